Source: an optimization exercise on an open RTL-to-GDS flow (aim: small area and a short achievable clock period). Production flows keep margins and buffers that such runs may drop. Function was checked by simulation only, so behaviour that the tests miss may differ from the original. Runs are listed by start time; runs that overlapped did not see each other's results, and the first one shown may already differ from the original design. Some runs may be left out. An edit can pass the tests and still lose a function that they never use. No activity file was given, so power comes from the tool's default toggle rates.

<file path="flow/design.v">
`default_nettype none
package mips_pkg;
    typedef logic [31:0] word_t;
    typedef logic [4:0]  reg_addr_t;
    typedef logic [15:0] imm_t;
    typedef logic [4:0]  shamt_t;
    localparam logic [5:0] OPCODE_SPECIAL = 6'b000000;
    localparam logic [5:0] OPCODE_REGIMM  = 6'b000001;
    localparam logic [5:0] OPCODE_BEQ     = 6'b000100;
    localparam logic [5:0] OPCODE_BNE     = 6'b000101;
    localparam logic [5:0] OPCODE_BLEZ    = 6'b000110;
    localparam logic [5:0] OPCODE_BGTZ    = 6'b000111;
    localparam logic [5:0] OPCODE_ADDI    = 6'b001000;
    localparam logic [5:0] OPCODE_ADDIU   = 6'b001001;
    localparam logic [5:0] OPCODE_SLTI    = 6'b001010;
    localparam logic [5:0] OPCODE_SLTIU   = 6'b001011;
    localparam logic [5:0] OPCODE_ANDI    = 6'b001100;
    localparam logic [5:0] OPCODE_ORI     = 6'b001101;
    localparam logic [5:0] OPCODE_XORI    = 6'b001110;
    localparam logic [5:0] OPCODE_AUI     = 6'b001111;
    localparam logic [5:0] FUNCT_SLL  = 6'b000000;
    localparam logic [5:0] FUNCT_SRL  = 6'b000010;
    localparam logic [5:0] FUNCT_SRA  = 6'b000011;
    localparam logic [5:0] FUNCT_SLLV = 6'b000100;
    localparam logic [5:0] FUNCT_SRLV = 6'b000110;
    localparam logic [5:0] FUNCT_SRAV = 6'b000111;
    localparam logic [5:0] FUNCT_ADD  = 6'b100000;
    localparam logic [5:0] FUNCT_ADDU = 6'b100001;
    localparam logic [5:0] FUNCT_SUB  = 6'b100010;
    localparam logic [5:0] FUNCT_SUBU = 6'b100011;
    localparam logic [5:0] FUNCT_AND  = 6'b100100;
    localparam logic [5:0] FUNCT_OR   = 6'b100101;
    localparam logic [5:0] FUNCT_XOR  = 6'b100110;
    localparam logic [5:0] FUNCT_NOR  = 6'b100111;
    localparam logic [5:0] FUNCT_SLT  = 6'b101010;
    localparam logic [5:0] FUNCT_SLTU = 6'b101011;
    localparam logic [4:0] RT_BLTZ = 5'b00000;
    localparam logic [4:0] RT_BGEZ = 5'b00001;
    typedef enum logic [3:0] {
        ALU_OP_ADD, ALU_OP_SUB, ALU_OP_AND, ALU_OP_OR,
        ALU_OP_XOR, ALU_OP_NOR, ALU_OP_SLT, ALU_OP_SLTU,
        ALU_OP_SLL, ALU_OP_SRL, ALU_OP_SRA,
        ALU_OP_SLLV, ALU_OP_SRLV, ALU_OP_SRAV
    } alu_op_t;
    typedef enum logic [1:0] {
        EXT_OP_NOP, EXT_OP_ZE, EXT_OP_SE, EXT_OP_LS
    } ext_op_t;
    typedef enum logic [2:0] {
        BR_NONE, BR_EQ, BR_NE, BR_LEZ, BR_GTZ, BR_GEZ, BR_LTZ
    } branch_op_t;
endpackage
`default_nettype wire
`timescale 1ns/1ps
`default_nettype none
module mips_decode (
    input  wire                     clk,
    input  wire                     reset,
    input  wire                     ins_valid,
    input  wire mips_pkg::word_t    ins,
    output logic                    dec_valid,
    output logic                    reg_wr,
    output logic                    illegal,
    output mips_pkg::alu_op_t       alu_op,
    output mips_pkg::ext_op_t       ext_op,
    output mips_pkg::branch_op_t    branch_op,
    output mips_pkg::imm_t          imm,
    output mips_pkg::shamt_t        shamt,
    output mips_pkg::reg_addr_t     rs_addr,
    output mips_pkg::reg_addr_t     rt_addr,
    output mips_pkg::reg_addr_t     dst_addr
);
    logic [5:0]           opcode;
    logic [5:0]           funct;
    mips_pkg::reg_addr_t  rs_f;
    mips_pkg::reg_addr_t  rt_f;
    mips_pkg::reg_addr_t  rd_f;
    mips_pkg::alu_op_t    alu_d;
    mips_pkg::ext_op_t    ext_d;
    mips_pkg::branch_op_t br_d;
    mips_pkg::reg_addr_t  dst_d;
    logic                 wr_d;
    logic                 ill_d;
    assign opcode = ins[31:26];
    assign rs_f   = ins[25:21];
    assign rt_f   = ins[20:16];
    assign rd_f   = ins[15:11];
    assign funct  = ins[5:0];
    always_comb begin
        alu_d = mips_pkg::ALU_OP_ADD;
        ext_d = mips_pkg::EXT_OP_NOP;
        br_d  = mips_pkg::BR_NONE;
        dst_d = rt_f;
        wr_d  = 1'b0;
        ill_d = 1'b0;
        case (opcode)
            mips_pkg::OPCODE_SPECIAL: begin
                dst_d = rd_f;
                wr_d  = 1'b1;
                case (funct)
                    mips_pkg::FUNCT_SLL:  alu_d = mips_pkg::ALU_OP_SLL;
                    mips_pkg::FUNCT_SRL:  alu_d = mips_pkg::ALU_OP_SRL;
                    mips_pkg::FUNCT_SRA:  alu_d = mips_pkg::ALU_OP_SRA;
                    mips_pkg::FUNCT_SLLV: alu_d = mips_pkg::ALU_OP_SLLV;
                    mips_pkg::FUNCT_SRLV: alu_d = mips_pkg::ALU_OP_SRLV;
                    mips_pkg::FUNCT_SRAV: alu_d = mips_pkg::ALU_OP_SRAV;
                    mips_pkg::FUNCT_ADD,
                    mips_pkg::FUNCT_ADDU: alu_d = mips_pkg::ALU_OP_ADD;
                    mips_pkg::FUNCT_SUB,
                    mips_pkg::FUNCT_SUBU: alu_d = mips_pkg::ALU_OP_SUB;
                    mips_pkg::FUNCT_AND:  alu_d = mips_pkg::ALU_OP_AND;
                    mips_pkg::FUNCT_OR:   alu_d = mips_pkg::ALU_OP_OR;
                    mips_pkg::FUNCT_XOR:  alu_d = mips_pkg::ALU_OP_XOR;
                    mips_pkg::FUNCT_NOR:  alu_d = mips_pkg::ALU_OP_NOR;
                    mips_pkg::FUNCT_SLT:  alu_d = mips_pkg::ALU_OP_SLT;
                    mips_pkg::FUNCT_SLTU: alu_d = mips_pkg::ALU_OP_SLTU;
                    default: begin
                        wr_d  = 1'b0;
                        ill_d = 1'b1;
                    end
                endcase
            end
            mips_pkg::OPCODE_REGIMM: begin
                case (rt_f)
                    mips_pkg::RT_BGEZ: br_d = mips_pkg::BR_GEZ;
                    mips_pkg::RT_BLTZ: br_d = mips_pkg::BR_LTZ;
                    default:           ill_d = 1'b1;
                endcase
            end
            mips_pkg::OPCODE_BEQ:  br_d = mips_pkg::BR_EQ;
            mips_pkg::OPCODE_BNE:  br_d = mips_pkg::BR_NE;
            mips_pkg::OPCODE_BLEZ: br_d = mips_pkg::BR_LEZ;
            mips_pkg::OPCODE_BGTZ: br_d = mips_pkg::BR_GTZ;
            mips_pkg::OPCODE_ADDI,
            mips_pkg::OPCODE_ADDIU: begin
                ext_d = mips_pkg::EXT_OP_SE;
                wr_d  = 1'b1;
            end
            mips_pkg::OPCODE_SLTI: begin
                alu_d = mips_pkg::ALU_OP_SLT;
                ext_d = mips_pkg::EXT_OP_SE;
                wr_d  = 1'b1;
            end
            mips_pkg::OPCODE_SLTIU: begin
                alu_d = mips_pkg::ALU_OP_SLTU;
                ext_d = mips_pkg::EXT_OP_SE;
                wr_d  = 1'b1;
            end
            mips_pkg::OPCODE_ANDI: begin
                alu_d = mips_pkg::ALU_OP_AND;
                ext_d = mips_pkg::EXT_OP_ZE;
                wr_d  = 1'b1;
            end
            mips_pkg::OPCODE_ORI: begin
                alu_d = mips_pkg::ALU_OP_OR;
                ext_d = mips_pkg::EXT_OP_ZE;
                wr_d  = 1'b1;
            end
            mips_pkg::OPCODE_XORI: begin
                alu_d = mips_pkg::ALU_OP_XOR;
                ext_d = mips_pkg::EXT_OP_ZE;
                wr_d  = 1'b1;
            end
            mips_pkg::OPCODE_AUI: begin
                ext_d = mips_pkg::EXT_OP_LS;
                wr_d  = 1'b1;
            end
            default: ill_d = 1'b1;
        endcase
    end
    always_ff @(posedge clk) begin
        if (reset) begin
            dec_valid <= 1'b0;
            reg_wr    <= 1'b0;
            illegal   <= 1'b0;
            branch_op <= mips_pkg::BR_NONE;
        end else begin
            dec_valid <= ins_valid;
            if (ins_valid) begin
                reg_wr    <= wr_d && (dst_d != '0);
                illegal   <= ill_d;
                branch_op <= br_d;
            end
        end
    end
    always_ff @(posedge clk) begin
        if (ins_valid) begin
            alu_op   <= alu_d;
            ext_op   <= ext_d;
            imm      <= ins[15:0];
            shamt    <= ins[10:6];
            rs_addr  <= rs_f;
            rt_addr  <= rt_f;
            dst_addr <= dst_d;
        end
    end
endmodule
`default_nettype wire
`timescale 1ns/1ps
`default_nettype none
module mips_execute (
    input  wire mips_pkg::alu_op_t      alu_op,
    input  wire mips_pkg::ext_op_t      ext_op,
    input  wire mips_pkg::branch_op_t   branch_op,
    input  wire mips_pkg::imm_t         imm,
    input  wire mips_pkg::shamt_t       shamt,
    input  wire mips_pkg::word_t        rs_data,
    input  wire mips_pkg::word_t        rt_data,
    output mips_pkg::word_t             result,
    output logic                        branch_en,
    output logic                        branch_taken
);
    mips_pkg::word_t opnd_b;
    logic [4:0]      rs_sh;
    assign rs_sh = rs_data[4:0];
    always_comb begin
        case (ext_op)
            mips_pkg::EXT_OP_ZE: opnd_b = {16'h0000, imm};
            mips_pkg::EXT_OP_SE: opnd_b = {{16{imm[15]}}, imm};
            mips_pkg::EXT_OP_LS: opnd_b = {imm, 16'h0000};
            default:             opnd_b = rt_data;
        endcase
    end
    always_comb begin
        case (alu_op)
            mips_pkg::ALU_OP_ADD:  result = rs_data + opnd_b;
            mips_pkg::ALU_OP_SUB:  result = rs_data - opnd_b;
            mips_pkg::ALU_OP_AND:  result = rs_data & opnd_b;
            mips_pkg::ALU_OP_OR:   result = rs_data | opnd_b;
            mips_pkg::ALU_OP_XOR:  result = rs_data ^ opnd_b;
            mips_pkg::ALU_OP_NOR:  result = ~(rs_data | opnd_b);
            mips_pkg::ALU_OP_SLT:  result = {31'b0, $signed(rs_data) < $signed(opnd_b)};
            mips_pkg::ALU_OP_SLTU: result = {31'b0, rs_data < opnd_b};
            mips_pkg::ALU_OP_SLL:  result = rt_data << shamt;
            mips_pkg::ALU_OP_SRL:  result = rt_data >> shamt;
            mips_pkg::ALU_OP_SRA:  result = $signed(rt_data) >>> shamt;
            mips_pkg::ALU_OP_SLLV: result = rt_data << rs_sh;
            mips_pkg::ALU_OP_SRLV: result = rt_data >> rs_sh;
            mips_pkg::ALU_OP_SRAV: result = $signed(rt_data) >>> rs_sh;
            default:               result = '0;
        endcase
    end
    assign branch_en = (branch_op != mips_pkg::BR_NONE);
    always_comb begin
        case (branch_op)
            mips_pkg::BR_EQ:  branch_taken = (rs_data == rt_data);
            mips_pkg::BR_NE:  branch_taken = (rs_data != rt_data);
            mips_pkg::BR_LEZ: branch_taken = ($signed(rs_data) <= 0);
            mips_pkg::BR_GTZ: branch_taken = ($signed(rs_data) > 0);
            mips_pkg::BR_GEZ: branch_taken = ~rs_data[31];
            mips_pkg::BR_LTZ: branch_taken = rs_data[31];
            default:          branch_taken = 1'b0;
        endcase
    end
endmodule
`default_nettype wire
`timescale 1ns/1ps
`default_nettype none
module mips_result (
    input  wire                         clk,
    input  wire                         reset,
    input  wire                         dec_valid,
    input  wire                         reg_wr,
    input  wire                         illegal,
    input  wire mips_pkg::reg_addr_t    dst_addr,
    input  wire mips_pkg::reg_addr_t    rs_addr,
    input  wire mips_pkg::reg_addr_t    rt_addr,
    input  wire mips_pkg::word_t        result,
    input  wire                         branch_en,
    input  wire                         branch_taken,
    output mips_pkg::word_t             rs_data,
    output mips_pkg::word_t             rt_data,
    output logic                        wb_valid,
    output mips_pkg::reg_addr_t         wb_addr,
    output mips_pkg::word_t             wb_data,
    output logic                        branch_valid,
    output logic                        branch_taken_q,
    output logic                        ins_illegal
);
    mips_pkg::word_t regs [1:31];
    assign rs_data = (rs_addr == '0) ? '0 : regs[rs_addr];
    assign rt_data = (rt_addr == '0) ? '0 : regs[rt_addr];
    always_ff @(posedge clk) begin
        if (reset) begin
            for (int i = 1; i < 32; i++) begin
                regs[i] <= '0;
            end
        end else if (dec_valid && reg_wr) begin
            regs[dst_addr] <= result;
        end
    end
    always_ff @(posedge clk) begin
        if (reset) begin
            wb_valid     <= 1'b0;
            branch_valid <= 1'b0;
            ins_illegal  <= 1'b0;
        end else begin
            wb_valid     <= dec_valid && reg_wr;
            branch_valid <= dec_valid && branch_en && !illegal;
            ins_illegal  <= dec_valid && illegal;
        end
    end
    always_ff @(posedge clk) begin
        wb_addr        <= dst_addr;
        wb_data        <= result;
        branch_taken_q <= branch_taken;
    end
endmodule
`default_nettype wire
`timescale 1ns/1ps
`default_nettype none
module mips_core (
    input  wire                         clk,
    input  wire                         reset,
    input  wire                         ins_valid,
    input  wire mips_pkg::word_t        ins,
    output logic                        wb_valid,
    output mips_pkg::reg_addr_t         wb_addr,
    output mips_pkg::word_t             wb_data,
    output logic                        branch_valid,
    output logic                        branch_taken,
    output logic                        ins_illegal
);
    logic                 dec_valid;
    logic                 reg_wr;
    logic                 illegal;
    mips_pkg::alu_op_t    alu_op;
    mips_pkg::ext_op_t    ext_op;
    mips_pkg::branch_op_t branch_op;
    mips_pkg::imm_t       imm;
    mips_pkg::shamt_t     shamt;
    mips_pkg::reg_addr_t  rs_addr;
    mips_pkg::reg_addr_t  rt_addr;
    mips_pkg::reg_addr_t  dst_addr;
    mips_pkg::word_t      rs_data;
    mips_pkg::word_t      rt_data;
    mips_pkg::word_t      result;
    logic                 branch_en;
    logic                 exe_taken;
    mips_decode u_decode (
        .clk       (clk),
        .reset     (reset),
        .ins_valid (ins_valid),
        .ins       (ins),
        .dec_valid (dec_valid),
        .reg_wr    (reg_wr),
        .illegal   (illegal),
        .alu_op    (alu_op),
        .ext_op    (ext_op),
        .branch_op (branch_op),
        .imm       (imm),
        .shamt     (shamt),
        .rs_addr   (rs_addr),
        .rt_addr   (rt_addr),
        .dst_addr  (dst_addr)
    );
    mips_execute u_execute (
        .alu_op       (alu_op),
        .ext_op       (ext_op),
        .branch_op    (branch_op),
        .imm          (imm),
        .shamt        (shamt),
        .rs_data      (rs_data),
        .rt_data      (rt_data),
        .result       (result),
        .branch_en    (branch_en),
        .branch_taken (exe_taken)
    );
    mips_result u_result (
        .clk            (clk),
        .reset          (reset),
        .dec_valid      (dec_valid),
        .reg_wr         (reg_wr),
        .illegal        (illegal),
        .dst_addr       (dst_addr),
        .rs_addr        (rs_addr),
        .rt_addr        (rt_addr),
        .result         (result),
        .branch_en      (branch_en),
        .branch_taken   (exe_taken),
        .rs_data        (rs_data),
        .rt_data        (rt_data),
        .wb_valid       (wb_valid),
        .wb_addr        (wb_addr),
        .wb_data        (wb_data),
        .branch_valid   (branch_valid),
        .branch_taken_q (branch_taken),
        .ins_illegal    (ins_illegal)
    );
endmodule
`default_nettype wire
</file>
<file path="flow/run.sh">
#!/bin/bash
# synth_recipe.tcl (not shown) runs the flow's synth.tcl, then flattens the netlist and writes it again
# the make line also repeats each setting of config.mk as NAME=value (left out here)
make -C /OpenROAD-flow-scripts/flow DESIGN_CONFIG=/design/flow/config.mk WORK_HOME=/design/flow/orfs CLKGATE_MAP_FILE= SYNTH_SCRIPT=/design/flow/synth_recipe.tcl finish
</file>
<file path="flow/config.mk">
export PLATFORM = sky130hd
export DESIGN_NAME = mips_core
export DESIGN_NICKNAME = mips_core
export VERILOG_FILES = /design/flow/design.v
export SDC_FILE = /design/flow/constraint.sdc
export NUM_CORES = 4
export LEC_CHECK = 0
export CAP_MARGIN = 20
export CORE_MARGIN = 2
export CORE_UTILIZATION = 40
export SLEW_MARGIN = 20
</file>
<file path="flow/constraint.sdc">
create_clock -name core_clock -period 10.0 [get_ports {clk}]
set_input_delay 2.0000 -clock core_clock [delete_from_list [all_inputs] [get_ports {clk}]]
set_output_delay 2.0000 -clock core_clock [all_outputs]
set_load 0.01 [all_outputs]
</file>
==> flow_summary.json, run 1 <==
{
  "startpoint_type": "flop",
  "layout_commonest_cell": "nor2_1",
  "multi_input_area_mm2": 0.03342,
  "routed_wl_um": 321600,
  "drc": 0,
  "vdd_ir_drop_max_uv": 147.9,
  "cts_setup_buffers": 0,
  "reg2reg_to": "u_result.regs[5][22]",
  "n_fill_cell": 15870,
  "cts_buffers": 114,
  "cts_max_level": 3,
  "numClockSinks": 1118,
  "grt_max_degree": 74,
  "instances_no_fill": 8184,
  "cts-root-buf": "clkbuf_16",
  "synth-compound-area-share_pct": 10.19,
  "clk_latency_ps": 830,
  "seqPwrFrac_pct": 37.1,
  "max_freq_mhz": 115.2,
  "dp_slack_ps": 1720,
  "syn_area_mm2": 0.06936,
  "synth_top_cells_by_area": "edfxtp_1, mux4_2, nor2_1",
  "maxCapViolCount": 0,
  "synthSimpleGateAreaFrac_pct": 13.10,
  "pwr-share-comb_pct": 34.2,
  "cp-endpoint": "u_result.regs[5][22]",
  "synth_ff_type": "edfxtp_1",
  "drive_above_1_share_pct": 20.61,
  "synth_comb_area_leader": "multiplexers",
  "grt_pass1_vias": 54060,
  "tightest_slew_ps": 1289,
  "power_mw": 14.92,
  "vias": 57350,
  "ctsResizeCount": 0,
  "synth_top_area_share_pct": 45.93,
  "hpwl_um": 206800,
  "synth_adder_area_share_pct": 2.024,
  "finalCritPeriodShare_pct": 86.80,
  "synth.avg_cell_area_um2": 11.85,
  "fin_hold_ws_ps": 437.1,
  "cts_hold_buf": 0,
  "finalNetCount": 5907,
  "fp.dieArea_mm2": 0.1767,
  "routedWlPerCell_um": 39.29,
  "io_pins": 76,
  "setup_viol_count_final": 0,
  "synthMuxAreaShare_pct": 21.46,
  "critPathRequiredTime_ps": 10470,
  "critical_path_class": "flop to flop",
  "p_int_mw": 9.193,
  "power_frac_clock_pct": 28.7,
  "path_clk_slew_ps": 60,
  "rows": 152,
  "setup_slack_ps": 1320,
  "syn_nets": 5998,
  "antenna_left": 0,
  "grt_pass1_wl_um": 440000,
  "hold_class": "flop to flop",
  "synth_area_leader_cell": "edfxtp_1",
  "synth_edf_count": 1061,
  "clockBufferDepth": 3,
  "relSlewSlack_pct": 14.08,
  "fin_crit_ps": 8680,
  "arrival_ps": 9150,
  "vias_per_cell": 7.007,
  "cellPowerDensity_mw_per_mm2": 195.0,
  "final.setup.tns_ps": 0,
  "antenna_found_initial": 17,
  "end_kind": "flop",
  "maxSlewViolCount": 0,
  "r2r_slack_ps": 1320,
  "area_delta_synth_final_pct": 10.32,
  "worstPathMaxFanout": 34,
  "synthCells": 5852,
  "core_area_mm2": 0.1719,
  "ys_seq_elements": 1118,
  "finClkSkew_ps": 95.44,
  "yosys_warnings": 3,
  "firstDrtPassIters": 7,
  "die_h_um": 420.4,
  "grt_usage_pct": 35.84,
  "dp.cells": 7955,
  "drt_iter0_markers": 10320,
  "hold_viol_final": 0,
  "sw_frac_of_total_pct": 38.37,
  "r2r_cells": 21,
  "port_buffers": 75,
  "ys_types": 111,
  "rsz0062_at_grt": "false",
  "synth-xor-area-share_pct": 0.5808,
  "async_reset_ff_share_pct": 0,
  "synth_seq_area_share_pct": 47.58,
  "grt_overflow_total": 0,
  "p_leak_nw": 27.44,
  "start_util_pct": 40.34,
  "status": "no timing/DRC/antenna violations",
  "cts_tree": "done",
  "die_width_um": 420.4,
  "place_congestion": 1.083,
  "regArea_mm2": 0.03303,
  "layout_common_cells": "nor2_1, edfxtp_1, mux4_2",
  "p_sw_mw": 5.725
}
-- routing by layer --
| metal | up-vias | track usage, % | share of wire [%] |
|---|---|---|---|
| met1 | 28650 | 44.93 | 35 |
| met4 | 8 | 26.16 | 8.8 |
| met5 | - | 0 | 0.015 |
| met3 | 1248 | 11.29 | 14 |
| met2 | 5158 | 52.09 | 42 |
| li1 | 22280 | - | - |
-- worst max-delay path, cell delays in order, from the launching register on --
cell and delay [ps]:
dfxtp_4 790, or4_1 740, buf_4 370, o22ai_1 100
or4_1 520, or3_1 660, or2_2 410, a21oi_1 150
a21o_1 150, ha_1 320, nor2b_1 170, o21ai_0 190
or4b_2 680, nand3_1 230, a31oi_1 180, a21o_1 270
a311o_1 440, mux2i_1 640, o21ai_0 450, nor4_4 380
buf_4 430, nor2_1 100
-- cell type report --
cell class | count | share of cell area, %
tap | 2310 | 3.777
timing repair buffer | 350 | 3.826
sequential | 1118 | 43.17
antenna | 12 | 0.03924
clock buffer | 152 | 3.993
inverter | 147 | 0.7244
multi-input combinational | 4030 | 43.68
clock inverter | 65 | 0.7947
-- flip-flops by register name, indices dropped and copies added (netlist names), 3 cells and up, named ones only --
register / flops
u_result.regs: 1024
u_result.wb_data: 32
u_decode.imm: 12
u_decode.dst_addr: 5
u_decode.rs_addr: 5
u_decode.rt_addr: 5
u_result.wb_addr: 5
u_decode.alu_op: 4
u_decode.shamt: 4
u_decode.branch_op: 3
-- Yosys cell counts, types with 37 or more instances --
cell type,instances
nor2_1,1178
edfxtp_1,1061
mux4_2,475
mux2i_1,273
nand2_1,266
clkbuf_1,260
a21oi_1,180
nor3_1,156
buf_2,153
inv_1,134
o22ai_1,125
ha_1,109
o21ai_0,101
mux2_2,87
a22oi_1,82
nand3_1,77
buf_4,76
nand2b_1,58
dfxtp_1,57
a31oi_1,55
a211oi_1,54
buf_6,41
nor2b_1,37
-- worst min-delay path by stage --
stage                              start               endpoint  slack [ps]  depth (start not counted)
detailed placement      u_decode.illegal  u_result.branch_valid         430                          1
finish                  u_decode.illegal  u_result.branch_valid         440                          1
CTS                     u_decode.illegal  u_result.branch_valid         440                          1
floorplan           u_decode.dst_addr[0]    u_result.wb_addr[0]         410                          0
global placement        u_decode.illegal  u_result.branch_valid         420                          1
global route            u_decode.illegal  u_result.branch_valid         440                          1
-- power groups by stage --
stage / combinational (mW) / clock [mW] / sequential (mW)
2_1_floorplan: 2.92 / 0 / 5.53
3_3_place_gp: 4.85 / 0 / 5.62
3_5_place_dp: 4.85 / 0 / 5.62
4_1_cts: 4.87 / 4.28 / 5.53
5_1_grt: 5.21 / 4.45 / 5.55
6_report: 5.11 / 4.28 / 5.53
-- per-stage QoR --
| step | area (um^2) | util, % |
|---|---|---|
| 2_1_floorplan | 69360 | - |
| 3_3_place_gp | 72770 | 42.33 |
| 3_5_place_dp | 72820 | 42.35 |
| 4_1_cts | 76480 | 44.49 |
| 5_1_grt | 76490 | 44.49 |
| 6_report | 76520 | 44.51 |
-- cell families after synthesis --
group | count (synthesis)
DFF | 1118
adders and majority gates | 111
buffers and inverters | 704
and+or+nand+nor | 2019
AOI/OAI and AO/OA | 997
xor gates and xnor gates | 46
muxes | 857
==> run 2, diff against run 1 <==
==> flow/design.v (replaced) <==
`default_nettype none
package mips_pkg;
    typedef logic [31:0] word_t;
    typedef logic [4:0]  reg_addr_t;
    typedef logic [15:0] imm_t;
    typedef logic [4:0]  shamt_t;
    localparam logic [5:0] OPCODE_SPECIAL = 6'b000000;
    localparam logic [5:0] OPCODE_REGIMM  = 6'b000001;
    localparam logic [5:0] OPCODE_BEQ     = 6'b000100;
    localparam logic [5:0] OPCODE_BNE     = 6'b000101;
    localparam logic [5:0] OPCODE_BLEZ    = 6'b000110;
    localparam logic [5:0] OPCODE_BGTZ    = 6'b000111;
    localparam logic [5:0] OPCODE_ADDI    = 6'b001000;
    localparam logic [5:0] OPCODE_ADDIU   = 6'b001001;
    localparam logic [5:0] OPCODE_SLTI    = 6'b001010;
    localparam logic [5:0] OPCODE_SLTIU   = 6'b001011;
    localparam logic [5:0] OPCODE_ANDI    = 6'b001100;
    localparam logic [5:0] OPCODE_ORI     = 6'b001101;
    localparam logic [5:0] OPCODE_XORI    = 6'b001110;
    localparam logic [5:0] OPCODE_AUI     = 6'b001111;
    localparam logic [5:0] FUNCT_SLL  = 6'b000000;
    localparam logic [5:0] FUNCT_SRL  = 6'b000010;
    localparam logic [5:0] FUNCT_SRA  = 6'b000011;
    localparam logic [5:0] FUNCT_SLLV = 6'b000100;
    localparam logic [5:0] FUNCT_SRLV = 6'b000110;
    localparam logic [5:0] FUNCT_SRAV = 6'b000111;
    localparam logic [5:0] FUNCT_ADD  = 6'b100000;
    localparam logic [5:0] FUNCT_ADDU = 6'b100001;
    localparam logic [5:0] FUNCT_SUB  = 6'b100010;
    localparam logic [5:0] FUNCT_SUBU = 6'b100011;
    localparam logic [5:0] FUNCT_AND  = 6'b100100;
    localparam logic [5:0] FUNCT_OR   = 6'b100101;
    localparam logic [5:0] FUNCT_XOR  = 6'b100110;
    localparam logic [5:0] FUNCT_NOR  = 6'b100111;
    localparam logic [5:0] FUNCT_SLT  = 6'b101010;
    localparam logic [5:0] FUNCT_SLTU = 6'b101011;
    localparam logic [4:0] RT_BLTZ = 5'b00000;
    localparam logic [4:0] RT_BGEZ = 5'b00001;
    typedef enum logic [3:0] {
        ALU_OP_ADD, ALU_OP_SUB, ALU_OP_AND, ALU_OP_OR,
        ALU_OP_XOR, ALU_OP_NOR, ALU_OP_SLT, ALU_OP_SLTU,
        ALU_OP_SLL, ALU_OP_SRL, ALU_OP_SRA,
        ALU_OP_SLLV, ALU_OP_SRLV, ALU_OP_SRAV
    } alu_op_t;
    typedef enum logic [1:0] {
        EXT_OP_NOP, EXT_OP_ZE, EXT_OP_SE, EXT_OP_LS
    } ext_op_t;
    typedef enum logic [2:0] {
        BR_NONE, BR_EQ, BR_NE, BR_LEZ, BR_GTZ, BR_GEZ, BR_LTZ
    } branch_op_t;
endpackage
`default_nettype wire
`timescale 1ns/1ps
`default_nettype none
module mips_core (
    input  wire                         clk,
    input  wire                         reset,
    input  wire                         ins_valid,
    input  wire mips_pkg::word_t        ins,
    output logic                        wb_valid,
    output mips_pkg::reg_addr_t         wb_addr,
    output mips_pkg::word_t             wb_data,
    output logic                        branch_valid,
    output logic                        branch_taken,
    output logic                        ins_illegal
);
    logic [5:0] opcode, funct;
    logic [4:0] rs_f, rt_f, rd_f;
    assign opcode = ins[31:26];
    assign rs_f   = ins[25:21];
    assign rt_f   = ins[20:16];
    assign rd_f   = ins[15:11];
    assign funct  = ins[5:0];
    logic       d_wr, d_ill, d_br;
    logic       d_use_imm;           
    logic       d_zero_b;            
    logic [1:0] d_ext;               
    logic       d_sub;               
    logic       d_signed;            
    logic       d_sra;               
    logic       d_var;               
    logic [7:0] d_sel;               
    logic [2:0] d_bop;               
    logic [4:0] d_dst;
    localparam int S_ADD = 0, S_SLT = 1, S_AND = 2, S_OR = 3, S_XOR = 4,
                   S_NOR = 5, S_SHR = 6, S_SHL = 7;
    always_comb begin
        d_wr      = 1'b0;
        d_ill     = 1'b0;
        d_br      = 1'b0;
        d_use_imm = 1'b0;
        d_zero_b  = 1'b0;
        d_ext     = 2'd0;
        d_sub     = 1'b0;
        d_signed  = 1'b0;
        d_sra     = 1'b0;
        d_var     = 1'b0;
        d_sel     = '0;
        d_bop     = 3'b000;
        d_dst     = rt_f;
        case (opcode)
            6'b000000: begin
                d_dst = rd_f;
                d_wr  = 1'b1;
                case (funct)
                    6'b000000: d_sel[S_SHL] = 1'b1;
                    6'b000010: d_sel[S_SHR] = 1'b1;
                    6'b000011: begin d_sel[S_SHR] = 1'b1; d_sra = 1'b1; end
                    6'b000100: begin d_sel[S_SHL] = 1'b1; d_var = 1'b1; end
                    6'b000110: begin d_sel[S_SHR] = 1'b1; d_var = 1'b1; end
                    6'b000111: begin d_sel[S_SHR] = 1'b1; d_var = 1'b1; d_sra = 1'b1; end
                    6'b100000,
                    6'b100001: d_sel[S_ADD] = 1'b1;
                    6'b100010,
                    6'b100011: begin d_sel[S_ADD] = 1'b1; d_sub = 1'b1; end
                    6'b100100: d_sel[S_AND] = 1'b1;
                    6'b100101: d_sel[S_OR]  = 1'b1;
                    6'b100110: d_sel[S_XOR] = 1'b1;
                    6'b100111: d_sel[S_NOR] = 1'b1;
                    6'b101010: begin d_sel[S_SLT] = 1'b1; d_sub = 1'b1; d_signed = 1'b1; end
                    6'b101011: begin d_sel[S_SLT] = 1'b1; d_sub = 1'b1; end
                    default: begin d_wr = 1'b0; d_ill = 1'b1; end
                endcase
            end
            6'b000001: begin
                case (rt_f)
                    5'b00000: begin d_br = 1'b1; d_bop = 3'b010; end  
                    5'b00001: begin d_br = 1'b1; d_bop = 3'b110; end  
                    default:  d_ill = 1'b1;
                endcase
            end
            6'b000100: begin d_br = 1'b1; d_bop = 3'b001; end  
            6'b000101: begin d_br = 1'b1; d_bop = 3'b101; end  
            6'b000110: begin d_br = 1'b1; d_bop = 3'b011; d_zero_b = 1'b1; end  
            6'b000111: begin d_br = 1'b1; d_bop = 3'b111; d_zero_b = 1'b1; end  
            6'b001000,
            6'b001001: begin d_wr = 1'b1; d_use_imm = 1'b1; d_ext = 2'd1; d_sel[S_ADD] = 1'b1; end
            6'b001010: begin d_wr = 1'b1; d_use_imm = 1'b1; d_ext = 2'd1; d_sel[S_SLT] = 1'b1; d_sub = 1'b1; d_signed = 1'b1; end
            6'b001011: begin d_wr = 1'b1; d_use_imm = 1'b1; d_ext = 2'd1; d_sel[S_SLT] = 1'b1; d_sub = 1'b1; end
            6'b001100: begin d_wr = 1'b1; d_use_imm = 1'b1; d_sel[S_AND] = 1'b1; end
            6'b001101: begin d_wr = 1'b1; d_use_imm = 1'b1; d_sel[S_OR]  = 1'b1; end
            6'b001110: begin d_wr = 1'b1; d_use_imm = 1'b1; d_sel[S_XOR] = 1'b1; end
            6'b001111: begin d_wr = 1'b1; d_use_imm = 1'b1; d_ext = 2'd2; d_sel[S_ADD] = 1'b1; end
            default:   d_ill = 1'b1;
        endcase
    end
    logic [31:0] imm_ext;
    always_comb begin
        case (d_ext)
            2'd1:    imm_ext = {{16{ins[15]}}, ins[15:0]};
            2'd2:    imm_ext = {ins[15:0], 16'h0000};
            default: imm_ext = {16'h0000, ins[15:0]};
        endcase
    end
    logic [31:1][31:0] rf;
    logic [31:1]       rs_sel, rt_sel;
    logic [31:0]       rs_val, rt_val;
    always_comb begin
        rs_val = '0;
        rt_val = '0;
        for (int i = 1; i < 32; i++) begin
            rs_sel[i] = (rs_f == i[4:0]);
            rt_sel[i] = (rt_f == i[4:0]) && !d_use_imm && !d_zero_b;
            rs_val = rs_val | ({32{rs_sel[i]}} & rf[i]);
            rt_val = rt_val | ({32{rt_sel[i]}} & rf[i]);
        end
    end
    logic [31:0] a_q, b_q;
    logic [4:0]  sa_q;
    logic        fa_q, fb_q, fsa_q;
    logic [4:0]  dst_q;
    logic        wr_q, br_q, ill_q;
    logic        sub_q, signed_q, sra_q;
    logic [7:0]  sel_q;
    logic [2:0]  bop_q;
    logic        take;
    assign take = ins_valid && !reset;
    logic fa_d, fb_d;
    assign fa_d = wr_q && (rs_f == dst_q);
    assign fb_d = wr_q && (rt_f == dst_q) && !d_use_imm && !d_zero_b;
    always_ff @(posedge clk) begin
        a_q      <= rs_val;
        b_q      <= rt_val | ({32{d_use_imm}} & imm_ext);
        sa_q     <= d_var ? rs_val[4:0] : ins[10:6];
        fa_q     <= fa_d;
        fb_q     <= fb_d;
        fsa_q    <= fa_d && d_var;
        dst_q    <= d_dst;
        wr_q     <= take && d_wr && (d_dst != 5'd0);
        br_q     <= take && d_br;
        ill_q    <= take && d_ill;
        sub_q    <= d_sub;
        signed_q <= d_signed;
        sra_q    <= d_sra;
        sel_q    <= d_sel;
        bop_q    <= d_bop;
    end
    logic [31:0] a, b, bx;
    logic [4:0]  sa;
    assign a  = fa_q  ? wb_data       : a_q;
    assign b  = fb_q  ? wb_data       : b_q;
    assign sa = fsa_q ? wb_data[4:0]  : sa_q;
    assign bx = b ^ {32{sub_q}};
    logic [32:0] sum;
    assign sum = {1'b0, a} + {1'b0, bx} + {32'd0, sub_q};
    logic lt;
    assign lt = signed_q ? ((a[31] ^ b[31]) ? a[31] : sum[31]) : !sum[32];
    logic [31:0] sh_in, shr, shl;
    logic        fill;
    always_comb begin
        for (int i = 0; i < 32; i++) sh_in[i] = sel_q[S_SHL] ? b[31 - i] : b[i];
    end
    assign fill = sra_q && b[31];
    assign shr  = 32'($signed({fill, sh_in}) >>> sa);
    always_comb begin
        for (int i = 0; i < 32; i++) shl[i] = shr[31 - i];
    end
    logic [7:0] sel;
    assign sel = reset ? 8'd0 : sel_q;
    logic [31:0] result;
    assign result = ({32{sel[S_ADD]}} & sum[31:0])
                  | ({31'd0, sel[S_SLT] & lt})
                  | ({32{sel[S_AND]}} & (a & b))
                  | ({32{sel[S_OR]}}  & (a | b))
                  | ({32{sel[S_XOR]}} & (a ^ b))
                  | ({32{sel[S_NOR]}} & ~(a | b))
                  | ({32{sel[S_SHR]}} & shr)
                  | ({32{sel[S_SHL]}} & shl);
    logic eq, taken;
    assign eq    = (a == b);
    assign taken = bop_q[2] ^ ((bop_q[0] && eq) || (bop_q[1] && a[31]));
    always_ff @(posedge clk) begin
        for (int i = 1; i < 32; i++) begin
            if (reset || (wr_q && dst_q == i[4:0])) rf[i] <= result;
        end
    end
    always_ff @(posedge clk) begin
        wb_valid     <= wr_q && !reset;
        branch_valid <= br_q && !reset;
        ins_illegal  <= ill_q && !reset;
        wb_addr      <= dst_q;
        wb_data      <= result;
        branch_taken <= taken;
    end
endmodule
`default_nettype wire
==> run 2 against run 1 <==
Sequential power is about 40% higher. Combinational power is 39% lower. Setup slack better by 2400 ps. Flip-flop and latch count is 9 higher. Via count is 19% lower.
==> flow_summary.json, run 2 <==
{
  "p_sw_mw": 4.953,
  "critical_path_class": "input port to flop",
  "hold_viol_final": 0,
  "core_area_mm2": 0.1311,
  "synth-xor-area-share_pct": 1.130,
  "port_buffers": 75,
  "worstPathMaxFanout": 33,
  "arrival_ps": 6670,
  "die_h_um": 366.9,
  "synth_adder_area_share_pct": 2.342,
  "whs_path_depth": 1,
  "syn_area_mm2": 0.05268,
  "clk_latency_ps": 780,
  "p_int_mw": 10.33,
  "numClockSinks": 1127,
  "critPathRequiredTime_ps": 10390,
  "startpoint": "reset",
  "ys_types": 79,
  "synth_edf_count": 992,
  "largest_register": "rf",
  "layout_commonest_cell": "edfxtp_1",
  "fin_crit_ps": 6280,
  "regToRegStartpoint": "fb_q",
  "cts_buffers": 113,
  "ctsResizeCount": 0,
  "drive_above_1_share_pct": 13.28,
  "maxCapViolCount": 0,
  "status": "no timing/DRC/antenna violations",
  "final.setup.tns_ps": 0,
  "hpwl_um": 157400,
  "drc": 0,
  "synth_comb_area_leader": "compound AO/OA/AOI/OAI gates",
  "hold_class": "flop to flop",
  "setup_viol_count_final": 0,
  "synth_area_leader_cell": "edfxtp_1",
  "cts-root-buf": "clkbuf_16",
  "grt_usage_pct": 39.63,
  "finClkSkew_ps": 31.87,
  "async_reset_ff_share_pct": 0,
  "hold_path_end": "branch_taken",
  "rsz0062_at_grt": "false",
  "setup_slack_ps": 3720,
  "path_clk_slew_ps": 60,
  "ys_seq_elements": 1127,
  "sw_frac_of_total_pct": 32.41,
  "start_util_pct": 40.18,
  "fin_hold_ws_ps": 428.2,
  "grt_overflow_total": 0,
  "dp.cells": 5703,
  "hold_start": "bop_q[2]",
  "final_util_pct": 46.14,
  "routedWlPerCell_um": 46.50,
  "synthMuxAreaShare_pct": 4.698,
  "cts_max_level": 3,
  "grt_pass1_vias": 42850,
  "finalNetCount": 4199,
  "dp_slack_ps": 3235,
  "instances_no_fill": 5937,
  "max_freq_mhz": 159.2,
  "grt_max_degree": 50,
  "relSlewSlack_pct": 14.97,
  "power_frac_clock_pct": 29.1,
  "reg2reg_to": "rf[928]",
  "die_width_um": 366.9,
  "r2r_cells": 12,
  "area_delta_synth_final_pct": 14.84,
  "syn_nets": 4146,
  "synth.avg_cell_area_um2": 13.13,
  "r2r_slack_ps": 4020,
  "rows": 133,
  "synth_ff_type": "edfxtp_1",
  "routed_wl_um": 276100,
  "end_kind": "flop",
  "firstDrtPassIters": 14,
  "synthCells": 4013,
  "startpoint_type": "input port",
  "yosys_warnings": 1,
  "cts_setup_buffers": 0,
  "netlist_top_cells_count": "edfxtp_1, a22oi_1, clkbuf_1",
  "clockBufferDepth": 3,
  "largest_register_ffs": 992,
  "synth_top_area_share_pct": 56.54,
  "cellPowerDensity_mw_per_mm2": 252.6,
  "vias_per_cell": 7.853,
  "antenna_found_initial": 22,
  "cts_hold_buf": 0,
  "layout_common_cells": "edfxtp_1, a22oi_1, a221oi_1",
  "io_pins": 76,
  "p_leak_nw": 20.97,
  "tightest_slew_ps": 1275,
  "fp.dieArea_mm2": 0.1346,
  "synth_top_cells_by_area": "edfxtp_1, a22oi_1, dfxtp_1",
  "place_congestion": 1.149,
  "antenna_left": 0,
  "finalCritPeriodShare_pct": 62.80,
  "vias": 46620,
  "maxSlewViolCount": 0,
  "vdd_ir_drop_max_uv": 198.7,
  "drt_iter0_markers": 11690,
  "seqPwrFrac_pct": 50.6,
  "pwr-share-comb_pct": 20.3,
  "synth_most_common_cell": "edfxtp_1",
  "synth-compound-area-share_pct": 19.99,
  "cts_tree": "done",
  "synth_seq_area_share_pct": 61.67,
  "grt_pass1_wl_um": 365700,
  "synthSimpleGateAreaFrac_pct": 7.322
}
==> run 2: cell types whose count changed after synthesis, sizes merged, moves of 136 or more <==
cell    delta
nor3     -143
mux2i    -136
a22oi    +516
nor2    -1006
buf      -226
a221oi   +172
mux4     -459
a22o     +149
==> run 2: cell families (layout without fill, tap and decap cells) <==
group,after synthesis,after routing
AOI/OAI and AO/OA,1381,1381
DFF,1127,1127
xor gates and xnor gates,68,68
muxes,198,198
buffers and inverters,373,523
and+or+nand+nor,768,768
other,0,19
adders and majority gates,98,98
==> run 2: area by class of cell <==
cell class,count,area (um^2)
sequential,1127,32490
antenna,19,47.55
timing repair buffer,233,1982
inverter,78,292.8
fill,11710,70630
tap,1755,2196
clock buffer,143,3094
clock inverter,69,734.5
multi-input combinational,2513,19660
==> run 2: worst max-delay path, stage by stage <==
cell	delay, ps
clkdlybuf4s50_1	800
inv_2	1010
nand2_1	800
buf_4	480
a21oi_1	200
a221oi_1	70
o311ai_0	140
a211oi_1	110
o211ai_1	120
a221o_1	900
==> run 2: worst max-delay path by stage <==
stage | endpoint | slack [ps] | depth (start not counted)
2_1_floorplan | rf[122] | 5220 | 13
3_3_place_gp | rf[544] | 3380 | 10
3_5_place_dp | rf[544] | 3230 | 10
4_1_cts | rf[928] | 4020 | 10
5_1_grt | rf[512] | 3660 | 10
6_report | rf[928] | 3720 | 10
==> run 2: power groups by stage <==
| stage | sequential [mW] | clock, mW | combinational [mW] |
|---|---|---|---|
| 6_report | 7.73 | 4.44 | 3.11 |
| 5_1_grt | 7.78 | 4.60 | 3.21 |
| 3_5_place_dp | 7.74 | 0 | 2.91 |
| 4_1_cts | 7.65 | 4.42 | 2.92 |
| 3_3_place_gp | 7.72 | 0 | 2.89 |
| 2_1_floorplan | 7.41 | 0 | 1.64 |
==> run 2: through the flow <==
step / power, mW / cell area (um^2)
final: 15.28 / 60500
after detailed placement: 10.65 / 56450
after global routing: 15.59 / 60450
after CTS: 15.00 / 60280
after global placement: 10.61 / 56450
after floorplan: 9.046 / 52680
==> run 2: per-layer routing <==
layer	global-route usage, %	wire length (um)	up-vias
met4	27.62	25760	22
met3	19.41	50320	1677
met2	54.59	108700	5653
met1	48.14	90990	22500
met5	1.175	260	-
li1	-	-	16770
==> run 3, diff against run 2 <==
--- a/flow/design.v
+++ b/flow/design.v
@@ -72,29 +72,21 @@
     assign rd_f   = ins[15:11];
     assign funct  = ins[5:0];
     logic       d_wr, d_ill, d_br;
-    logic       d_use_imm;           
-    logic       d_zero_b;            
-    logic [1:0] d_ext;               
     logic       d_sub;               
     logic       d_signed;            
     logic       d_sra;               
-    logic       d_var;               
-    logic [7:0] d_sel;               
+    logic [6:0] d_sel;               
     logic [2:0] d_bop;               
     logic [4:0] d_dst;
     localparam int S_ADD = 0, S_SLT = 1, S_AND = 2, S_OR = 3, S_XOR = 4,
-                   S_NOR = 5, S_SHR = 6, S_SHL = 7;
+                   S_NOR = 5, S_SH = 6;
     always_comb begin
         d_wr      = 1'b0;
         d_ill     = 1'b0;
         d_br      = 1'b0;
-        d_use_imm = 1'b0;
-        d_zero_b  = 1'b0;
-        d_ext     = 2'd0;
         d_sub     = 1'b0;
         d_signed  = 1'b0;
         d_sra     = 1'b0;
-        d_var     = 1'b0;
         d_sel     = '0;
         d_bop     = 3'b000;
         d_dst     = rt_f;
@@ -103,12 +95,12 @@
                 d_dst = rd_f;
                 d_wr  = 1'b1;
                 case (funct)
-                    6'b000000: d_sel[S_SHL] = 1'b1;
-                    6'b000010: d_sel[S_SHR] = 1'b1;
-                    6'b000011: begin d_sel[S_SHR] = 1'b1; d_sra = 1'b1; end
-                    6'b000100: begin d_sel[S_SHL] = 1'b1; d_var = 1'b1; end
-                    6'b000110: begin d_sel[S_SHR] = 1'b1; d_var = 1'b1; end
-                    6'b000111: begin d_sel[S_SHR] = 1'b1; d_var = 1'b1; d_sra = 1'b1; end
+                    6'b000000,
+                    6'b000010,
+                    6'b000100,
+                    6'b000110: d_sel[S_SH] = 1'b1;
+                    6'b000011,
+                    6'b000111: begin d_sel[S_SH] = 1'b1; d_sra = 1'b1; end
                     6'b100000,
                     6'b100001: d_sel[S_ADD] = 1'b1;
                     6'b100010,
@@ -131,60 +123,85 @@
             end
             6'b000100: begin d_br = 1'b1; d_bop = 3'b001; end  
             6'b000101: begin d_br = 1'b1; d_bop = 3'b101; end  
-            6'b000110: begin d_br = 1'b1; d_bop = 3'b011; d_zero_b = 1'b1; end  
-            6'b000111: begin d_br = 1'b1; d_bop = 3'b111; d_zero_b = 1'b1; end  
+            6'b000110: begin d_br = 1'b1; d_bop = 3'b011; end  
+            6'b000111: begin d_br = 1'b1; d_bop = 3'b111; end  
             6'b001000,
-            6'b001001: begin d_wr = 1'b1; d_use_imm = 1'b1; d_ext = 2'd1; d_sel[S_ADD] = 1'b1; end
-            6'b001010: begin d_wr = 1'b1; d_use_imm = 1'b1; d_ext = 2'd1; d_sel[S_SLT] = 1'b1; d_sub = 1'b1; d_signed = 1'b1; end
-            6'b001011: begin d_wr = 1'b1; d_use_imm = 1'b1; d_ext = 2'd1; d_sel[S_SLT] = 1'b1; d_sub = 1'b1; end
-            6'b001100: begin d_wr = 1'b1; d_use_imm = 1'b1; d_sel[S_AND] = 1'b1; end
-            6'b001101: begin d_wr = 1'b1; d_use_imm = 1'b1; d_sel[S_OR]  = 1'b1; end
-            6'b001110: begin d_wr = 1'b1; d_use_imm = 1'b1; d_sel[S_XOR] = 1'b1; end
-            6'b001111: begin d_wr = 1'b1; d_use_imm = 1'b1; d_ext = 2'd2; d_sel[S_ADD] = 1'b1; end
+            6'b001001: begin d_wr = 1'b1; d_sel[S_ADD] = 1'b1; end
+            6'b001010: begin d_wr = 1'b1; d_sel[S_SLT] = 1'b1; d_sub = 1'b1; d_signed = 1'b1; end
+            6'b001011: begin d_wr = 1'b1; d_sel[S_SLT] = 1'b1; d_sub = 1'b1; end
+            6'b001100: begin d_wr = 1'b1; d_sel[S_AND] = 1'b1; end
+            6'b001101: begin d_wr = 1'b1; d_sel[S_OR]  = 1'b1; end
+            6'b001110: begin d_wr = 1'b1; d_sel[S_XOR] = 1'b1; end
+            6'b001111: begin d_wr = 1'b1; d_sel[S_ADD] = 1'b1; end
             default:   d_ill = 1'b1;
         endcase
     end
+    logic        b_imm;              
+    logic        b_zero;             
+    logic        sa_var;             
+    logic        sh_left;            
     logic [31:0] imm_ext;
-    always_comb begin
-        case (d_ext)
-            2'd1:    imm_ext = {{16{ins[15]}}, ins[15:0]};
-            2'd2:    imm_ext = {ins[15:0], 16'h0000};
-            default: imm_ext = {16'h0000, ins[15:0]};
-        endcase
+    assign b_imm  = opcode[3];
+    assign b_zero = opcode[2] && opcode[1];
+    assign sa_var = funct[2];
+    assign sh_left = !funct[1];
+    always_comb begin
+        if (!opcode[2])        imm_ext = {{16{ins[15]}}, ins[15:0]};   
+        else if (&opcode[1:0]) imm_ext = {ins[15:0], 16'h0000};        
+        else                   imm_ext = {16'h0000, ins[15:0]};        
     end
     logic [31:1][31:0] rf;
     logic [31:1]       rs_sel, rt_sel;
     logic [31:0]       rs_val, rt_val;
-    always_comb begin
-        rs_val = '0;
-        rt_val = '0;
+    logic        reset_q;
+    logic        rs_fw, rt_fw;
+    logic [31:0] rs_rf, rt_rf;
+    logic [3:0] rs_lo, rt_lo;
+    logic [7:0] rs_hi, rt_hi;
+    always_comb begin
+        for (int j = 0; j < 4; j++) begin
+            rs_lo[j] = (rs_f[1:0] == j[1:0]);
+            rt_lo[j] = (rt_f[1:0] == j[1:0]);
+        end
+        for (int k = 0; k < 8; k++) begin
+            rs_hi[k] = (rs_f[4:2] == k[2:0]) && !reset_q;
+            rt_hi[k] = (rt_f[4:2] == k[2:0]) && !reset_q;
+        end
+    end
+    always_comb begin
+        rs_rf = '0;
+        rt_rf = '0;
         for (int i = 1; i < 32; i++) begin
-            rs_sel[i] = (rs_f == i[4:0]);
-            rt_sel[i] = (rt_f == i[4:0]) && !d_use_imm && !d_zero_b;
-            rs_val = rs_val | ({32{rs_sel[i]}} & rf[i]);
-            rt_val = rt_val | ({32{rt_sel[i]}} & rf[i]);
-        end
-    end
+            rs_sel[i] = rs_lo[i % 4] && rs_hi[i / 4];
+            rt_sel[i] = rt_lo[i % 4] && rt_hi[i / 4];
+            rs_rf = rs_rf | ({32{rs_sel[i]}} & rf[i]);
+            rt_rf = rt_rf | ({32{rt_sel[i]}} & rf[i]);
+        end
+    end
+    assign rs_fw  = wb_valid && (rs_f == wb_addr);
+    assign rt_fw  = wb_valid && (rt_f == wb_addr);
+    assign rs_val = rs_fw ? wb_data : rs_rf;
+    assign rt_val = rt_fw ? wb_data : rt_rf;
     logic [31:0] a_q, b_q;
     logic [4:0]  sa_q;
     logic        fa_q, fb_q, fsa_q;
     logic [4:0]  dst_q;
     logic        wr_q, br_q, ill_q;
-    logic        sub_q, signed_q, sra_q;
-    logic [7:0]  sel_q;
+    logic        sub_q, signed_q, sra_q, left_q;
+    logic [6:0]  sel_q;
     logic [2:0]  bop_q;
     logic        take;
     assign take = ins_valid && !reset;
     logic fa_d, fb_d;
     assign fa_d = wr_q && (rs_f == dst_q);
-    assign fb_d = wr_q && (rt_f == dst_q) && !d_use_imm && !d_zero_b;
+    assign fb_d = wr_q && (rt_f == dst_q) && !b_imm && !b_zero;
     always_ff @(posedge clk) begin
         a_q      <= rs_val;
-        b_q      <= rt_val | ({32{d_use_imm}} & imm_ext);
-        sa_q     <= d_var ? rs_val[4:0] : ins[10:6];
+        b_q      <= b_imm ? imm_ext : b_zero ? 32'd0 : rt_val;
+        sa_q     <= sa_var ? rs_val[4:0] : ins[10:6];
         fa_q     <= fa_d;
         fb_q     <= fb_d;
-        fsa_q    <= fa_d && d_var;
+        fsa_q    <= fa_d && sa_var;
         dst_q    <= d_dst;
         wr_q     <= take && d_wr && (d_dst != 5'd0);
         br_q     <= take && d_br;
@@ -192,6 +209,7 @@
         sub_q    <= d_sub;
         signed_q <= d_signed;
         sra_q    <= d_sra;
+        left_q   <= sh_left;
         sel_q    <= d_sel;
         bop_q    <= d_bop;
     end
@@ -205,18 +223,15 @@
     assign sum = {1'b0, a} + {1'b0, bx} + {32'd0, sub_q};
     logic lt;
     assign lt = signed_q ? ((a[31] ^ b[31]) ? a[31] : sum[31]) : !sum[32];
-    logic [31:0] sh_in, shr, shl;
+    logic [62:0] sh_y, sh_o;
+    logic [4:0]  sh_k;
     logic        fill;
-    always_comb begin
-        for (int i = 0; i < 32; i++) sh_in[i] = sel_q[S_SHL] ? b[31 - i] : b[i];
-    end
     assign fill = sra_q && b[31];
-    assign shr  = 32'($signed({fill, sh_in}) >>> sa);
-    always_comb begin
-        for (int i = 0; i < 32; i++) shl[i] = shr[31 - i];
-    end
-    logic [7:0] sel;
-    assign sel = reset ? 8'd0 : sel_q;
+    assign sh_y = left_q ? {b, 31'd0} : {{31{fill}}, b};
+    assign sh_k = sa ^ {5{left_q}};
+    assign sh_o = sh_y >> sh_k;
+    logic [6:0] sel;
+    assign sel = sel_q;
     logic [31:0] result;
     assign result = ({32{sel[S_ADD]}} & sum[31:0])
                   | ({31'd0, sel[S_SLT] & lt})
@@ -224,14 +239,14 @@
                   | ({32{sel[S_OR]}}  & (a | b))
                   | ({32{sel[S_XOR]}} & (a ^ b))
                   | ({32{sel[S_NOR]}} & ~(a | b))
-                  | ({32{sel[S_SHR]}} & shr)
-                  | ({32{sel[S_SHL]}} & shl);
+                  | ({32{sel[S_SH]}}  & sh_o[31:0]);
     logic eq, taken;
     assign eq    = (a == b);
     assign taken = bop_q[2] ^ ((bop_q[0] && eq) || (bop_q[1] && a[31]));
     always_ff @(posedge clk) begin
+        reset_q <= reset;
         for (int i = 1; i < 32; i++) begin
-            if (reset || (wr_q && dst_q == i[4:0])) rf[i] <= result;
+            if (reset_q || (wb_valid && wb_addr == i[4:0])) rf[i] <= reset_q ? 32'd0 : wb_data;
         end
     end
     always_ff @(posedge clk) begin
==> flow/flow/run.sh (new file) <==
#!/bin/bash
# Standard layout, with timing repair aiming below the clock period: the
# setup margin makes repair_timing keep working until the slack reaches it.
set -euo pipefail
bash standard.sh SETUP_SLACK_MARGIN=6.5 > standard_flow.log 2>&1
==> flow/standard.sh (new file) <==
#!/bin/bash
# synth_recipe.tcl (not shown) runs the flow's synth.tcl, then flattens the netlist and writes it again
# the make line also repeats each setting of config.mk as NAME=value (left out here)
make -C /OpenROAD-flow-scripts/flow DESIGN_CONFIG=/design/flow/config.mk WORK_HOME=/design/flow/orfs CLKGATE_MAP_FILE= SYNTH_SCRIPT=/design/flow/synth_recipe.tcl "${@:-finish}"
--- a/flow/config.mk
+++ b/flow/config.mk
@@ -8,4 +8,5 @@
 export CAP_MARGIN = 20
 export CORE_MARGIN = 2
 export CORE_UTILIZATION = 40
+export PLACE_DENSITY = 0.5
 export SLEW_MARGIN = 20
removed: flow/run.sh
==> run 3 against run 2 <==
Setup slack better by 2600 ps. Die area increased by 2.0%. Critical path type unchanged. Clock skew grew 12 ps. Via count up 6.1%. Total power fell by 23%. Wire length rose by 12%.
==> flow_summary.json, run 3 <==
{
  "maxSlewViolCount": 0,
  "critPathRequiredTime_ps": 10700,
  "dp_slack_ps": 3879,
  "core_area_mm2": 0.1335,
  "n_fill_cell": 11480,
  "hold_class": "flop to flop",
  "r2r_slack_ps": 6410,
  "vias_per_cell": 7.577,
  "fin_crit_ps": 3642,
  "die_width_um": 370.6,
  "synthCells": 4245,
  "dp.cells": 5942,
  "synth_most_common_cell": "edfxtp_1",
  "regToRegStartpoint": "fb_q",
  "synth.avg_cell_area_um2": 12.67,
  "cts-root-buf": "clkbuf_16",
  "netlist_top_cells_count": "edfxtp_1, a22oi_1, a221oi_1",
  "relSlewSlack_pct": 16.27,
  "clk_latency_ps": 780,
  "cpPeakStageDelay_ps": 450,
  "vdd_ir_drop_max_uv": 141.6,
  "cts_max_level": 3,
  "hpwl_um": 176100,
  "synth_edf_count": 992,
  "port_buffers": 75,
  "reg2reg_to": "wb_data[0]",
  "drt_iter0_markers": 10520,
  "setup_viol_count_final": 0,
  "layout_commonest_cell": "edfxtp_1",
  "fp.dieArea_mm2": 0.1374,
  "maxCapViolCount": 0,
  "multi_input_area_mm2": 0.02265,
  "start_util_pct": 40.29,
  "yosys_warnings": 1,
  "finClkSkew_ps": 43.62,
  "max_freq_mhz": 274.6,
  "arrival_ps": 4340,
  "numClockSinks": 1128,
  "drc": 0,
  "critical_path_class": "input port to flop",
  "crit_buf_inv": 3,
  "die_h_um": 370.6,
  "tightest_slew_ps": 1256,
  "startpoint_type": "input port",
  "syn_nets": 4376,
  "largest_register_ffs": 992,
  "cts_buffers": 117,
  "hold_viol_final": 0,
  "antenna_left": 0,
  "startpoint": "ins[23]",
  "setup_slack_ps": 6358,
  "cts_hold_buf": 0,
  "firstDrtPassIters": 10,
  "r2r_cells": 14,
  "synth_seq_area_share_pct": 60.46,
  "finalCritPeriodShare_pct": 36.42,
  "synth_ff_type": "edfxtp_1",
  "grt_pass1_wl_um": 407000,
  "cellPowerDensity_mw_per_mm2": 171.1,
  "end_kind": "flop",
  "largest_register": "rf",
  "regArea_mm2": 0.03266,
  "layout_common_cells": "edfxtp_1, a22oi_1, buf_4",
  "cp_top_family": "simple AND/OR/NAND/NOR gates",
  "grt_pass1_vias": 45970,
  "io_pins": 76,
  "status": "no timing/DRC/antenna violations",
  "syn_area_mm2": 0.05377,
  "synth_top_area_share_pct": 55.40,
  "hold_start": "dst_q[2]",
  "vias": 49450,
  "rows": 134,
  "antenna_found_initial": 20,
  "p_leak_nw": 25.09,
  "whs_path_depth": 0,
  "crit_chain": "buf_12 -> nor2_4 -> nand3b_1 -> buf_4 -> nor2_4 -> buf_4 -> a221oi_2 -> nand4_1 -> nor3_2 -> a21oi_2 -> mux2_4",
  "slowest_stage": "buf_4",
  "grt_overflow_total": 0,
  "clockBufferDepth": 3,
  "synth_area_leader_cell": "edfxtp_1",
  "worstPathMaxFanout": 14,
  "async_reset_ff_share_pct": 0,
  "rsz0062_at_grt": "true",
  "instances_no_fill": 6526,
  "ys_seq_elements": 1128,
  "cts_tree": "done",
  "hold_path_end": "wb_addr[2]",
  "routed_wl_um": 310500,
  "routedWlPerCell_um": 47.58,
  "drive_above_1_share_pct": 27.29,
  "area_delta_synth_final_pct": 27.25,
  "ys_types": 86,
  "path_clk_slew_ps": 70,
  "synth_top_cells_by_area": "edfxtp_1, a221oi_1, dfxtp_1",
  "final.setup.tns_ps": 0,
  "grt_max_degree": 65,
  "grt_usage_pct": 43.86,
  "place_congestion": 1.001,
  "finalNetCount": 4773
}
run 3: how the worst max path moves through the flow:
stage	endpoint	slack, ps	cells past startpoint
floorplan	rf[768]	6010	4
global placement	b_q[0]	3860	10
detailed placement	b_q[0]	3880	10
CTS	wb_data[0]	6250	15
global route	wb_data[20]	6320	16
finish	sa_q[2]	6360	11
run 3: kinds of logic after synthesis:
kind of cell / after synthesis / share of synthesized area, %
compound gates: 1482 / 21.09
flops: 1128 / 60.46
simple gates: 862 / 7.700
buf+inv: 411 / 3.099
mux: 186 / 4.074
fa+ha+maj: 96 / 2.248
xor+xnor: 80 / 1.331
run 3: report_power, final:
group	internal (mW)	total, mW	switching, mW	leakage [nW]
clock	2.56	4.58	2.02	1.91
combinational	0.480	1.54	1.06	11.8
sequential	5.36	5.58	0.219	11.4
total	8.40	11.7	3.30	25.1
run 3: routing by layer:
layer  track usage, %  wire length (um)  vias to the layer above  part of all wire, %
li1                 -                 -                    18290                    -
met1            51.46            103000                    24260                   33
met2            63.83            128100                     5161                   41
met3            18.26             47500                     1718                   15
met4            33.22             31680                       16                   10
met5           0.2797               229                        -                0.074
run 3: cell type report:
cell class,instances,area share (%)
diodes,12,0.04388
clock buffers,145,4.612
flip-flops and latches,1128,47.73
repair buffers,604,9.656
inverters,84,0.4608
multi-input cells,2707,33.10
clock inverters,78,1.167
well taps,1768,3.233
run 3: per-stage QoR:
step / power [mW] / utilization [%] / hold WS, ps / instance area, um^2
floorplan: 6.251 / - / 374.6 / 54920
global placement: 6.936 / 43.47 / 383.0 / 58010
detailed placement: 6.925 / 43.48 / 382.7 / 58030
CTS: 11.54 / 49.65 / 383.1 / 66270
global route: 11.92 / 51.25 / 387.9 / 68400
finish: 11.70 / 51.27 / 384.5 / 68430
run 3: repair_timing:
action,4_1_cts,5_1_grt
pin swaps,108,154
gates resized for setup,567,220
setup endpoints to repair,170,89
setup buffers,241,92
cloned,9,5
==> run 4, diff against run 3 <==
==> flow/run.sh (new file) <==
#!/bin/bash
# synth_recipe.tcl (not shown) runs the flow's synth.tcl, then flattens the netlist and writes it again
# the make line also repeats each setting of config.mk as NAME=value (left out here)
make -C /OpenROAD-flow-scripts/flow DESIGN_CONFIG=/design/flow/config.mk WORK_HOME=/design/flow/orfs CLKGATE_MAP_FILE= SYNTH_SCRIPT=/design/flow/synth_recipe.tcl finish
--- a/flow/config.mk
+++ b/flow/config.mk
@@ -9,4 +9,5 @@
 export CORE_MARGIN = 2
 export CORE_UTILIZATION = 40
 export PLACE_DENSITY = 0.5
+export SETUP_SLACK_MARGIN = 5
 export SLEW_MARGIN = 20
removed: flow/flow/run.sh
removed: flow/standard.sh
==> run 4 against run 3 <==
Cell count shrank 5.6%. First-iteration DRC count shrank 1.5%. Critical path depth shrank 1. Non-clock buffer count shrank 354. Sequential share of layout area grew 4.8 points. Global-route usage shrank 3.4 points. Clock power grew 0.9%. Clock skew shrank 8.6 ps. Sequential power is essentially flat. Combinational power shrank 15%. Fmax shrank 29%. Synthesized cell count is the same. Critical endpoint is now sa_q[1]. Highest routed layer unchanged.
==> flow_summary.json, run 4 <==
{
  "status": "no timing/DRC/antenna violations",
  "cts-root-buf": "clkbuf_16",
  "hold_class": "flop to flop",
  "rows": 134,
  "firstDrtPassIters": 14,
  "maxSlewViolCount": 0,
  "worstPathMaxFanout": 23,
  "finClkSkew_ps": 34.99,
  "power_mw": 11.50,
  "slowest_stage": "buf_4",
  "ys_types": 86,
  "vias": 46860,
  "synth_seq_area_share_pct": 60.46,
  "routed_wl_um": 285700,
  "reg2reg_to": "wb_data[30]",
  "finalCritPeriodShare_pct": 51.64,
  "tightest_slew_ps": 1229,
  "synth_ff_type": "edfxtp_1",
  "crit_chain": "clkdlybuf4s50_1 -> nor2_1 -> nand2_1 -> nor2_4 -> buf_4 -> a22oi_1 -> nand3_1 -> nor3_1 -> a21oi_1 -> mux2_2",
  "p_int_mw": 8.301,
  "layout_commonest_cell": "edfxtp_1",
  "grt_max_degree": 65,
  "cts_buffers": 118,
  "cts_tree": "done",
  "area_delta_synth_final_pct": 15.04,
  "maxCapViolCount": 0,
  "sw_frac_of_total_pct": 27.83,
  "p_sw_mw": 3.201,
  "async_reset_ff_share_pct": 0,
  "grt_pass1_wl_um": 379300,
  "netlist_top_cells_count": "edfxtp_1, a22oi_1, a221oi_1",
  "die_h_um": 370.6,
  "ys_seq_elements": 1128,
  "end_kind": "flop",
  "synth.avg_cell_area_um2": 12.67,
  "power_frac_clock_pct": 40.2,
  "clk_latency_ps": 800,
  "fp.dieArea_mm2": 0.1374,
  "die_width_um": 370.6,
  "synthCells": 4245,
  "r2r_slack_ps": 5190,
  "vdd_ir_drop_max_uv": 188.1,
  "io_pins": 76,
  "largest_register": "rf",
  "hpwl_um": 167100,
  "cts_max_level": 3,
  "cts_hold_buf": 0,
  "syn_area_mm2": 0.05377,
  "vias_per_cell": 7.603,
  "p_leak_nw": 21.89,
  "grt_usage_pct": 40.50,
  "largest_register_ffs": 992,
  "synth_edf_count": 992,
  "place_congestion": 0.9977,
  "numClockSinks": 1128,
  "setup_viol_count_final": 0,
  "drt_iter0_markers": 10370,
  "syn_nets": 4376,
  "hold_path_end": "wb_addr[4]",
  "regToRegStartpoint": "fb_q",
  "arrival_ps": 5880,
  "drive_above_1_share_pct": 14.17,
  "r2r_cells": 13,
  "critical_path_class": "input port to flop",
  "synth_top_area_share_pct": 55.40,
  "core_area_mm2": 0.1335,
  "yosys_warnings": 1,
  "antenna_found_initial": 11,
  "start_util_pct": 40.29,
  "clockBufferDepth": 3,
  "antenna_left": 0,
  "synth_area_leader_cell": "edfxtp_1",
  "cpPeakStageDelay_ps": 770,
  "routedWlPerCell_um": 46.36,
  "hold_viol_final": 0,
  "seqPwrFrac_pct": 48.5,
  "critPathRequiredTime_ps": 10720,
  "final.setup.tns_ps": 0,
  "whs_path_depth": 0,
  "grt_pass1_vias": 43690,
  "max_freq_mhz": 193.7,
  "layout_common_cells": "edfxtp_1, a22oi_1, a221oi_1",
  "synth_top_cells_by_area": "edfxtp_1, a221oi_1, dfxtp_1",
  "hold_start": "dst_q[4]",
  "relSlewSlack_pct": 17.88,
  "pwr-share-comb_pct": 11.4,
  "finalNetCount": 4419,
  "port_buffers": 75,
  "drc": 0,
  "synth_most_common_cell": "edfxtp_1",
  "fin_crit_ps": 5164,
  "rsz0062_at_grt": "false",
  "path_clk_slew_ps": 70,
  "cellPowerDensity_mw_per_mm2": 185.9,
  "grt_overflow_total": 0,
  "startpoint_type": "input port"
}
## run 4: changes by cell type in the layout (fill, tap and decap cells not counted), moves of 38 or more
| cell | change |
|---|---|
| buf_4 | -165 |
| a221oi_1 | +87 |
| a221oi_2 | -86 |
| buf_12 | -86 |
| buf_6 | -74 |
| clkdlybuf4s50_1 | +55 |
| dlygate4sd2_1 | -38 |
## run 4: cell type report
cell class / count / area, um^2
Clock inverter: 83 / 942.2
Antenna cell: 5 / 12.51
Multi-Input combinational cell: 2706 / 20700
Clock buffer: 139 / 3042
Timing Repair Buffer: 250 / 2113
Fill cell: 11990 / 71600
Tap cell: 1768 / 2212
Sequential cell: 1128 / 32520
Inverter: 84 / 315.3
## run 4: kinds of logic after synthesis
kind of cell    after synthesis  synth area share [%]
compound gates             1482                 21.09
xor+xnor                     80                 1.331
fa+ha+maj                    96                 2.248
buf+inv                     411                 3.099
flops                      1128                 60.46
mux                         186                 4.074
simple gates                862                 7.700
## run 4: power by group through the flow
stage	registers, mW	logic [mW]	clock network, mW
finish	5.58	1.31	4.62
global route	5.58	1.34	4.80
CTS	5.55	1.24	4.61
detailed placement	5.65	1.24	0
global placement	5.66	1.24	0
floorplan	5.56	0.675	0
## run 4: stage by stage
step / cells / hold WS [ps] / util (%) / setup WS (ps) / area (um^2)
global route: 6161 / 412.3 / 46.35 / 4978 / 61850
global placement: 5923 / 392.2 / 43.09 / 4041 / 57510
detailed placement: 5924 / 392.5 / 43.11 / 3967 / 57540
finish: 6163 / 405.1 / 46.35 / 4836 / 61860
floorplan: 4245 / 374.6 / - / 5250 / 53770
CTS: 6150 / 405.3 / 46.15 / 4947 / 61590
## run 4: critical path: cells and delay by family
family	cells	cell delay (ps)
buffers and inverters	2	1350
AOI/OAI and AO/OA	2	860
and+or+nand+nor	5	1330
muxes	1	310
## run 4: worst max-delay path by stage
stage                   end  startpoint  slack [ps]
global route        sa_q[1]     ins[23]        4980
finish              sa_q[1]     ins[23]        4840
detailed placement  b_q[10]     ins[17]        3970
CTS                 b_q[10]     ins[16]        4950
global placement    sa_q[0]     ins[21]        4040
floorplan           rf[576]  wb_addr[1]        5250
## run 4: routing by layer
layer | vias up | track usage, % | wire length, um
met2 | 4848 | 59.78 | 120100
met4 | 13 | 26.44 | 24540
li1 | 17540 | - | -
met1 | 23020 | 49.45 | 98280
met5 | - | 0.2448 | 283
met3 | 1433 | 15.39 | 42490
## run 4: repair_timing
item | in CTS | in global routing
endpoints found under the hold margin | 0 | 0
setup endpoints to repair | 15 | 20
gates resized for setup | 9 | 17
setup buffers | 4 | 6
pin swaps | 1 | 1
==> run 5, diff against run 4 <==
--- a/flow/design.v
+++ b/flow/design.v
@@ -52,6 +52,22 @@
 `default_nettype wire
 `timescale 1ns/1ps
 `default_nettype none
+module mips_regsel (
+    input  wire        en,
+    input  wire [4:0]  addr,
+    output logic [31:1] sel
+);
+    logic [3:0] lo;
+    logic [7:0] hi;
+    always_comb begin
+        for (int j = 0; j < 4; j++) lo[j] = (addr[1:0] == j[1:0]);
+        for (int k = 0; k < 8; k++) hi[k] = (addr[4:2] == k[2:0]) && en;
+        for (int i = 1; i < 32; i++) sel[i] = lo[i % 4] && hi[i / 4];
+    end
+endmodule
+`default_nettype wire
+`timescale 1ns/1ps
+`default_nettype none
 module mips_core (
     input  wire                         clk,
     input  wire                         reset,
@@ -156,24 +172,12 @@
     logic        reset_q;
     logic        rs_fw, rt_fw;
     logic [31:0] rs_rf, rt_rf;
-    logic [3:0] rs_lo, rt_lo;
-    logic [7:0] rs_hi, rt_hi;
-    always_comb begin
-        for (int j = 0; j < 4; j++) begin
-            rs_lo[j] = (rs_f[1:0] == j[1:0]);
-            rt_lo[j] = (rt_f[1:0] == j[1:0]);
-        end
-        for (int k = 0; k < 8; k++) begin
-            rs_hi[k] = (rs_f[4:2] == k[2:0]) && !reset_q;
-            rt_hi[k] = (rt_f[4:2] == k[2:0]) && !reset_q;
-        end
-    end
+    mips_regsel u_rs_sel (.en(!reset_q), .addr(rs_f), .sel(rs_sel));
+    mips_regsel u_rt_sel (.en(!reset_q), .addr(rt_f), .sel(rt_sel));
     always_comb begin
         rs_rf = '0;
         rt_rf = '0;
         for (int i = 1; i < 32; i++) begin
-            rs_sel[i] = rs_lo[i % 4] && rs_hi[i / 4];
-            rt_sel[i] = rt_lo[i % 4] && rt_hi[i / 4];
             rs_rf = rs_rf | ({32{rs_sel[i]}} & rf[i]);
             rt_rf = rt_rf | ({32{rt_sel[i]}} & rf[i]);
         end
==> flow/flow/run.sh (new file) <==
#!/bin/bash
# Standard layout, with timing repair aiming below the clock period: the
# setup margin makes repair_timing keep working until the slack reaches it.
set -euo pipefail
bash standard.sh SETUP_SLACK_MARGIN=6.5 > standard_flow.log 2>&1
==> flow/standard.sh (new file) <==
#!/bin/bash
# synth_recipe.tcl (not shown) runs the flow's synth.tcl, then flattens the netlist and writes it again
# the make line also repeats each setting of config.mk as NAME=value (left out here)
make -C /OpenROAD-flow-scripts/flow DESIGN_CONFIG=/design/flow/config.mk WORK_HOME=/design/flow/orfs CLKGATE_MAP_FILE= SYNTH_SCRIPT=/design/flow/synth_recipe.tcl "${@:-finish}"
--- a/flow/config.mk
+++ b/flow/config.mk
@@ -8,6 +8,9 @@
 export CAP_MARGIN = 20
 export CORE_MARGIN = 2
 export CORE_UTILIZATION = 40
+export CTS_CLUSTER_DIAMETER = 100
+export CTS_CLUSTER_SIZE = 24
 export PLACE_DENSITY = 0.5
-export SETUP_SLACK_MARGIN = 5
 export SLEW_MARGIN = 20
+export SYNTH_HIERARCHICAL = 1
+export SYNTH_MINIMUM_KEEP_SIZE = 0
removed: flow/run.sh
==> run 5 against run 4 <==
Still clean. First-iteration DRC count rose by 8.4%. Clock skew up 28 ps. Via count rose by 4.1%. Worst hold slack got worse by 19 ps. Fmax is 38% higher. Wire length is 9.0% higher. Register-to-register slack improved by 1100 ps. Flip-flop and latch count stayed put. Combinational power increased by 13%. Sequential power about the same. Critical path depth rose by 1.
==> flow_summary.json, run 5 <==
{
  "status": "no timing/DRC/antenna violations",
  "clk_latency_ps": 770,
  "fin_hold_ws_ps": 386.3,
  "die_width_um": 369.8,
  "fin_crit_ps": 3736,
  "grt_pass1_vias": 44640,
  "cellPowerDensity_mw_per_mm2": 149.0,
  "hold_class": "flop to flop",
  "async_reset_ff_share_pct": 0,
  "cts_tree": "done",
  "antenna_found_initial": 21,
  "relSlewSlack_pct": 12.79,
  "layout_common_cells": "edfxtp_1, a22oi_1, buf_4",
  "sw_frac_of_total_pct": 29.41,
  "path_clk_slew_ps": 90,
  "ys_seq_elements": 1128,
  "vias_per_cell": 7.777,
  "hold_viol_final": 0,
  "cts-root-buf": "clkbuf_16",
  "pwr-share-comb_pct": 15.1,
  "die_h_um": 369.8,
  "p_int_mw": 6.918,
  "grt_overflow_total": 0,
  "rsz0062_at_grt": "true",
  "synthCells": 4121,
  "hpwl_um": 165500,
  "synth_ff_type": "edfxtp_1",
  "grt_usage_pct": 43.48,
  "area_delta_synth_final_pct": 22.92,
  "rows": 134,
  "largest_register": "rf",
  "netlist_top_cells_count": "edfxtp_1, a22oi_1, a221oi_1",
  "setup_viol_count_final": 0,
  "synth_seq_area_share_pct": 60.75,
  "arrival_ps": 4320,
  "largest_register_ffs": 992,
  "critical_path_class": "flop to flop",
  "startpoint_type": "flop",
  "synth_top_cells_by_area": "edfxtp_1, a22oi_1, dfxtp_1",
  "start_util_pct": 40.20,
  "antenna_left": 0,
  "fp.dieArea_mm2": 0.1367,
  "power_frac_clock_pct": 28.3,
  "synth_most_common_cell": "edfxtp_1",
  "grt_max_degree": 61,
  "place_congestion": 0.9900,
  "vdd_ir_drop_max_uv": 140.0,
  "finalNetCount": 4578,
  "p_leak_nw": 23.74,
  "syn_nets": 4252,
  "synth_top_area_share_pct": 55.67,
  "syn_area_mm2": 0.05351,
  "ys_types": 82,
  "layout_commonest_cell": "edfxtp_1",
  "grt_pass1_wl_um": 401500,
  "firstDrtPassIters": 14,
  "clockBufferDepth": 3,
  "synth_area_leader_cell": "edfxtp_1",
  "drive_above_1_share_pct": 24.34,
  "numClockSinks": 1128,
  "seqPwrFrac_pct": 56.6,
  "end_kind": "flop",
  "drc": 0,
  "maxCapViolCount": 0,
  "tightest_slew_ps": 1308,
  "cts_hold_buf": 0,
  "yosys_warnings": 8,
  "maxSlewViolCount": 0,
  "routedWlPerCell_um": 49.65,
  "worstPathMaxFanout": 12,
  "power_mw": 9.801,
  "finClkSkew_ps": 62.69,
  "routed_wl_um": 311300,
  "cts_buffers": 56,
  "finalCritPeriodShare_pct": 37.36,
  "io_pins": 76,
  "final.setup.tns_ps": 0,
  "vias": 48770,
  "core_area_mm2": 0.1331,
  "n_fill_cell": 11510,
  "synth_edf_count": 992,
  "critPathRequiredTime_ps": 10580,
  "drt_iter0_markers": 11240,
  "max_freq_mhz": 267.7,
  "cts_max_level": 2,
  "port_buffers": 75,
  "p_sw_mw": 2.883,
  "synth.avg_cell_area_um2": 12.99
}
run 5: cell type report:
cell class	instances	area, um^2	share of cell area [%]
Antenna cell	9	22.52	0.03424
Clock buffer	94	1565	2.380
Clock inverter	11	157.7	0.2397
Inverter	78	292.8	0.4451
Multi-Input combinational cell	2607	22180	33.72
Sequential cell	1128	32660	49.65
Tap cell	1768	2212	3.363
Timing Repair Buffer	576	6694	10.18
run 5: layer usage:
layer,up-vias,wire length [um],global-route usage [%]
met5,-,475,0.7343
met2,5455,126300,62.49
met1,23780,101600,51.50
li1,17760,-,-
met4,38,31810,31.93
met3,1737,51120,19.01
run 5: stage by stage:
stage	setup WS (ps)	util, %	area, um^2	instances
after floorplan	6013	-	54540	4121
after global placement	4071	43.29	57640	5808
after detailed placement	4056	43.29	57640	5808
after CTS	6336	47.78	63610	6152
after global routing	6256	49.40	65760	6263
final	6264	49.41	65780	6271
run 5: path summary, 6_finish.rpt:
kind                            slack (ps)      from          end  depth (start not counted)
worst max-delay path                  6260      fb_q  wb_data[30]                         11
worst min-delay path                   390  dst_q[1]   wb_addr[1]                          0
worst max register to register        6260      fb_q  wb_data[30]                         11
worst min register to register         390  dst_q[1]   wb_addr[1]                          0
run 5: timing repair:
item / 4_1_cts / 5_1_grt
cloned: 16 / 7
setup buffers: 223 / 103
endpoints found under the setup margin: 145 / 79
gates resized for setup: 543 / 201
pin swaps: 98 / 121
endpoints found under the hold margin: 0 / 0
run 5: cells by family after synthesis:
family / count (synthesis) / synth area share, %
fa+ha+maj: 96 / 2.259
xor+xnor: 80 / 1.309
flops: 1128 / 60.75
simple gates: 796 / 7.412
mux: 214 / 4.545
buf+inv: 387 / 2.866
compound gates: 1420 / 20.86
run 5: power by group through the flow:
stage	clock network (mW)	logic (mW)	registers (mW)
after floorplan	0	0.675	5.54
after global placement	0	1.21	5.65
after detailed placement	0	1.21	5.64
after CTS	2.74	1.34	5.52
after global routing	2.90	1.49	5.55
final	2.78	1.48	5.55
run 5: per-module statistics from Yosys, one instance, submodules excluded:
module,cells inside,flip-flops and latches,cell area (um^2)
mips_core,4029,1128,53050
mips_regsel,46,0,230.2
run 5: critical path, cell delays in order, from the launching register on:
cell     delay, ps
dfxtp_4        450
buf_12         150
buf_16         170
buf_12         130
mux2_2         460
nor2_1         350
o31ai_2        160
a22oi_1        380
mux2i_1        260
mux2i_1        390
nor2_1         100
or4_1          540
==> run 6, diff against run 5 <==
--- a/flow/config.mk
+++ b/flow/config.mk
@@ -14,3 +14,4 @@
 export SLEW_MARGIN = 20
 export SYNTH_HIERARCHICAL = 1
 export SYNTH_MINIMUM_KEEP_SIZE = 0
+export TNS_END_PERCENT = 0
==> run 6 against run 5 <==
Clock-buffer cell count rose by 1. Non-clock buffer count fell by 187. Fmax fell by 7.5%. Clock power barely moved. Sequential share of layout area rose by 3.2 points. Flip-flop and latch count did not move. Cell area fell by 6.1%. Worst hold slack improved by 2.8 ps. Synthesized cell count did not move. Critical path depth did not move. Largest cell class unchanged.
==> flow_summary.json, run 6 <==
{
  "status": "no timing/DRC/antenna violations",
  "hold_viol_final": 0,
  "maxSlewViolCount": 0,
  "drive_above_1_share_pct": 17.69,
  "hold_class": "flop to flop",
  "pwr-share-comb_pct": 14.5,
  "grt_usage_pct": 41.99,
  "startpoint_type": "input port",
  "clk_latency_ps": 750,
  "numClockSinks": 1128,
  "cts-root-buf": "clkbuf_16",
  "synth_edf_count": 992,
  "yosys_warnings": 8,
  "synth.avg_cell_area_um2": 12.99,
  "routed_wl_um": 294800,
  "setup_slack_ps": 5961,
  "max_freq_mhz": 247.6,
  "setup_viol_count_final": 0,
  "die_width_um": 369.8,
  "hpwl_um": 165400,
  "die_h_um": 369.8,
  "grt_pass1_vias": 43830,
  "io_pins": 76,
  "grt_overflow_total": 0,
  "vias": 47150,
  "synth_top_cells_by_area": "edfxtp_1, a22oi_1, dfxtp_1",
  "start_util_pct": 40.20,
  "end_kind": "flop",
  "startpoint": "ins[19]",
  "relSlewSlack_pct": 17.53,
  "ys_types": 82,
  "seqPwrFrac_pct": 57.0,
  "final.setup.tns_ps": 0,
  "whs_path_depth": 0,
  "grt_pass1_wl_um": 390500,
  "layout_commonest_cell": "edfxtp_1",
  "sw_frac_of_total_pct": 29.03,
  "ys_seq_elements": 1128,
  "fin_crit_ps": 4039,
  "netlist_top_cells_count": "edfxtp_1, a22oi_1, a221oi_1",
  "worstPathMaxFanout": 23,
  "largest_register": "rf",
  "synthCells": 4121,
  "instances_no_fill": 6082,
  "syn_area_mm2": 0.05351,
  "vias_per_cell": 7.753,
  "final_area_mm2": 0.06175,
  "antenna_left": 0,
  "finClkSkew_ps": 40.49,
  "n_fill_cell": 11830,
  "cts_tree": "done",
  "async_reset_ff_share_pct": 0,
  "rsz0062_at_grt": "true",
  "dp_slack_ps": 3884,
  "r2r_cells": 9,
  "final_util_pct": 46.39,
  "path_clk_slew_ps": 100,
  "power_frac_clock_pct": 28.5,
  "cts_max_level": 2,
  "p_leak_nw": 21.92,
  "regToRegStartpoint": "fa_q",
  "finalCritPeriodShare_pct": 40.39,
  "p_int_mw": 6.884,
  "finalNetCount": 4392,
  "drt_iter0_markers": 11150,
  "area_delta_synth_final_pct": 15.40,
  "reg2reg_to": "branch_taken",
  "antenna_found_initial": 18,
  "drc": 0,
  "core_area_mm2": 0.1331,
  "synth_area_leader_cell": "edfxtp_1",
  "largest_register_ffs": 992,
  "synth_ff_type": "edfxtp_1",
  "clockBufferDepth": 3,
  "rows": 134,
  "hold_start": "dst_q[3]",
  "hold_path_end": "wb_addr[3]",
  "tightest_slew_ps": 1226,
  "syn_nets": 4252,
  "firstDrtPassIters": 13,
  "layout_common_cells": "edfxtp_1, a22oi_1, a221oi_1",
  "dp.cells": 5812,
  "grt_max_degree": 69,
  "port_buffers": 75,
  "maxCapViolCount": 0,
  "power_mw": 9.699,
  "synth_most_common_cell": "edfxtp_1",
  "arrival_ps": 4720,
  "place_congestion": 1.002,
  "routedWlPerCell_um": 48.47,
  "synth_top_area_share_pct": 55.67,
  "vdd_ir_drop_max_uv": 138.2,
  "p_sw_mw": 2.815,
  "fin_hold_ws_ps": 389.0,
  "fp.dieArea_mm2": 0.1367,
  "cts_buffers": 56,
  "critPathRequiredTime_ps": 10690,
  "critical_path_class": "input port to flop",
  "r2r_slack_ps": 6040,
  "postPlaceCellArea_mm2": 0.05732,
  "synth_seq_area_share_pct": 60.75,
  "cellPowerDensity_mw_per_mm2": 157.1
}
## run 6: layout make-up
| class | instances | area [um^2] | area share (%) |
|---|---|---|---|
| well taps | 1768 | 2212 | 3.582 |
| repair buffers | 389 | 3626 | 5.872 |
| inverters | 78 | 292.8 | 0.4741 |
| clock inverters | 10 | 158.9 | 0.2573 |
| diodes | 6 | 15.01 | 0.02431 |
| flip-flops and latches | 1128 | 32630 | 52.84 |
| multi-input cells | 2608 | 21260 | 34.43 |
| clock buffers | 95 | 1558 | 2.523 |
## run 6: per-layer routing
layer  vias up  wire, um  global-route usage, %
li1      17370         -                      -
met5         -       333                  1.119
met4        20     27330                  28.49
met1     23000    100300                  51.47
met2      5180    120300                  60.43
met3      1579     46590                  16.99
## run 6: power by group through the flow
stage	clock, mW	sequential (mW)	combinational [mW]
final	2.76	5.53	1.40
after global routing	2.92	5.54	1.43
after CTS	2.74	5.51	1.32
after detailed placement	0	5.63	1.22
after global placement	0	5.64	1.22
after floorplan	0	5.54	0.661
## run 6: Yosys stat by module (local to each module, per instance)
module	cells	flops+latches	cell area, um^2
mips_regsel	46	0	230.2
mips_core	4029	1128	53050
## run 6: repair_timing
item	CTS	global route
cloned	3	0
pin swaps	67	15
hold buffers	0	0
gates resized for setup	337	35
setup endpoints to repair	156	138
setup buffers	138	16
## run 6: cells by family (layout without fill, tap and decap cells)
family / count (synthesis) / after routing / synth area share (%)
fa+ha+maj: 96 / 96 / 2.259
other cells: 0 / 6 / 0
xor+xnor: 80 / 80 / 1.309
simple gates: 796 / 798 / 7.412
compound gates: 1420 / 1420 / 20.86
buf+inv: 387 / 572 / 2.866
flops: 1128 / 1128 / 60.75
mux: 214 / 214 / 4.545
## run 6: how the worst max path moves through the flow
stage	endpoint	slack [ps]	depth (start not counted)
global route	wb_data[30]	6100	13
floorplan	rf[544]	5250	3
global placement	b_q[30]	3880	10
detailed placement	b_q[11]	3880	9
CTS	wb_data[30]	6230	15
finish	b_q[25]	5960	11
## run 6: worst max-delay path, stage by stage
cell	delay, ps
buf_4	250
nand4_1	160
buf_4	250
nor2_4	510
buf_8	420
a22o_1	190
a221oi_1	50
nand4_1	120
nor3_2	60
a21oi_1	410
a221o_1	220
==> run 7, diff against run 6 <==
==> flow/flow/run.sh (replaced) <==
#!/bin/bash
# Standard layout, with timing repair aiming below the clock period: the
# setup margin makes repair_timing keep working until the slack reaches it.
set -euo pipefail
bash standard.sh SETUP_SLACK_MARGIN=6.8 > standard_flow.log 2>&1
==> run 7 against run 6 <==
Utilization grew 0.36 points. Register-to-register slack gained 160 ps. Largest power group unchanged. Synthesized area is the same. Highest routed layer unchanged. Die area is the same. Clock-buffer cell count shrank 1.
==> flow_summary.json, run 7 <==
{
  "status": "no timing/DRC/antenna violations",
  "antenna_found_initial": 17,
  "setup_viol_count_final": 0,
  "final_area_mm2": 0.06223,
  "regArea_mm2": 0.03265,
  "cellPowerDensity_mw_per_mm2": 156.0,
  "tightest_slew_ps": 1230,
  "cts_hold_buf": 0,
  "path_clk_slew_ps": 100,
  "grtUsageMet2_pct": 60.90,
  "largest_register": "rf",
  "grtUsageMet1_pct": 50.00,
  "numClockSinks": 1128,
  "layout_common_cells": "edfxtp_1, a22oi_1, a221oi_1",
  "synth_ff_type": "edfxtp_1",
  "antenna_left": 0,
  "rsz0062_at_grt": "true",
  "finalNetCount": 4409,
  "dp_slack_ps": 3996,
  "r2r_slack_ps": 6200,
  "cts_tree": "done",
  "ys_types": 82,
  "grt_busiest_layer": "met2",
  "maxCapViolCount": 0,
  "vias": 47060,
  "max_freq_mhz": 258.6,
  "synth_most_common_cell": "edfxtp_1",
  "largest_register_ffs": 992,
  "grt_max_degree": 70,
  "synthCells": 4121,
  "finClkSkew_ps": 28.59,
  "hpwl_um": 167900,
  "async_reset_ff_share_pct": 0,
  "p_leak_nw": 22.16,
  "drc": 0,
  "use_met3_pct": 17.42,
  "instances_no_fill": 6098,
  "ys_seq_elements": 1128,
  "layout_commonest_cell": "edfxtp_1",
  "finalCritPeriodShare_pct": 38.67,
  "io_pins": 76,
  "drive_above_1_share_pct": 18.01,
  "firstDrtPassIters": 13,
  "hold_viol_final": 0,
  "worstPathMaxFanout": 20,
  "cts-root-buf": "clkbuf_16",
  "p_int_mw": 6.871,
  "place_congestion": 1.006,
  "final_util_pct": 46.75,
  "fin_hold_ws_ps": 386.4,
  "startpoint_type": "input port",
  "port_buffers": 75,
  "syn_area_mm2": 0.05351,
  "synth_top_area_share_pct": 55.67,
  "setup_slack_ps": 6133,
  "fp.dieArea_mm2": 0.1367,
  "end_kind": "flop",
  "synth_seq_area_share_pct": 60.75,
  "arrival_ps": 4430,
  "die_h_um": 369.8,
  "synth_edf_count": 992,
  "final.setup.tns_ps": 0,
  "multi_input_area_mm2": 0.02137,
  "syn_nets": 4252,
  "cts_buffers": 57,
  "sw_frac_of_total_pct": 29.23,
  "maxSlewViolCount": 0,
  "power_frac_clock_pct": 28.5,
  "critPathRequiredTime_ps": 10570,
  "fin_crit_ps": 3867,
  "vdd_ir_drop_max_uv": 152.8,
  "seqPwrFrac_pct": 57.1,
  "routed_wl_um": 295200,
  "synth_top_cells_by_area": "edfxtp_1, a22oi_1, dfxtp_1",
  "grt_pass1_wl_um": 389600,
  "grt_pass1_vias": 43950,
  "grt_usage_pct": 41.90,
  "dp.cells": 5812,
  "die_width_um": 369.8,
  "drt_iter0_markers": 10960,
  "area_delta_synth_final_pct": 16.30,
  "critical_path_class": "input port to flop",
  "cts_max_level": 2,
  "routedWlPerCell_um": 48.41,
  "yosys_warnings": 8,
  "n_fill_cell": 11810,
  "synth_area_leader_cell": "edfxtp_1",
  "netlist_top_cells_count": "edfxtp_1, a22oi_1, a221oi_1",
  "relSlewSlack_pct": 17.74,
  "pwr-share-comb_pct": 14.3,
  "power_mw": 9.709,
  "vias_per_cell": 7.717,
  "p_sw_mw": 2.838,
  "clockBufferDepth": 3,
  "hold_class": "flop to flop",
  "clk_latency_ps": 730,
  "grt_overflow_total": 0,
  "rows": 134,
  "core_area_mm2": 0.1331,
  "start_util_pct": 40.20,
  "synth.avg_cell_area_um2": 12.99,
  "postPlaceCellArea_mm2": 0.05736
}
-- run 7: changes by cell type in the layout (fill, tap and decap cells not counted), moves of 5 or more --
| cell | change |
|---|---|
| nor3_1 | +12 |
| dfxtp_4 | +5 |
| nor3_2 | -13 |
| dlygate4sd2_1 | +11 |
| mux2i_2 | +6 |
| clkdlybuf4s50_1 | -11 |
| nor2b_4 | -7 |
| buf_8 | +9 |
| buf_12 | +12 |
| mux2i_1 | -7 |
-- run 7: timing repair --
action,4_1_cts,5_1_grt
endpoints found under the setup margin,163,154
pin swaps,64,28
cloned,4,0
setup buffers,145,24
resized for setup,394,43
-- run 7: cell type report --
type,count,share of cell area (%)
multi-input combinational,2607,34.33
inverter,78,0.4785
sequential,1128,52.45
clock inverter,13,0.2513
timing repair buffer,406,6.395
antenna,4,0.01608
clock buffer,94,2.515
tap,1768,3.554
-- run 7: metal layers --
layer	up-vias	part of all wire (%)
met3	1636	15
met1	23010	34
met4	24	9.6
met2	4979	41
li1	17410	-
met5	-	0.16
-- run 7: path summary, 6_finish.rpt --
check | from | to | cells past startpoint
worst max register to register | fb_q | wb_data[26] | 11
worst min-delay path | dst_q[2] | wb_addr[2] | 0
worst min register to register | dst_q[2] | wb_addr[2] | 0
worst max-delay path | ins[24] | a_q[23] | 10
-- run 7: per-module statistics from Yosys (local to each module, per instance) --
module | flops+latches | cell area [um^2] | cells
mips_core | 1128 | 53050 | 4029
mips_regsel | 0 | 230.2 | 46
-- run 7: cells by family (layout without fill, tap and decap cells) --
family	count (synthesis)	after routing	share of synthesized area [%]
AO/OA/AOI/OAI	1420	1420	20.86
XOR/XNOR	80	80	1.309
adder cells (fa/ha/maj)	96	96	2.259
buffers and inverters	387	591	2.866
flip-flops	1128	1128	60.75
multiplexers	214	214	4.545
other	0	4	0
AND/OR/NAND/NOR	796	797	7.412
-- run 7: critical path, stage by stage --
cell	delay, ps
buf_4	180
nand4b_1	240
buf_4	170
nor2_4	70
buf_4	350
a22o_1	290
a221oi_1	280
nand4_1	260
nor3_4	420
a21oi_1	130
-- run 7: power by group through the flow --
stage	clock [mW]	combinational, mW	sequential [mW]
6_report	2.77	1.39	5.55
5_1_grt	2.91	1.41	5.55
4_1_cts	2.76	1.30	5.52
3_5_place_dp	0	1.20	5.64
3_3_place_gp	0	1.20	5.65
2_1_floorplan	0	0.662	5.54
==> run 8, diff against run 7 <==
==> flow/run.sh (new file) <==
#!/bin/bash
# synth_recipe.tcl (not shown) runs the flow's synth.tcl, then flattens the netlist and writes it again
# the make line also repeats each setting of config.mk as NAME=value (left out here)
make -C /OpenROAD-flow-scripts/flow DESIGN_CONFIG=/design/flow/config.mk WORK_HOME=/design/flow/orfs CLKGATE_MAP_FILE= SYNTH_SCRIPT=/design/flow/synth_recipe.tcl finish
--- a/flow/config.mk
+++ b/flow/config.mk
@@ -11,7 +11,7 @@
 export CTS_CLUSTER_DIAMETER = 100
 export CTS_CLUSTER_SIZE = 24
 export PLACE_DENSITY = 0.5
+export SETUP_SLACK_MARGIN = 5
 export SLEW_MARGIN = 20
 export SYNTH_HIERARCHICAL = 1
 export SYNTH_MINIMUM_KEEP_SIZE = 0
-export TNS_END_PERCENT = 0
removed: flow/flow/run.sh
removed: flow/standard.sh
==> run 8 against run 7 <==
Cell count down 1.8%. Cell area down 3.9%. Synthesized cell count unchanged. Total power down 0.82%. Via count down 1.1%. Die area unchanged. Global-route usage down 0.42 points. Fmax down 26%. Register-to-register slack worse by 1100 ps.
==> flow_summary.json, run 8 <==
{
  "grt_busiest_layer": "met2",
  "drt_iter0_markers": 10190,
  "setup_slack_ps": 4806,
  "cellPowerDensity_mw_per_mm2": 161.0,
  "final_util_pct": 44.91,
  "status": "no timing/DRC/antenna violations",
  "worstPathMaxFanout": 17,
  "finClkSkew_ps": 60.92,
  "fin_hold_ws_ps": 403.1,
  "startpoint_type": "input port",
  "fin_crit_ps": 5194,
  "tightest_slew_ps": 1257,
  "layout_common_cells": "edfxtp_1, a22oi_1, a221oi_1",
  "cts_buffers": 56,
  "ys_seq_elements": 1128,
  "area_delta_synth_final_pct": 11.73,
  "clockBufferDepth": 3,
  "vias_per_cell": 7.772,
  "syn_nets": 4252,
  "grt_pass1_wl_um": 384500,
  "die_h_um": 369.8,
  "synth-xor-area-share_pct": 1.309,
  "grt_pass1_vias": 43090,
  "critical_path_class": "input port to flop",
  "rsz0062_at_grt": "true",
  "synth_area_leader_cell": "edfxtp_1",
  "netlist_top_cells_count": "edfxtp_1, a22oi_1, a221oi_1",
  "largest_register": "rf",
  "setup_viol_count_final": 0,
  "arrival_ps": 5800,
  "hold_viol_final": 0,
  "maxCapViolCount": 0,
  "yosys_warnings": 8,
  "die_width_um": 369.8,
  "syn_area_mm2": 0.05351,
  "max_freq_mhz": 192.5,
  "finalNetCount": 4291,
  "cts_hold_buf": 0,
  "synth_top_cells_by_area": "edfxtp_1, a22oi_1, dfxtp_1",
  "fp.dieArea_mm2": 0.1367,
  "hold_class": "flop to flop",
  "drive_above_1_share_pct": 12.86,
  "cts_tree": "done",
  "ys_types": 82,
  "instances_no_fill": 5986,
  "relSlewSlack_pct": 13.81,
  "cts_max_level": 2,
  "grtUsageMet2_pct": 61.43,
  "antenna_found_initial": 16,
  "vdd_ir_drop_max_uv": 142.2,
  "synth_comb_area_leader": "compound AO/OA/AOI/OAI gates",
  "routedWlPerCell_um": 48.81,
  "hpwl_um": 170300,
  "synth.avg_cell_area_um2": 12.99,
  "largest_register_ffs": 992,
  "grtUsageMet1_pct": 49.52,
  "layout_commonest_cell": "edfxtp_1",
  "maxSlewViolCount": 0,
  "synth_adder_area_share_pct": 2.259,
  "start_util_pct": 40.20,
  "use_met3_pct": 16.55,
  "rows": 134,
  "core_area_mm2": 0.1331,
  "numClockSinks": 1128,
  "p_leak_nw": 21.07,
  "synthCells": 4121,
  "synth_most_common_cell": "edfxtp_1",
  "place_congestion": 0.9993,
  "port_buffers": 75,
  "synth_ff_type": "edfxtp_1",
  "synthSimpleGateAreaFrac_pct": 7.412,
  "clk_latency_ps": 760,
  "grt_overflow_total": 0,
  "io_pins": 76,
  "grt_usage_pct": 41.48,
  "grt_max_degree": 70,
  "dp.cells": 5839,
  "antenna_left": 0,
  "firstDrtPassIters": 15,
  "end_kind": "flop",
  "drc": 0,
  "synthMuxAreaShare_pct": 4.545,
  "path_clk_slew_ps": 100,
  "critPathRequiredTime_ps": 10610,
  "async_reset_ff_share_pct": 0,
  "finalCritPeriodShare_pct": 51.94,
  "final.setup.tns_ps": 0,
  "cts-root-buf": "clkbuf_16",
  "synth_top_area_share_pct": 55.67,
  "routed_wl_um": 292200,
  "dp_slack_ps": 3929,
  "synth-compound-area-share_pct": 20.86,
  "synth_edf_count": 992,
  "vias": 46520,
  "synth_seq_area_share_pct": 60.75
}
run 8: path summary, 6_finish.rpt:
path	to	cells after the start	from	slack, ps
setup / recovery	b_q[2]	12	ins[20]	4810
hold reg to reg	wb_addr[0]	0	dst_q[0]	400
setup reg to reg	wb_data[31]	11	fa_q	5090
hold / removal	wb_addr[0]	0	dst_q[0]	400
run 8: per-module statistics from Yosys (local to each module, per instance):
module       cells  area (um^2)  copies in the design  flip-flops and latches
mips_core     4029        53050                     1                    1128
mips_regsel     46        230.2                     2                       0
run 8: critical path: stages:
cell and delay (ps):
clkdlybuf4s50_1 830, nand4b_1 190, buf_4 190, nor2_4 30, buf_4 320, buf_4 400
a22o_1 300, a221oi_1 230, nand3_1 140, nor3_1 470, a21oi_1 370, a22o_1 280
run 8: repair_timing:
item,CTS,global route
setup buffers,9,17
cloned,0,1
pin swaps,7,9
resized for setup,13,19
hold endpoints to repair,0,0
endpoints found under the setup margin,32,26
run 8: metrics by stage:
stage	instance area (um^2)	total power, mW
3_5_place_dp	57550	6.864
2_1_floorplan	53510	6.199
6_report	59790	9.629
5_1_grt	59770	9.803
4_1_cts	59430	9.527
3_3_place_gp	57530	6.875
run 8: area by class of cell:
type | instances | area (um^2)
fill | 12090 | 73330
sequential | 1128 | 32520
multi-input combinational | 2607 | 20540
timing repair buffer | 289 | 2446
tap | 1768 | 2212
clock buffer | 92 | 1558
inverter | 78 | 292.8
clock inverter | 13 | 190.2
antenna | 11 | 27.53
run 8: where the power goes:
group / internal, mW / switching [mW] / total [mW] / leakage, nW
Combinational: 0.364 / 0.956 / 1.32 / 8.88
Clock: 1.13 / 1.65 / 2.78 / 0.826
Sequential: 5.35 / 0.188 / 5.53 / 11.4
Total: 6.84 / 2.79 / 9.63 / 21.1
run 8: metal layers:
layer	wire length, um	up-vias
met5	631	-
met4	25970	28
met3	43460	1538
met2	123000	4959
met1	99060	22850
li1	-	17150
run 8: logic make-up after synthesis:
group                    after synthesis
flip-flops                          1128
multiplexers                         214
AND/OR/NAND/NOR                      796
adder cells (fa/ha/maj)               96
XOR/XNOR                              80
AO/OA/AOI/OAI                       1420
buffers and inverters                387
==> run 9, diff against run 8 <==
==> flow/flow/run.sh (new file) <==
#!/bin/bash
# Standard layout, with timing repair aiming below the clock period: the
# setup margin makes repair_timing keep working until the slack reaches it.
set -euo pipefail
bash standard.sh SETUP_SLACK_MARGIN=7.0 > standard_flow.log 2>&1
==> flow/standard.sh (new file) <==
#!/bin/bash
# synth_recipe.tcl (not shown) runs the flow's synth.tcl, then flattens the netlist and writes it again
# the make line also repeats each setting of config.mk as NAME=value (left out here)
make -C /OpenROAD-flow-scripts/flow DESIGN_CONFIG=/design/flow/config.mk WORK_HOME=/design/flow/orfs CLKGATE_MAP_FILE= SYNTH_SCRIPT=/design/flow/synth_recipe.tcl "${@:-finish}"
--- a/flow/config.mk
+++ b/flow/config.mk
@@ -11,7 +11,7 @@
 export CTS_CLUSTER_DIAMETER = 100
 export CTS_CLUSTER_SIZE = 24
 export PLACE_DENSITY = 0.5
-export SETUP_SLACK_MARGIN = 5
 export SLEW_MARGIN = 20
 export SYNTH_HIERARCHICAL = 1
 export SYNTH_MINIMUM_KEEP_SIZE = 0
+export TNS_END_PERCENT = 0
removed: flow/run.sh
==> run 9 against run 8 <==
Still clean on timing, DRC and antenna. Cell count up 2.0%. First-iteration DRC count increased by 9.0%. Flip-flop and latch count is the same. Sequential share of layout area fell by 1.8 points. Sequential power about the same. Non-clock buffer count rose by 121. Via count rose by 2.3%. Critical path type unchanged. Critical endpoint is now a_q[27]. Highest routed layer unchanged.
==> flow_summary.json, run 9 <==
{
  "cts-root-buf": "clkbuf_16",
  "layout_commonest_cell": "edfxtp_1",
  "cts_max_level": 2,
  "synth_edf_count": 992,
  "synth.avg_cell_area_um2": 12.99,
  "ys_seq_elements": 1128,
  "startpoint_type": "input port",
  "multi_input_area_mm2": 0.02127,
  "critical_path_class": "input port to flop",
  "grt_max_degree": 69,
  "finClkSkew_ps": 36.35,
  "synth_most_common_cell": "edfxtp_1",
  "grt_overflow_total": 0,
  "cellPowerDensity_mw_per_mm2": 157.4,
  "tightest_slew_ps": 1257,
  "maxSlewViolCount": 0,
  "core_area_mm2": 0.1331,
  "end_kind": "flop",
  "fin_hold_ws_ps": 392.4,
  "syn_nets": 4252,
  "cpPeakStageDelay_ps": 510,
  "slowest_stage": "a21oi_1",
  "path_clk_slew_ps": 100,
  "cts_tree": "done",
  "regToRegStartpoint": "reset_q",
  "arrival_ps": 4570,
  "hpwl_um": 168700,
  "cts_buffers": 58,
  "drc": 0,
  "hold_start": "dst_q[3]",
  "max_freq_mhz": 250.3,
  "start_util_pct": 40.20,
  "synth_top_area_share_pct": 55.67,
  "vdd_ir_drop_max_uv": 118.2,
  "firstDrtPassIters": 15,
  "fin_crit_ps": 3995,
  "p_int_mw": 6.910,
  "grt_pass1_wl_um": 391700,
  "netlist_top_cells_count": "edfxtp_1, a22oi_1, a221oi_1",
  "p_sw_mw": 2.861,
  "synth_top_cells_by_area": "edfxtp_1, a22oi_1, dfxtp_1",
  "finalNetCount": 4414,
  "die_width_um": 369.8,
  "grt_pass1_vias": 44180,
  "crit_buf_inv": 5,
  "synth_seq_area_share_pct": 60.75,
  "port_buffers": 75,
  "vias": 47590,
  "io_pins": 76,
  "routed_wl_um": 296200,
  "relSlewSlack_pct": 15.93,
  "final_area_mm2": 0.06207,
  "clockBufferDepth": 3,
  "worstPathMaxFanout": 10,
  "die_h_um": 369.8,
  "antenna_found_initial": 14,
  "critPathRequiredTime_ps": 10570,
  "hold_class": "flop to flop",
  "startpoint": "ins[24]",
  "syn_area_mm2": 0.05351,
  "sw_frac_of_total_pct": 29.28,
  "async_reset_ff_share_pct": 0,
  "p_leak_nw": 22.14,
  "n_fill_cell": 11820,
  "area_delta_synth_final_pct": 15.99,
  "pwr-share-comb_pct": 14.4,
  "synth_area_leader_cell": "edfxtp_1",
  "largest_register_ffs": 992,
  "crit_chain": "buf_6 -> nand4b_1 -> buf_4 -> buf_4 -> nor2_4 -> buf_6 -> buf_12 -> a22o_1 -> a221oi_1 -> nand4_1 -> nor3_4 -> a21oi_1",
  "final.setup.tns_ps": 0,
  "grt_usage_pct": 42.17,
  "drive_above_1_share_pct": 18.13,
  "power_frac_clock_pct": 29.0,
  "status": "no timing/DRC/antenna violations",
  "largest_register": "rf",
  "antenna_left": 0,
  "maxCapViolCount": 0,
  "fp.dieArea_mm2": 0.1367,
  "drt_iter0_markers": 11110,
  "clk_latency_ps": 760,
  "layout_common_cells": "edfxtp_1, a22oi_1, a221oi_1",
  "finalCritPeriodShare_pct": 39.95,
  "final_util_pct": 46.63,
  "ys_types": 82,
  "place_congestion": 0.9899,
  "rows": 134,
  "yosys_warnings": 8,
  "routedWlPerCell_um": 48.49,
  "rsz0062_at_grt": "true",
  "seqPwrFrac_pct": 56.5,
  "vias_per_cell": 7.791,
  "postPlaceCellArea_mm2": 0.05735,
  "hold_viol_final": 0,
  "regArea_mm2": 0.03264,
  "numClockSinks": 1128,
  "setup_viol_count_final": 0,
  "cp_top_family": "buffers and inverters",
  "synthCells": 4121,
  "synth_ff_type": "edfxtp_1"
}
## run 9: cell count changes in the layout (fill, tap and decap cells not counted), sizes merged, moves of 4 or more
cell	delta
buf	+130
clkbuf	+6
clkdlybuf4s50	-30
dlygate4sd2	+24
dlymetal6s2s	-4
## run 9: what timing repair did
action                                  in CTS  in global routing
cloned                                       5                  0
resized for setup                          373                 14
hold buffers                                 0                  0
endpoints found under the hold margin        0                  0
endpoints found under the setup margin     506                179
setup buffers                              168                  2
pin swaps                                   87                  5
## run 9: through the flow
stage,power [mW],setup WS [ps],instances
final,9.772,6005,6108
after global routing,9.930,6051,6099
after CTS,9.647,6303,6094
after detailed placement,6.845,3792,5813
after global placement,6.861,3857,5813
after floorplan,6.197,6135,4121
## run 9: final timing paths
| check | endpoint | slack [ps] | cells after the start |
|---|---|---|---|
| setup reg to reg | a_q[27] | 6040 | 13 |
| setup / recovery | a_q[27] | 6010 | 12 |
| hold / removal | wb_addr[3] | 390 | 0 |
| hold reg to reg | wb_addr[3] | 390 | 0 |
## run 9: worst register-to-register path, cell delays in order (launching register included)
cell and delay [ps]:
dfxtp_2 410, inv_2 70, buf_4 760, nand4b_1 390
buf_4 260, buf_4 150, nor2_4 380, buf_6 250
buf_12 170, a22o_1 140, a221oi_1 50, nand4_1 150
nor3_4 70, a21oi_1 510
## run 9: metal layers
metal | vias to the layer above | routed length [um] | global-route usage (%) | share of wire, %
met5 | - | 415 | 1.084 | 0.14
met4 | 22 | 28300 | 30.25 | 9.6
met3 | 1560 | 45070 | 16.98 | 15
met2 | 5219 | 122100 | 61.16 | 41
met1 | 23370 | 100300 | 50.67 | 34
li1 | 17420 | - | - | -
## run 9: final cells by class
| type | count | area share (%) |
|---|---|---|
| flip-flops and latches | 1128 | 52.58 |
| inverters | 78 | 0.4717 |
| repair buffers | 410 | 6.164 |
| clock inverters | 10 | 0.2943 |
| clock buffers | 98 | 2.614 |
| diodes | 9 | 0.03628 |
| well taps | 1768 | 3.564 |
| multi-input cells | 2607 | 34.27 |
## run 9: power groups by stage
| stage | registers, mW | clock network (mW) | logic, mW |
|---|---|---|---|
| CTS | 5.50 | 2.81 | 1.33 |
| floorplan | 5.53 | 0 | 0.662 |
| global placement | 5.63 | 0 | 1.23 |
| finish | 5.52 | 2.84 | 1.41 |
| global route | 5.53 | 2.97 | 1.43 |
| detailed placement | 5.62 | 0 | 1.22 |
## run 9: cells by family after synthesis
logic type	synth area share [%]
muxes	4.545
AOI/OAI and AO/OA	20.86
adders and majority gates	2.259
and+or+nand+nor	7.412
xor gates and xnor gates	1.309
buffers and inverters	2.866
DFF	60.75
## run 9: Yosys stat by module (local to each module, per instance)
module | area [um^2] | times used | flip-flops and latches | cells
mips_core | 53050 | 1 | 1128 | 4029
mips_regsel | 230.2 | 2 | 0 | 46

re-timing with driven ports:
Ports are ideal in the flow. The routed layouts listed here were re-timed in OpenROAD.
Step 1, drivers: a clkbuf_16 drives clk and a buf_2 each remaining input, both assumed.
Step 2 moves the port delays by t, midway between the first and last clock arrival at a register: inputs arrive t later, outputs are due t later. That takes back most of the time a late clock gives input paths.
Slacks: ideal ports / drivers / drivers and shift; pairs: ideal ports / drivers.
run	shift t [ns]	setup slack, ns	worst setup path after step 2	pins driven straight from the clock port
run 1	0.856	1.320 / 1.320 / 1.320	register to register	1
run 2	0.845	3.720 / 3.773 / 2.928	input to register	1
run 3	0.833	6.358 / 6.382 / 5.549	input to register	1
run 4	0.859	4.836 / 4.895 / 4.037	input to register	1
run 5	0.815	6.264 / 6.264 / 5.569	input to register	1
run 6	0.816	5.961 / 6.013 / 5.197	input to register	1
run 7	0.798	6.133 / 6.188 / 5.389	input to register	1
run 8	0.817	4.806 / 4.860 / 4.043	input to register	1
run 9	0.818	6.005 / 6.042 / 5.229	input to register	1
After both steps setup and hold are still met in every run listed. The setup slack of run 3, which loses most, moves by +0.024 ns with the drivers and by -0.809 ns with both steps.
